Context: an optimization exercise on an open-source flow, tuned for small area, a short achievable clock period and few clock cycles per item. The choices shown serve that exercise and are no tape-out recipe.
Function was checked by simulation only, so behaviour that the tests miss may differ from the original.
Runs are listed by start time; runs that overlapped did not see each other's results, and the first one shown may already differ from the original design.
Not every run is shown, and edits may drop behaviour that the tests do not exercise.
Power figures rest on the tool's default switching activity, not on a simulated workload.

`flow/design.v`:
```
package mips_pkg;
	typedef logic [32-1:0] word_t;
	typedef logic [5-1:0] reg_addr_t;
	typedef enum logic [5:0] {
		OP_RTYPE = 6'h00,
		OP_ADDI  = 6'h08,
		OP_SLTI  = 6'h0a,
		OP_ANDI  = 6'h0c,
		OP_ORI   = 6'h0d,
		OP_XORI  = 6'h0e,
		OP_LUI   = 6'h0f
	} opcode_t;
	typedef enum logic [5:0] {
		FN_SLL  = 6'h00,
		FN_SRL  = 6'h02,
		FN_SRA  = 6'h03,
		FN_SLLV = 6'h04,
		FN_SRLV = 6'h06,
		FN_SRAV = 6'h07,
		FN_ADD  = 6'h20,
		FN_SUB  = 6'h22,
		FN_AND  = 6'h24,
		FN_OR   = 6'h25,
		FN_XOR  = 6'h26,
		FN_NOR  = 6'h27,
		FN_SLT  = 6'h2a
	} funct_t;
	typedef enum logic [3:0] {
		ALU_ADD, ALU_SUB, ALU_AND, ALU_OR, ALU_XOR, ALU_NOR,
		ALU_SLT, ALU_SLL, ALU_SRL, ALU_SRA, ALU_LUI
	} alu_op_t;
endpackage
module mips_issue (
	input  logic                clk,
	input  logic                rst_n,
	input  logic                instr_valid,
	input  mips_pkg::word_t     instr,
	output logic                instr_credit,
	input  logic                res_credit,
	output logic [3:0]          rd_lo_a,
	output logic [7:0]          rd_hi_a,
	output logic [3:0]          rd_lo_b,
	output logic [7:0]          rd_hi_b,
	input  mips_pkg::word_t     rd_data_a,
	input  mips_pkg::word_t     rd_data_b,
	input  logic                wb_valid,
	input  mips_pkg::reg_addr_t wb_dest,
	input  mips_pkg::word_t     wb_data,
	output logic                ex_valid,
	output mips_pkg::reg_addr_t ex_dest,
	output mips_pkg::word_t     ex_a,
	output mips_pkg::word_t     ex_b,
	output logic                fwd_ap,
	output logic                fwd_an,
	output logic                fwd_b,
	output logic                fwd_amt,
	output logic [4:0]          ex_amt,
	output logic                ex_add,
	output logic                ex_sub,
	output logic                ex_slt,
	output logic                ex_shift,
	output logic                ex_sh_left,
	output logic                ex_sh_arith,
	output logic [3:0]          ex_logic
);
	localparam int CRED_W = $clog2(4 + 1);
	mips_pkg::word_t   q0;
	mips_pkg::word_t   q1;
	logic              v0;
	logic              v1;
	logic [CRED_W-1:0] out_credits;
	logic [5:0] op;
	logic [5:0] fn;
	logic [4:0] rs;
	logic [4:0] rt;
	logic [4:0] rd;
	logic       rtype;
	logic       supported;
	logic       fire;
	logic       issue;
	logic       d_add;
	logic       d_sub;
	logic       d_slt;
	logic       d_shift;
	logic [3:0] d_logic;
	logic       fwd_a;
	mips_pkg::word_t q0_next;
	mips_pkg::word_t imm_val;
	mips_pkg::word_t a_val;
	mips_pkg::word_t b_val;
	assign op = q0[31:26];
	assign fn = q0[5:0];
	assign rs = q0[25:21];
	assign rt = q0[20:16];
	assign rd = q0[15:11];
	assign rtype = (op == 6'h00);
	always_comb begin
		supported = 1'b1;
		d_add = 1'b0;
		d_sub = 1'b0;
		d_slt = 1'b0;
		d_shift = 1'b0;
		d_logic = 4'b0000;
		case (op)
			6'h00: begin
				case (fn)
					6'h00, 6'h02, 6'h03, 6'h04, 6'h06, 6'h07: d_shift = 1'b1;
					6'h20: d_add = 1'b1;
					6'h22: begin d_add = 1'b1; d_sub = 1'b1; end
					6'h24: d_logic = 4'b1000;
					6'h25: d_logic = 4'b1110;
					6'h26: d_logic = 4'b0110;
					6'h27: d_logic = 4'b0001;
					6'h2a: begin d_slt = 1'b1; d_sub = 1'b1; end
					default: supported = 1'b0;
				endcase
			end
			6'h08: d_add = 1'b1;
			6'h0a: begin d_slt = 1'b1; d_sub = 1'b1; end
			6'h0c: d_logic = 4'b1000;
			6'h0d: d_logic = 4'b1110;
			6'h0e: d_logic = 4'b0110;
			6'h0f: d_logic = 4'b1010;
			default: supported = 1'b0;
		endcase
	end
	always_comb begin
		case (op)
			6'h08, 6'h0a: imm_val = {{16{q0[15]}}, q0[15:0]};
			6'h0f: imm_val = {q0[15:0], 16'h0000};
			default: imm_val = {16'h0000, q0[15:0]};
		endcase
	end
	function automatic logic [3:0] dec_lo(input logic [4:0] r);
		dec_lo = 4'b0001 << r[1:0];
	endfunction
	function automatic logic [7:0] dec_hi(input logic [4:0] r);
		dec_hi = 8'b00000001 << r[4:2];
	endfunction
	assign a_val = (wb_valid && wb_dest == rs && rs != 5'd0) ? wb_data : rd_data_a;
	assign b_val = !rtype ? imm_val :
		(wb_valid && wb_dest == rt && rt != 5'd0) ? wb_data : rd_data_b;
	assign fwd_a = ex_valid && ex_dest == rs && rs != 5'd0 && !d_shift;
	assign fwd_ap = fwd_a && !d_sub;
	assign fwd_an = fwd_a && d_sub;
	assign fwd_b = rtype && ex_valid && ex_dest == rt && rt != 5'd0;
	assign fwd_amt = d_shift && fn[2] && ex_valid && ex_dest == rs && rs != 5'd0;
	assign fire = v0 && (!supported || out_credits != '0);
	assign issue = fire && supported;
	always_ff @(posedge clk or negedge rst_n) begin
		if (!rst_n) begin
			v0 <= 1'b0;
			v1 <= 1'b0;
			out_credits <= 4;
			instr_credit <= 1'b0;
			ex_valid <= 1'b0;
		end else begin
			if (fire) begin
				v0 <= v1 || instr_valid;
				v1 <= v1 && instr_valid;
			end else begin
				v0 <= v0 || instr_valid;
				v1 <= v1 || (v0 && instr_valid);
			end
			case ({issue, res_credit})
				2'b10: out_credits <= out_credits - 1'b1;
				2'b01: out_credits <= out_credits + 1'b1;
				default: out_credits <= out_credits;
			endcase
			instr_credit <= fire;
			ex_valid <= issue;
		end
	end
	assign q0_next = (fire && v1) ? q1 : instr;
	always_ff @(posedge clk) begin
		if (fire || !v0) begin
			q0 <= q0_next;
			rd_lo_a <= dec_lo(q0_next[25:21]);
			rd_hi_a <= dec_hi(q0_next[25:21]);
			rd_lo_b <= dec_lo(q0_next[20:16]);
			rd_hi_b <= dec_hi(q0_next[20:16]);
		end
		if (instr_valid)
			q1 <= instr;
	end
	always_ff @(posedge clk) begin
		ex_dest <= rtype ? rd : rt;
		ex_a <= fwd_a ? '0 : a_val ^ {32{d_sub}};
		ex_b <= fwd_b ? '0 : b_val;
		ex_amt <= fwd_amt ? 5'd0 : fn[2] ? a_val[4:0] : q0[10:6];
		ex_add <= d_add;
		ex_sub <= d_sub;
		ex_slt <= d_slt;
		ex_shift <= d_shift;
		ex_sh_left <= !fn[1];
		ex_sh_arith <= fn[0];
		ex_logic <= d_logic;
	end
endmodule
module mips_alu (
	input  logic                clk,
	input  logic                rst_n,
	input  logic                ex_valid,
	input  mips_pkg::reg_addr_t ex_dest,
	input  mips_pkg::word_t     ex_a,
	input  mips_pkg::word_t     ex_b,
	input  logic                fwd_ap,
	input  logic                fwd_an,
	input  logic                fwd_b,
	input  logic                fwd_amt,
	input  logic [4:0]          ex_amt,
	input  logic                ex_add,
	input  logic                ex_sub,
	input  logic                ex_slt,
	input  logic                ex_shift,
	input  logic                ex_sh_left,
	input  logic                ex_sh_arith,
	input  logic [3:0]          ex_logic,
	output logic                wb_valid,
	output mips_pkg::reg_addr_t wb_dest,
	output mips_pkg::word_t     wb_data
);
	mips_pkg::word_t a;
	mips_pkg::word_t b;
	mips_pkg::word_t hs;
	mips_pkg::word_t lgc;
	mips_pkg::word_t sh;
	mips_pkg::word_t other;
	mips_pkg::word_t x0;
	mips_pkg::word_t x1;
	mips_pkg::word_t carry;
	mips_pkg::word_t res;
	mips_pkg::word_t fwd_ap_q;
	mips_pkg::word_t fwd_an_q;
	mips_pkg::word_t fwd_b_q;
	logic [4:0]      fwd_amt_q;
	logic [4:0]      amt;
	logic            lt_c0;
	logic            lt_c1;
	logic            res0_c0;
	logic            res0_c1;
	assign a = fwd_ap_q | fwd_an_q | ex_a;
	assign b = fwd_b_q | ex_b;
	assign amt = fwd_amt_q | ex_amt;
	assign hs = a ^ b ^ {32{ex_sub}};
	logic [31:0] pg_g [0:5];
	logic [31:0] pg_p [0:5];
	always_comb begin
		pg_g[0] = a & b;
		pg_p[0] = a | b;
		for (int l = 0; l < 5; l++) begin
			for (int i = 0; i < 32; i++) begin
				if (i >= (1 << l)) begin
					pg_g[l+1][i] = pg_g[l][i] | (pg_p[l][i] & pg_g[l][i - (1 << l)]);
					pg_p[l+1][i] = pg_p[l][i] & pg_p[l][i - (1 << l)];
				end else begin
					pg_g[l+1][i] = pg_g[l][i];
					pg_p[l+1][i] = pg_p[l][i];
				end
			end
		end
		carry = {pg_g[5][30:0], 1'b0};
	end
	always_comb begin
		for (int i = 0; i < 32; i++)
			lgc[i] = ex_logic[{a[i], b[i]}];
	end
	always_comb begin
		if (ex_sh_left)
			sh = b << amt;
		else if (ex_sh_arith)
			sh = $signed(b) >>> amt;
		else
			sh = b >> amt;
	end
	assign other = lgc | ({32{ex_shift}} & sh);
	assign x0 = ex_add ? hs : other;
	assign x1 = ex_add ? ~hs : other;
	assign lt_c0 = (a[31] == b[31]) ? !a[31] : hs[31];
	assign lt_c1 = (a[31] == b[31]) ? !a[31] : !hs[31];
	assign res0_c0 = ex_add ? hs[0] : ex_slt ? lt_c0 : other[0];
	assign res0_c1 = ex_add ? hs[0] : ex_slt ? lt_c1 : other[0];
	always_comb begin
		for (int i = 1; i < 32; i++)
			res[i] = carry[i] ? x1[i] : x0[i];
		res[0] = carry[31] ? res0_c1 : res0_c0;
	end
	always_ff @(posedge clk or negedge rst_n) begin
		if (!rst_n)
			wb_valid <= 1'b0;
		else
			wb_valid <= ex_valid;
	end
	always_ff @(posedge clk) begin
		wb_dest <= ex_dest;
		wb_data <= res;
		fwd_ap_q <= res & {32{fwd_ap}};
		fwd_an_q <= ~res & {32{fwd_an}};
		fwd_b_q <= res & {32{fwd_b}};
		fwd_amt_q <= res[4:0] & {5{fwd_amt}};
	end
endmodule
module mips_regfile (
	input  logic                clk,
	input  logic                rst_n,
	input  logic [3:0]          rd_lo_a,
	input  logic [7:0]          rd_hi_a,
	input  logic [3:0]          rd_lo_b,
	input  logic [7:0]          rd_hi_b,
	output mips_pkg::word_t     rd_data_a,
	output mips_pkg::word_t     rd_data_b,
	input  logic                wr_en,
	input  mips_pkg::reg_addr_t wr_addr,
	input  mips_pkg::word_t     wr_data
);
	mips_pkg::word_t regs [1:32-1];
	logic [32-1:1] written;
	always_ff @(posedge clk) begin
		for (int i = 1; i < 32; i++)
			if (wr_en && wr_addr == i)
				regs[i] <= wr_data;
	end
	always_ff @(posedge clk or negedge rst_n) begin
		if (!rst_n)
			written <= '0;
		else
			for (int i = 1; i < 32; i++)
				if (wr_en && wr_addr == i)
					written[i] <= 1'b1;
	end
	logic [32-1:1] sel_a;
	logic [32-1:1] sel_b;
	always_comb begin
		for (int i = 1; i < 32; i++) begin
			sel_a[i] = rd_lo_a[i % 4] && rd_hi_a[i / 4] && written[i];
			sel_b[i] = rd_lo_b[i % 4] && rd_hi_b[i / 4] && written[i];
		end
	end
	always_comb begin
		rd_data_a = '0;
		rd_data_b = '0;
		for (int i = 1; i < 32; i++) begin
			rd_data_a = rd_data_a | (regs[i] & {32{sel_a[i]}});
			rd_data_b = rd_data_b | (regs[i] & {32{sel_b[i]}});
		end
	end
endmodule
module mips_core (
	input  logic                clk,
	input  logic                rst_n,
	input  logic                instr_valid,
	input  mips_pkg::word_t     instr,
	output logic                instr_credit,
	input  logic                res_credit,
	output logic                res_valid,
	output mips_pkg::reg_addr_t res_reg,
	output mips_pkg::word_t     res_data
);
	logic [3:0]          rd_lo_a;
	logic [7:0]          rd_hi_a;
	logic [3:0]          rd_lo_b;
	logic [7:0]          rd_hi_b;
	mips_pkg::word_t     rd_data_a;
	mips_pkg::word_t     rd_data_b;
	logic                ex_valid;
	mips_pkg::reg_addr_t ex_dest;
	mips_pkg::word_t     ex_a;
	mips_pkg::word_t     ex_b;
	logic                fwd_ap;
	logic                fwd_an;
	logic                fwd_b;
	logic                fwd_amt;
	logic [4:0]          ex_amt;
	logic                ex_add;
	logic                ex_sub;
	logic                ex_slt;
	logic                ex_shift;
	logic                ex_sh_left;
	logic                ex_sh_arith;
	logic [3:0]          ex_logic;
	logic                wb_valid;
	mips_pkg::reg_addr_t wb_dest;
	mips_pkg::word_t     wb_data;
	mips_issue u_issue (
		.clk(clk), .rst_n(rst_n),
		.instr_valid(instr_valid), .instr(instr), .instr_credit(instr_credit),
		.res_credit(res_credit),
		.rd_lo_a(rd_lo_a), .rd_hi_a(rd_hi_a), .rd_lo_b(rd_lo_b), .rd_hi_b(rd_hi_b),
		.rd_data_a(rd_data_a), .rd_data_b(rd_data_b),
		.wb_valid(wb_valid), .wb_dest(wb_dest), .wb_data(wb_data),
		.ex_valid(ex_valid), .ex_dest(ex_dest), .ex_a(ex_a), .ex_b(ex_b),
		.fwd_ap(fwd_ap), .fwd_an(fwd_an), .fwd_b(fwd_b), .fwd_amt(fwd_amt), .ex_amt(ex_amt),
		.ex_add(ex_add), .ex_sub(ex_sub), .ex_slt(ex_slt), .ex_shift(ex_shift),
		.ex_sh_left(ex_sh_left), .ex_sh_arith(ex_sh_arith), .ex_logic(ex_logic)
	);
	mips_alu u_alu (
		.clk(clk), .rst_n(rst_n),
		.ex_valid(ex_valid), .ex_dest(ex_dest), .ex_a(ex_a), .ex_b(ex_b),
		.fwd_ap(fwd_ap), .fwd_an(fwd_an), .fwd_b(fwd_b), .fwd_amt(fwd_amt), .ex_amt(ex_amt),
		.ex_add(ex_add), .ex_sub(ex_sub), .ex_slt(ex_slt), .ex_shift(ex_shift),
		.ex_sh_left(ex_sh_left), .ex_sh_arith(ex_sh_arith), .ex_logic(ex_logic),
		.wb_valid(wb_valid), .wb_dest(wb_dest), .wb_data(wb_data)
	);
	mips_regfile u_regfile (
		.clk(clk), .rst_n(rst_n),
		.rd_lo_a(rd_lo_a), .rd_hi_a(rd_hi_a), .rd_lo_b(rd_lo_b), .rd_hi_b(rd_hi_b),
		.rd_data_a(rd_data_a), .rd_data_b(rd_data_b),
		.wr_en(wb_valid), .wr_addr(wb_dest), .wr_data(wb_data)
	);
	assign res_valid = wb_valid;
	assign res_reg = wb_dest;
	assign res_data = wb_data;
endmodule
```
`flow/run.sh`:
```
#!/bin/bash
# synth_recipe.tcl (not shown) runs the flow's synth.tcl, then flattens the netlist and writes it again
# the make line also repeats each setting of config.mk as NAME=value (left out here)
make -C /OpenROAD-flow-scripts/flow DESIGN_CONFIG=/design/flow/config.mk WORK_HOME=/design/flow/orfs CLKGATE_MAP_FILE= SYNTH_SCRIPT=/design/flow/synth_recipe.tcl finish
```
`flow/config.mk`:
```
export PLATFORM = sky130hd
export DESIGN_NAME = mips_core
export DESIGN_NICKNAME = mips_core
export VERILOG_FILES = /design/flow/design.v
export SDC_FILE = /design/flow/constraint.sdc
export NUM_CORES = 4
export LEC_CHECK = 0
export CAP_MARGIN = 20
export CORE_MARGIN = 2
export CORE_UTILIZATION = 40
export SETUP_SLACK_MARGIN = 4.3
export SLEW_MARGIN = 20
export TNS_END_PERCENT = 0
```
`flow/constraint.sdc`:
```
create_clock -name core_clock -period 7.0 [get_ports {clk}]
set_input_delay 1.4000 -clock core_clock [delete_from_list [all_inputs] [get_ports {clk}]]
set_output_delay 1.4000 -clock core_clock [all_outputs]
set_load 0.01 [all_outputs]
```
==> flow_metrics.env, run 1 <==
export IMPL_status="no timing/DRC/antenna violations"
export IMPL_critPathBufInv=0
export IMPL_layout_nets=5018
export IMPL_slowest_delay_ps=890
export IMPL_grt_ovfl_total=0
export IMPL_grt_pass1_vias=50000
export IMPL_grt_use_total_pct=37.8
export IMPL_r2r_slack_ps=3750
export IMPL_io_pins=75
export IMPL_synth_compound_area_share_pct=18.2
export IMPL_wl_per_cell_um=43.1
export IMPL_drv_cap=0
export IMPL_first_iter_violations=12000
export IMPL_hold_depth=0
export IMPL_drive_gt1_share_pct=22.7
export IMPL_die_y_um=397
export IMPL_multiInputGateArea_mm2=0.0233
export IMPL_largest_register_ffs=992
export IMPL_stdcell_area_mm2=0.0736
export IMPL_final_util_pct=47.9
export IMPL_hold_class="reg2reg"
export IMPL_p_leak_nw=25.8
export IMPL_layout_commonest_cell="edfxtp_1"
export IMPL_antenna_found_initial=26
export IMPL_fp_row_count=144
export IMPL_end_kind="flop"
export IMPL_cts_path_max_buffers=3
export IMPL_worst_pin_slew_ps=1260
export IMPL_hp_start="u_issue.ex_dest[2]$_DFF_P_"
export IMPL_core_mm2=0.154
export IMPL_synth_seq_cells=1349
export IMPL_powerDensity_mw_per_mm2=255
export IMPL_r2r_start="u_issue.rd_lo_a[0]$_SDFFCE_PP0N_"
export IMPL_viasPerCell=7.49
export IMPL_initial_core_util_pct=40.1
export IMPL_cts_root_buf="clkbuf_16"
export IMPL_finClkSkew_ps=71.1
export IMPL_area_growth_pct=19.4
export IMPL_clock_sinks=1349
export IMPL_vias=53100
export IMPL_setup_tns_final_ps=0
export IMPL_synth_distinct_cells=97
export IMPL_io_buffers=74
export IMPL_synth_ff_type="edfxtp_1"
export IMPL_routed_wirelength_um=305000
export IMPL_crit_chain="and3_4, a22o_1, a221oi_1, nand4_1, nor3_2, a21oi_1, xnor2_1, nor2_1"
export IMPL_place_congestion=0.987
export IMPL_cts_htree_levels=4
export IMPL_synthMuxAreaShare_pct=4.53
export IMPL_hold_viol_final=0
export IMPL_r2r_end="u_issue.ex_a[16]$_SDFF_PP0_"
export IMPL_holdPathEnd="u_alu.wb_dest[2]$_DFF_P_"
export IMPL_synth_comb_area_leader="compound AO/OA/AOI/OAI gates"
export IMPL_clk_pin_slew_ps=60
export IMPL_grt_max_degree=50
export IMPL_synthSimpleGateAreaFrac_pct=9.00
export IMPL_netlist_area_leader_share_pct=52.6
export IMPL_yosysTopAreaCell="edfxtp_1"
export IMPL_synth_xor_xnor_area_share_pct=1.69
export IMPL_cp_max_fo=32
export IMPL_ant_nets=0
export IMPL_grt_setup_unrepaired="true"
export IMPL_regArea_mm2=0.0382
export IMPL_fmax_mhz=308
export IMPL_postSynth_asyncResetShare_pct=2.89
export IMPL_crit_required_ps=7660
export IMPL_avgSynthCellArea_um2=12.8
export IMPL_critPathSlowestCell="and3_4"
export IMPL_die_w_um=397
export IMPL_grt_pass1_wl_um=412000
export IMPL_fin_crit_sh_pct=46.4
export IMPL_clk_insertion_delay_late_ps=830
export IMPL_arrival_ps=3910
export IMPL_syn_cell_area_mm2=0.0616
export IMPL_fin_crit_ps=3250
export IMPL_syn_nets=4897
export IMPL_fillers=13500
export IMPL_ir_drop_v=0.000256
export IMPL_fin_cells=7095
export IMPL_slew_viol_final=0
export IMPL_synth_edff_count=1080
export IMPL_place_ws_ps=2990
export IMPL_dp_cells=6675
export IMPL_start_kind="flop"
export IMPL_syn_inst=4796
export IMPL_worst_path_dominant_cell_family="simple AND/OR/NAND/NOR gates"
export IMPL_place_area_mm2=0.0650
export IMPL_yosys_warnings=6
export IMPL_rr_worst_depth=8
export IMPL_synthAdderAreaFrac_pct=1.33
export IMPL_cts_buffers=143
export IMPL_drc=0
export IMPL_top_register="u_regfile.regs"
export IMPL_layout_common_cells="1080 x edfxtp_1, 405 x a22oi_1, 328 x nor2_1, 260 x a221oi_1, 254 x a22o_1"
export IMPL_setup_viol=0
export IMPL_post_dp_hpwl_um=171000
export IMPL_first_pass_iters=10
export IMPL_synth_area_leaders="edfxtp_1 53%, dfxtp_1 7.5%, a22oi_1 5.0%"
export IMPL_cts_tree="built"
export IMPL_dieArea_mm2=0.157
export IMPL_worstSetupPathType="reg2reg"
export IMPL_timing_final_ws_setup_ps=3750
export IMPL_yosysSeqAreaShare_pct=61.7
export IMPL_relSlewSlack_pct=16.3
cell type report:
| cell class | count | share of cell area [%] |
|---|---|---|
| diodes | 14 | 0.0476 |
| clock buffers | 178 | 5.19 |
| clock inverters | 87 | 1.35 |
| inverters | 135 | 0.755 |
| multi-input cells | 2906 | 31.6 |
| flip-flops and latches | 1349 | 51.9 |
| well taps | 2044 | 3.48 |
| repair buffers | 382 | 5.69 |
per-layer routing:
metal	global-route usage [%]	routed length, um	vias to the layer above
met5	1.11	316	-
met4	28.1	29800	24
met3	17.1	51500	1940
met2	53.7	124000	5960
met1	44.7	99700	25600
li1	-	-	19600
Yosys cell counts (all sizes together), types with 6 or more instances:
cell type / n
nor3: 106
a222oi: 64
a22oi: 409
a21o: 9
a2111oi: 20
or3: 36
o31ai: 19
and3: 72
mux2: 32
mux2i: 74
inv: 131
o311ai: 6
nand2b: 14
a221oi: 272
a22o: 254
o211ai: 22
and2: 23
clkbuf: 336
edfxtp: 1080
xor2: 22
a31oi: 22
xnor2: 94
a32o: 7
nor2b: 25
a211oi: 43
mux4: 75
or4: 12
o21ai: 57
o22ai: 10
nand2: 107
dfxtp: 230
buf: 76
ha: 64
dfrtp: 38
nand4: 144
o21a: 8
or2: 67
nor4: 31
nor2: 374
nand3: 93
a21oi: 149
stage by stage:
step           power (mW)  hold slack, ps
4_1_cts              18.6             387
3_3_place_gp         10.7             384
2_1_floorplan        10.1             373
5_1_grt              19.1             393
3_5_place_dp         10.7             386
6_report             18.7             386
logic make-up after synthesis:
group	count (synthesis)
XOR/XNOR	117
multiplexers	181
adder cells (fa/ha/maj)	65
buffers and inverters	547
AND/OR/NAND/NOR	1112
AO/OA/AOI/OAI	1425
flip-flops	1349
worst max-delay path by stage:
stage,depth (start not counted),endpoint,slack [ps],start
2_1_floorplan,4,u_regfile.regs[15][0]$_DFFE_PP_,4230,u_alu.wb_dest[3]$_DFF_P_
3_3_place_gp,10,u_alu.fwd_an_q[31]$_DFF_P_,2980,u_issue.ex_b[8]$_SDFF_PP0_
3_5_place_dp,9,u_alu.fwd_an_q[13]$_DFF_P_,2990,u_issue.ex_amt[2]$_SDFF_PP0_
4_1_cts,11,u_alu.fwd_an_q[26]$_DFF_P_,4010,u_alu.fwd_b_q[18]$_DFF_P_
5_1_grt,12,flop,3890,u_issue.q0[27]$_DFFE_PN_
6_report,8,u_issue.ex_a[16]$_SDFF_PP0_,3750,u_issue.rd_lo_a[0]$_SDFFCE_PP0N_
where the power goes:
part	leakage [nW]	total (mW)	switching (mW)	internal, mW
clock	2.31	7.85	3.43	4.42
combinational	10.6	1.95	1.22	0.729
sequential	12.9	8.94	0.177	8.76
total	25.8	18.7	4.83	13.9
what timing repair did:
item	CTS	global route
pin swaps	51	28
gates resized for setup	560	90
cloned	29	0
setup buffers	107	5
endpoints found under the setup margin	454	368
hold buffers	0	0
Testbench counts, summed over its fixed seeds: cycles 24,024, items 24,000.
==> run 2: changes to the inputs <==
--- a/flow/config.mk
+++ b/flow/config.mk
@@ -9,4 +9,5 @@
 export CORE_MARGIN = 2
 export CORE_UTILIZATION = 40
+export PLACE_DENSITY = 0.45
 export SETUP_SLACK_MARGIN = 4.3
 export SLEW_MARGIN = 20
==> flow_metrics.env, run 2 <==
export IMPL_status="no timing/DRC/antenna violations"
export IMPL_grt_pass1_wl_um=437000
export IMPL_grt_max_degree=71
export IMPL_area_growth_pct=17.8
export IMPL_ant_nets=0
export IMPL_end_kind="flop"
export IMPL_synth_seq_cells=1349
export IMPL_holdWs_ps=394
export IMPL_layout_nets=4979
export IMPL_place_ws_ps=2930
export IMPL_clk_insertion_delay_late_ps=810
export IMPL_worstSetupPathType="reg2reg"
export IMPL_grt_ovfl_total=0
export IMPL_fin_crit_sh_pct=49.0
export IMPL_crit_required_ps=7650
export IMPL_grt_use_total_pct=41.0
export IMPL_postSynth_asyncResetShare_pct=2.89
export IMPL_layout_commonest_cell="edfxtp_1"
export IMPL_place_congestion=0.980
export IMPL_routed_wirelength_um=332000
export IMPL_finClkSkew_ps=39.4
export IMPL_hold_class="reg2reg"
export IMPL_arrival_ps=4080
export IMPL_io_buffers=74
export IMPL_die_w_um=397
export IMPL_cp_max_fo=17
export IMPL_synth_edff_count=1080
export IMPL_largest_register_ffs=992
export IMPL_clk_pin_slew_ps=60
export IMPL_drv_cap=0
export IMPL_synth_top_cells_by_count="1080 x edfxtp_1, 409 x a22oi_1, 371 x nor2_1"
export IMPL_grt_pass1_vias=48500
export IMPL_synth_area_leaders="edfxtp_1 53%, dfxtp_1 7.5%, a22oi_1 5.0%"
export IMPL_p_leak_nw=25.6
export IMPL_yosys_warnings=6
export IMPL_viasPerCell=7.36
export IMPL_first_iter_violations=11200
export IMPL_grt_setup_unrepaired="true"
export IMPL_stdcell_area_mm2=0.0726
export IMPL_core_mm2=0.154
export IMPL_relSlewSlack_pct=16.6
export IMPL_syn_cell_area_mm2=0.0616
export IMPL_fmax_mhz=292
export IMPL_netlist_area_leader_share_pct=52.6
export IMPL_timing_final_ws_setup_ps=3570
export IMPL_drc=0
export IMPL_hold_viol_final=0
export IMPL_dieArea_mm2=0.157
export IMPL_place_area_mm2=0.0653
export IMPL_syn_inst=4796
export IMPL_syn_nets=4897
export IMPL_io_pins=75
export IMPL_setup_tns_final_ps=0
export IMPL_synth_ff_type="edfxtp_1"
export IMPL_ir_drop_v=0.000260
export IMPL_layout_common_cells="1080 x edfxtp_1, 408 x a22oi_1, 328 x nor2_1, 264 x a221oi_1, 254 x a22o_1"
export IMPL_initial_core_util_pct=40.1
export IMPL_cts_tree="built"
export IMPL_powerDensity_mw_per_mm2=261
export IMPL_fin_crit_ps=3430
export IMPL_vias=51900
export IMPL_drive_gt1_share_pct=20.4
export IMPL_slew_viol_final=0
export IMPL_yosysMostFrequentCell="edfxtp_1"
export IMPL_synth_distinct_cells=97
export IMPL_worst_pin_slew_ps=1250
export IMPL_setup_viol=0
export IMPL_avgSynthCellArea_um2=12.8
export IMPL_cts_htree_levels=4
export IMPL_fp_row_count=144
export IMPL_yosysTopAreaCell="edfxtp_1"
export IMPL_cts_buffers=149
export IMPL_post_dp_hpwl_um=196000
export IMPL_die_y_um=397
export IMPL_top_register="u_regfile.regs"
export IMPL_cts_hold_buf=0
export IMPL_first_pass_iters=7
export IMPL_yosysSeqAreaShare_pct=61.7
export IMPL_clock_sinks=1349
export IMPL_wl_per_cell_um=47.1
export IMPL_final_util_pct=47.3
export IMPL_cts_path_max_buffers=3
export IMPL_cts_root_buf="clkbuf_16"
export IMPL_antenna_found_initial=10
export IMPL_start_kind="flop"
==> run 2: metrics by stage <==
stage	std cells	total power, mW
6_report	7048	19.0
5_1_grt	7044	19.4
4_1_cts	7021	18.9
3_5_place_dp	6716	10.7
3_3_place_gp	6714	10.8
2_1_floorplan	4796	10.1
==> run 2: worst paths after layout <==
kind | start | end | slack [ps] | cells past startpoint
min in group asynchronous | rst_n | u_issue.out_credits[0]$_DFFE_PN0P_ | 470 | 1
worst max-delay path | u_issue.rd_lo_b[2]$_SDFFCE_PN0N_ | u_issue.ex_b[1]$_SDFF_PP0_ | 3570 | 8
worst min register to register | u_issue.ex_dest[0]$_DFF_P_ | u_alu.wb_dest[0]$_DFF_P_ | 390 | 0
max in group asynchronous | rst_n | u_regfile.written[30]$_DFFE_PN0P_ | 6060 | 2
worst min-delay path | u_issue.ex_dest[0]$_DFF_P_ | u_alu.wb_dest[0]$_DFF_P_ | 390 | 0
worst max register to register | u_issue.rd_lo_b[2]$_SDFFCE_PN0N_ | u_issue.ex_b[1]$_SDFF_PP0_ | 3570 | 8
==> run 2: cells by family after synthesis <==
kind of cell	after synthesis	synth area share [%]
DFF	1349	61.7
buffers and inverters	547	3.56
and+or+nand+nor	1112	9.00
muxes	181	4.53
AOI/OAI and AO/OA	1425	18.2
adders and majority gates	65	1.33
xor gates and xnor gates	117	1.69
==> run 2: power by group <==
group	internal, mW	switching [mW]	total (mW)	leakage [nW]
registers	8.77	0.166	8.94	12.9
logic	0.678	1.23	1.91	10.3
clock network	4.64	3.49	8.13	2.43
total	14.1	4.89	19.0	25.6
==> run 2: routing by layer <==
metal | wire length [um] | GRT usage (%) | up-vias | part of all wire [%]
li1 | - | - | 19500 | -
met1 | 131000 | 57.0 | 26300 | 39
met2 | 133000 | 56.3 | 4972 | 40
met3 | 46900 | 14.6 | 1082 | 14
met4 | 20400 | 20.1 | 8 | 6.2
met5 | 237 | 0.862 | - | 0.071
==> run 2: worst max-delay path, cell delays in order (launching register included) <==
cell and delay (ps):
edfxtp_1 560, and3_4 750, buf_4 620, a22oi_1 180, nand4_1 190, nor3_2 110, a211oi_2 470, a21oi_1 90
nor2_1 300
==> run 2: repair_timing <==
item	CTS	global route
setup buffers	22	17
pin swaps	15	14
hold endpoints to repair	0	0
setup endpoints to repair	734	601
gates cloned	12	3
gates resized for setup	370	91
==> run 2: final cells by class <==
class / instances / area, um^2
Clock inverter: 91 / 1000
Multi-Input combinational cell: 2904 / 22900
Antenna cell: 6 / 15.0
Sequential cell: 1349 / 38100
Clock buffer: 180 / 3980
Fill cell: 13800 / 80900
Tap cell: 2044 / 2560
Timing Repair Buffer: 339 / 3510
Inverter: 135 / 531
==> run 3: changes to the inputs <==
--- a/flow/design.v
+++ b/flow/design.v
@@ -38,8 +38,9 @@
 	output logic                instr_credit,
 	input  logic                res_credit,
-	output logic [3:0]          rd_lo_a,
-	output logic [7:0]          rd_hi_a,
-	output logic [3:0]          rd_lo_b,
-	output logic [7:0]          rd_hi_b,
+	output mips_pkg::reg_addr_t nxt_rs,
+	output mips_pkg::reg_addr_t nxt_rt,
+	output logic                nxt_rt_en,
+	output logic                nxt_byp_a,
+	output logic                nxt_byp_b,
 	input  mips_pkg::word_t     rd_data_a,
 	input  mips_pkg::word_t     rd_data_b,
@@ -86,4 +87,5 @@
 	logic       fwd_a;
 	mips_pkg::word_t q0_next;
+	mips_pkg::word_t head_next;
 	mips_pkg::word_t imm_val;
 	mips_pkg::word_t a_val;
@@ -132,13 +134,6 @@
 		endcase
 	end
-	function automatic logic [3:0] dec_lo(input logic [4:0] r);
-		dec_lo = 4'b0001 << r[1:0];
-	endfunction
-	function automatic logic [7:0] dec_hi(input logic [4:0] r);
-		dec_hi = 8'b00000001 << r[4:2];
-	endfunction
-	assign a_val = (wb_valid && wb_dest == rs && rs != 5'd0) ? wb_data : rd_data_a;
-	assign b_val = !rtype ? imm_val :
-		(wb_valid && wb_dest == rt && rt != 5'd0) ? wb_data : rd_data_b;
+	assign a_val = rd_data_a;
+	assign b_val = rd_data_b | (imm_val & {32{!rtype}});
 	assign fwd_a = ex_valid && ex_dest == rs && rs != 5'd0 && !d_shift;
 	assign fwd_ap = fwd_a && !d_sub;
@@ -173,15 +168,17 @@
 	end
 	assign q0_next = (fire && v1) ? q1 : instr;
+	assign head_next = (fire || !v0) ? q0_next : q0;
 	always_ff @(posedge clk) begin
 		if (fire || !v0) begin
 			q0 <= q0_next;
-			rd_lo_a <= dec_lo(q0_next[25:21]);
-			rd_hi_a <= dec_hi(q0_next[25:21]);
-			rd_lo_b <= dec_lo(q0_next[20:16]);
-			rd_hi_b <= dec_hi(q0_next[20:16]);
 		end
 		if (instr_valid)
 			q1 <= instr;
 	end
+	assign nxt_rs = head_next[25:21];
+	assign nxt_rt = head_next[20:16];
+	assign nxt_rt_en = head_next[31:26] == 6'h00;
+	assign nxt_byp_a = ex_valid && ex_dest == nxt_rs && nxt_rs != 5'd0;
+	assign nxt_byp_b = ex_valid && ex_dest == nxt_rt && nxt_rt != 5'd0 && nxt_rt_en;
 	always_ff @(posedge clk) begin
 		ex_dest <= rtype ? rd : rt;
@@ -304,8 +301,9 @@
 	input  logic                clk,
 	input  logic                rst_n,
-	input  logic [3:0]          rd_lo_a,
-	input  logic [7:0]          rd_hi_a,
-	input  logic [3:0]          rd_lo_b,
-	input  logic [7:0]          rd_hi_b,
+	input  mips_pkg::reg_addr_t nxt_rs,
+	input  mips_pkg::reg_addr_t nxt_rt,
+	input  logic                nxt_rt_en,
+	input  logic                nxt_byp_a,
+	input  logic                nxt_byp_b,
 	output mips_pkg::word_t     rd_data_a,
 	output mips_pkg::word_t     rd_data_b,
@@ -331,13 +329,18 @@
 	logic [32-1:1] sel_a;
 	logic [32-1:1] sel_b;
-	always_comb begin
+	logic                       byp_a;
+	logic                       byp_b;
+	always_ff @(posedge clk) begin
+		byp_a <= nxt_byp_a;
+		byp_b <= nxt_byp_b;
 		for (int i = 1; i < 32; i++) begin
-			sel_a[i] = rd_lo_a[i % 4] && rd_hi_a[i / 4] && written[i];
-			sel_b[i] = rd_lo_b[i % 4] && rd_hi_b[i / 4] && written[i];
+			sel_a[i] <= nxt_rs == i && (written[i] || (wr_en && wr_addr == i)) && !nxt_byp_a;
+			sel_b[i] <= nxt_rt_en && nxt_rt == i && (written[i] || (wr_en && wr_addr == i)) &&
+				!nxt_byp_b;
 		end
 	end
 	always_comb begin
-		rd_data_a = '0;
-		rd_data_b = '0;
+		rd_data_a = wr_data & {32{byp_a}};
+		rd_data_b = wr_data & {32{byp_b}};
 		for (int i = 1; i < 32; i++) begin
 			rd_data_a = rd_data_a | (regs[i] & {32{sel_a[i]}});
@@ -357,8 +360,9 @@
 	output mips_pkg::word_t     res_data
 );
-	logic [3:0]          rd_lo_a;
-	logic [7:0]          rd_hi_a;
-	logic [3:0]          rd_lo_b;
-	logic [7:0]          rd_hi_b;
+	mips_pkg::reg_addr_t nxt_rs;
+	mips_pkg::reg_addr_t nxt_rt;
+	logic                nxt_rt_en;
+	logic                nxt_byp_a;
+	logic                nxt_byp_b;
 	mips_pkg::word_t     rd_data_a;
 	mips_pkg::word_t     rd_data_b;
@@ -386,5 +390,6 @@
 		.instr_valid(instr_valid), .instr(instr), .instr_credit(instr_credit),
 		.res_credit(res_credit),
-		.rd_lo_a(rd_lo_a), .rd_hi_a(rd_hi_a), .rd_lo_b(rd_lo_b), .rd_hi_b(rd_hi_b),
+		.nxt_rs(nxt_rs), .nxt_rt(nxt_rt), .nxt_rt_en(nxt_rt_en),
+		.nxt_byp_a(nxt_byp_a), .nxt_byp_b(nxt_byp_b),
 		.rd_data_a(rd_data_a), .rd_data_b(rd_data_b),
 		.wb_valid(wb_valid), .wb_dest(wb_dest), .wb_data(wb_data),
@@ -404,5 +409,6 @@
 	mips_regfile u_regfile (
 		.clk(clk), .rst_n(rst_n),
-		.rd_lo_a(rd_lo_a), .rd_hi_a(rd_hi_a), .rd_lo_b(rd_lo_b), .rd_hi_b(rd_hi_b),
+		.nxt_rs(nxt_rs), .nxt_rt(nxt_rt), .nxt_rt_en(nxt_rt_en),
+		.nxt_byp_a(nxt_byp_a), .nxt_byp_b(nxt_byp_b),
 		.rd_data_a(rd_data_a), .rd_data_b(rd_data_b),
 		.wr_en(wb_valid), .wr_addr(wb_dest), .wr_data(wb_data)
==> flow_metrics.env, run 3 <==
export IMPL_status="no timing/DRC/antenna violations"
export IMPL_clk_pin_slew_ps=60
export IMPL_cts_buffers=154
export IMPL_synth_edff_count=1040
export IMPL_yosysMostFrequentCell="edfxtp_1"
export IMPL_fp_row_count=144
export IMPL_internal_power_mw=14.2
export IMPL_postSynth_asyncResetShare_pct=2.81
export IMPL_regArea_mm2=0.0385
export IMPL_cts_tree="built"
export IMPL_layout_common_cells="1040 x edfxtp_1, 600 x a22oi_1, 244 x nor2_1, 230 x buf_4, 227 x dfxtp_1"
export IMPL_stdcell_area_mm2=0.0729
export IMPL_powerDensity_mw_per_mm2=257
export IMPL_antenna_found_initial=25
export IMPL_setup_tns_final_ps=0
export IMPL_avgSynthCellArea_um2=13.0
export IMPL_io_pins=75
export IMPL_drive_gt1_share_pct=18.5
export IMPL_cp_max_fo=9
export IMPL_layout_nets=5037
export IMPL_routed_wirelength_um=338000
export IMPL_post_dp_hpwl_um=203000
export IMPL_arrival_ps=4090
export IMPL_crit_required_ps=7660
export IMPL_final_util_pct=47.3
export IMPL_fin_crit_ps=3430
export IMPL_fmax_mhz=292
export IMPL_synth_ff_type="edfxtp_1"
export IMPL_grt_pass1_vias=49300
export IMPL_relSlewSlack_pct=14.9
export IMPL_worstSetupPathType="reg2reg"
export IMPL_grt_pass1_wl_um=447000
export IMPL_largest_register_ffs=992
export IMPL_worst_pin_slew_ps=1270
export IMPL_first_iter_violations=10400
export IMPL_layout_commonest_cell="edfxtp_1"
export IMPL_wl_per_cell_um=47.4
export IMPL_ir_drop_v=0.000261
export IMPL_p_seq_share_pct=48.3
export IMPL_die_w_um=398
export IMPL_synth_top_cells_by_count="1040 x edfxtp_1, 603 x a22oi_1, 310 x dfxtp_1"
export IMPL_dieArea_mm2=0.158
export IMPL_finClkSkew_ps=41.8
export IMPL_r2r_slack_ps=3570
export IMPL_ant_nets=0
export IMPL_netlist_area_leader_share_pct=50.3
export IMPL_fin_crit_sh_pct=49.0
export IMPL_syn_inst=4790
export IMPL_p_sw_share_pct=24.5
export IMPL_p_switching_mw=4.59
export IMPL_multiInputGateArea_mm2=0.0227
export IMPL_synth_seq_cells=1389
export IMPL_vias=52800
export IMPL_top_register="u_regfile.regs"
export IMPL_syn_nets=4891
export IMPL_first_pass_iters=9
export IMPL_die_y_um=398
export IMPL_start_kind="flop"
export IMPL_hold_viol_final=0
export IMPL_drc=0
export IMPL_cts_htree_levels=4
export IMPL_core_mm2=0.154
export IMPL_hold_class="reg2reg"
export IMPL_grt_max_degree=55
export IMPL_io_buffers=74
export IMPL_drv_cap=0
export IMPL_cts_path_max_buffers=3
export IMPL_area_growth_pct=17.4
export IMPL_synth_area_leaders="edfxtp_1 50%, dfxtp_1 10%, a22oi_1 7.3%"
export IMPL_p_leak_nw=25.3
export IMPL_slew_viol_final=0
export IMPL_clock_power_share_pct=43.6
export IMPL_cts_hold_buf=0
export IMPL_end_kind="flop"
export IMPL_setup_viol=0
export IMPL_viasPerCell=7.41
export IMPL_grt_ovfl_total=0
export IMPL_place_area_mm2=0.0665
export IMPL_yosysSeqAreaShare_pct=61.9
export IMPL_initial_core_util_pct=40.3
export IMPL_grt_use_total_pct=41.8
export IMPL_fillers=13800
export IMPL_pwr_share_comb_pct=8.1
export IMPL_syn_cell_area_mm2=0.0621
export IMPL_grt_setup_unrepaired="true"
export IMPL_yosys_warnings=6
export IMPL_yosysTopAreaCell="edfxtp_1"
export IMPL_cts_root_buf="clkbuf_16"
export IMPL_clk_insertion_delay_late_ps=800
export IMPL_place_congestion=0.973
export IMPL_clock_sinks=1389
export IMPL_synth_distinct_cells=86
-- run 3: layout make-up --
cell class	count	area share [%]
diodes	15	0.0515
clock buffers	216	6.02
clock inverters	67	0.828
inverters	151	0.874
multi-input cells	2888	31.1
flip-flops and latches	1389	52.9
well taps	2044	3.51
repair buffers	352	4.71
-- run 3: metal layers --
| metal | part of all wire [%] | wire length (um) | global-route usage, % | vias up |
|---|---|---|---|---|
| met2 | 41 | 137000 | 57.9 | 4942 |
| met3 | 14 | 48100 | 14.7 | 1170 |
| met1 | 38 | 128000 | 56.4 | 26900 |
| met5 | 0.11 | 355 | 0.424 | - |
| met4 | 7.1 | 23900 | 23.9 | 36 |
| li1 | - | - | - | 19700 |
-- run 3: final timing paths --
check                                                    endpoint                        start  cells past startpoint
worst min register to register     u_issue.ex_logic[0]$_SDFF_PN0_                         flop                      1
max in group asynchronous       u_regfile.written[12]$_DFFE_PN0P_                        rst_n                      2
worst max register to register           u_alu.wb_data[8]$_DFF_P_  u_issue.ex_b[26]$_SDFF_PP0_                      8
worst min-delay path               u_issue.ex_logic[0]$_SDFF_PN0_                         flop                      1
worst max-delay path                     u_alu.wb_data[8]$_DFF_P_  u_issue.ex_b[26]$_SDFF_PP0_                      8
min in group asynchronous          u_issue.instr_credit$_DFF_PN0_                        rst_n                      2
-- run 3: critical path, stage by stage (launching register included) --
cell,delay (ps)
dfxtp_1,520
or2_2,300
inv_1,260
mux4_2,550
mux2i_1,470
mux4_2,420
nor4_1,60
a21oi_1,350
and2_1,370
-- run 3: logic make-up (layout without fill, tap and decap cells) --
kind of cell	after synthesis	after routing	share of synthesized area, %
compound gates	1452	1453	18.0
flops	1389	1389	61.9
simple gates	1065	1068	8.84
buf+inv	517	786	3.19
mux	198	198	5.29
xor+xnor	104	104	1.47
fa+ha+maj	65	65	1.32
other cells	0	15	0
-- run 3: stage by stage --
| step | setup slack, ps | cells | power (mW) | hold slack, ps |
|---|---|---|---|---|
| after floorplan | 4030 | 4790 | 10.0 | 329 |
| after global placement | 2680 | 6773 | 10.6 | 418 |
| after detailed placement | 2480 | 6782 | 10.6 | 432 |
| after CTS | 3620 | 7098 | 18.7 | 444 |
| after global routing | 3570 | 7110 | 19.2 | 471 |
| final | 3570 | 7122 | 18.8 | 442 |
-- run 3: timing repair --
action / CTS / global route
pin swaps: 24 / 14
gates resized for setup: 167 / 61
setup endpoints to repair: 845 / 711
setup buffers: 23 / 8
cloned: 10 / 1
-- run 3: power groups by stage --
stage	combinational, mW	clock [mW]	sequential, mW
finish	1.52	8.19	9.05
detailed placement	1.38	0	9.21
global route	1.59	8.54	9.05
CTS	1.45	8.22	9.04
global placement	1.38	0	9.21
floorplan	0.849	0	9.17
Testbench counts for the RTL of run 3, summed over its fixed seeds: cycles 24,024, items 24,000.
==> run 4: changes to the inputs <==
--- a/flow/design.v
+++ b/flow/design.v
@@ -45,7 +45,4 @@
 	input  mips_pkg::word_t     rd_data_a,
 	input  mips_pkg::word_t     rd_data_b,
-	input  logic                wb_valid,
-	input  mips_pkg::reg_addr_t wb_dest,
-	input  mips_pkg::word_t     wb_data,
 	output logic                ex_valid,
 	output mips_pkg::reg_addr_t ex_dest,
@@ -214,7 +211,10 @@
 	input  logic                ex_sh_arith,
 	input  logic [3:0]          ex_logic,
-	output logic                wb_valid,
+	output logic                wb_we,
 	output mips_pkg::reg_addr_t wb_dest,
-	output mips_pkg::word_t     wb_data
+	output mips_pkg::word_t     wb_data,
+	output logic                res_valid,
+	output mips_pkg::reg_addr_t res_reg,
+	output mips_pkg::word_t     res_data
 );
 	mips_pkg::word_t a;
@@ -284,8 +284,17 @@
 	end
 	always_ff @(posedge clk or negedge rst_n) begin
-		if (!rst_n)
-			wb_valid <= 1'b0;
-		else
-			wb_valid <= ex_valid;
+		if (!rst_n) begin
+			res_valid <= 1'b0;
+			wb_we <= 1'b0;
+		end else begin
+			res_valid <= ex_valid;
+			wb_we <= ex_valid && ex_dest != '0;
+		end
+	end
+	always_ff @(posedge clk) begin
+		if (ex_valid) begin
+			res_reg <= ex_dest;
+			res_data <= res;
+		end
 	end
 	always_ff @(posedge clk) begin
@@ -383,5 +392,5 @@
 	logic                ex_sh_arith;
 	logic [3:0]          ex_logic;
-	logic                wb_valid;
+	logic                wb_we;
 	mips_pkg::reg_addr_t wb_dest;
 	mips_pkg::word_t     wb_data;
@@ -393,5 +402,4 @@
 		.nxt_byp_a(nxt_byp_a), .nxt_byp_b(nxt_byp_b),
 		.rd_data_a(rd_data_a), .rd_data_b(rd_data_b),
-		.wb_valid(wb_valid), .wb_dest(wb_dest), .wb_data(wb_data),
 		.ex_valid(ex_valid), .ex_dest(ex_dest), .ex_a(ex_a), .ex_b(ex_b),
 		.fwd_ap(fwd_ap), .fwd_an(fwd_an), .fwd_b(fwd_b), .fwd_amt(fwd_amt), .ex_amt(ex_amt),
@@ -405,5 +413,6 @@
 		.ex_add(ex_add), .ex_sub(ex_sub), .ex_slt(ex_slt), .ex_shift(ex_shift),
 		.ex_sh_left(ex_sh_left), .ex_sh_arith(ex_sh_arith), .ex_logic(ex_logic),
-		.wb_valid(wb_valid), .wb_dest(wb_dest), .wb_data(wb_data)
+		.wb_we(wb_we), .wb_dest(wb_dest), .wb_data(wb_data),
+		.res_valid(res_valid), .res_reg(res_reg), .res_data(res_data)
 	);
 	mips_regfile u_regfile (
@@ -412,8 +421,5 @@
 		.nxt_byp_a(nxt_byp_a), .nxt_byp_b(nxt_byp_b),
 		.rd_data_a(rd_data_a), .rd_data_b(rd_data_b),
-		.wr_en(wb_valid), .wr_addr(wb_dest), .wr_data(wb_data)
+		.wr_en(wb_we), .wr_addr(wb_dest), .wr_data(wb_data)
 	);
-	assign res_valid = wb_valid;
-	assign res_reg = wb_dest;
-	assign res_data = wb_data;
 endmodule
==> flow_metrics.env, run 4 <==
export IMPL_yosysSeqAreaShare_pct=62.9
export IMPL_synth_distinct_cells=101
export IMPL_place_ws_ps=2950
export IMPL_p_seq_share_pct=48.2
export IMPL_routed_wirelength_um=334000
export IMPL_clk_pin_slew_ps=60
export IMPL_io_buffers=74
export IMPL_hold_depth=1
export IMPL_ir_drop_v=0.000268
export IMPL_grt_setup_unrepaired="true"
export IMPL_yosysTopAreaCell="edfxtp_1"
export IMPL_cts_buffers=159
export IMPL_largest_register_ffs=992
export IMPL_slew_viol_final=0
export IMPL_cts_tree="built"
export IMPL_area_growth_pct=16.7
export IMPL_wl_met2_um=138000
export IMPL_pwr_share_comb_pct=7.4
export IMPL_arrival_ps=4060
export IMPL_holdPathEnd="u_issue.ex_logic[0]$_SDFF_PN0_"
export IMPL_hold_class="reg2reg"
export IMPL_vias=52100
export IMPL_r2r_slack_ps=3540
export IMPL_netlist_area_leader_share_pct=51.5
export IMPL_postSynth_asyncResetShare_pct=2.80
export IMPL_fin_crit_ps=3460
export IMPL_crit_required_ps=7600
export IMPL_worst_pin_slew_ps=1220
export IMPL_p_switching_mw=4.75
export IMPL_grt_ovfl_total=0
export IMPL_powerDensity_mw_per_mm2=264
export IMPL_r2r_end="u_issue.ex_amt[0]$_SDFF_PP0_"
export IMPL_layout_common_cells="1077 x edfxtp_1, 581 x a22oi_1, 291 x nor2_1, 254 x buf_4, 228 x dfxtp_1"
export IMPL_viasPerCell=7.25
export IMPL_internal_power_mw=14.6
export IMPL_hold_viol_final=0
export IMPL_setup_viol=0
export IMPL_top_layer="met5"
export IMPL_fmax_mhz=289
export IMPL_grt_max_degree=51
export IMPL_holdWs_ps=431
export IMPL_worstSetupPathType="reg2reg"
export IMPL_syn_nets=4931
export IMPL_drive_gt1_share_pct=18.3
export IMPL_synth_ff_type="edfxtp_1"
export IMPL_first_iter_violations=10600
export IMPL_met1_length_um=127000
export IMPL_grt_pass1_wl_um=440000
export IMPL_status="no timing/DRC/antenna violations"
export IMPL_dr_wl_met3_um=45800
export IMPL_wl_per_cell_um=46.5
export IMPL_synth_area_leaders="edfxtp_1 51%, dfxtp_1 9.9%, a22oi_1 7.0%"
export IMPL_layout_commonest_cell="edfxtp_1"
export IMPL_power_mw=19.3
export IMPL_p_sw_share_pct=24.5
export IMPL_place_congestion=0.966
export IMPL_end_kind="flop"
export IMPL_drv_cap=0
export IMPL_timing_final_ws_setup_ps=3540
export IMPL_relSlewSlack_pct=18.6
export IMPL_clk_insertion_delay_late_ps=820
export IMPL_synth_seq_cells=1427
export IMPL_cts_hold_buf=0
export IMPL_antenna_found_initial=30
export IMPL_die_w_um=400
export IMPL_layout_nets=5076
export IMPL_fp_row_count=145
export IMPL_post_dp_hpwl_um=197000
export IMPL_fin_crit_sh_pct=49.4
export IMPL_crit_start="u_regfile.sel_a[22]$_DFF_P_"
export IMPL_core_mm2=0.156
export IMPL_yosysMostFrequentCell="edfxtp_1"
export IMPL_p_leak_nw=25.5
export IMPL_top_register="u_regfile.regs"
export IMPL_first_pass_iters=7
export IMPL_avgSynthCellArea_um2=13.0
export IMPL_clock_sinks=1427
export IMPL_cts_root_buf="clkbuf_16"
export IMPL_clock_power_share_pct=44.5
export IMPL_synth_edff_count=1077
export IMPL_start_kind="flop"
export IMPL_cp_max_fo=14
export IMPL_cts_path_max_buffers=3
export IMPL_cts_htree_levels=4
export IMPL_io_pins=75
export IMPL_yosys_warnings=6
export IMPL_finClkSkew_ps=35.0
export IMPL_drc=0
export IMPL_ant_nets=0
export IMPL_initial_core_util_pct=40.2
export IMPL_die_y_um=400
export IMPL_grt_use_total_pct=40.4
export IMPL_grt_pass1_vias=48900
export IMPL_syn_cell_area_mm2=0.0628
export IMPL_syn_inst=4830
export IMPL_synth_top_cells_by_count="1077 x edfxtp_1, 584 x a22oi_1, 328 x nor2_1"
export IMPL_dieArea_mm2=0.160
export IMPL_setup_tns_final_ps=0
export IMPL_fillers=14000
export IMPL_r2r_start="u_regfile.sel_a[22]$_DFF_P_"
export IMPL_rr_worst_depth=7
-- run 4: changes by cell type in the layout (fill, tap and decap cells not counted), sizes merged, moves of 13 or more --
cell and change:
inv +33, nor2 +52, or3 -13, mux4 -13, nor3 -19, nand3 +17, dlygate4sd2 -13, or2 -19
mux2i -21, a22oi -19, clkdlybuf4s50 +15, nand2 +30, edfxtp +37
-- run 4: how the worst max path moves through the flow --
stage                                               to  slack [ps]
after floorplan            u_regfile.sel_a[16]$_DFF_P_        3340
after global placement    u_alu.res_data[10]$_DFFE_PP_        2950
after detailed placement   u_alu.res_data[0]$_DFFE_PP_        2950
after CTS                  u_alu.res_data[0]$_DFFE_PP_        3740
after global routing       u_regfile.sel_a[27]$_DFF_P_        3620
final                     u_issue.ex_amt[0]$_SDFF_PP0_        3540
-- run 4: logic make-up (layout without fill, tap and decap cells) --
family	count (synthesis)	count (layout)	synth area share [%]
AO/OA/AOI/OAI	1435	1435	17.6
flip-flops	1427	1427	62.9
AND/OR/NAND/NOR	1101	1104	8.82
buffers and inverters	528	805	3.37
multiplexers	165	165	4.45
XOR/XNOR	109	109	1.52
adder cells (fa/ha/maj)	65	65	1.31
other	0	24	0
-- run 4: area by class of cell --
cell class              count  area [um^2]  share of cell area [%]
flip-flops and latches   1427        39700                    54.1
multi-input cells        2878        22200                    30.2
clock buffers             225         4590                    6.26
repair buffers            340         2870                    3.91
well taps                2058         2570                    3.51
clock inverters            71          742                    1.01
inverters                 169          674                   0.919
diodes                     24         60.1                  0.0819
-- run 4: power groups by stage --
stage                     clock (mW)  combinational [mW]  sequential [mW]
after detailed placement           0                1.27             9.48
after CTS                       8.63                1.35             9.31
after global routing            8.95                1.49             9.32
final                           8.60                1.42             9.31
after global placement             0                1.28             9.48
after floorplan                    0               0.775             9.43
-- run 4: worst max-delay path, cell delays in order, from the launching register on --
cell and delay [ps]:
dfxtp_2 870, buf_4 400, buf_4 430, a22oi_1 120
nand3_1 120, nor4_1 120, buf_4 180, a211oi_1 910
-- run 4: layer usage --
| layer | vias up | global-route usage [%] |
|---|---|---|
| met3 | 1044 | 13.6 |
| met2 | 4807 | 56.8 |
| met1 | 26500 | 54.3 |
| met5 | - | 0 |
| li1 | 19700 | - |
| met4 | 20 | 23.3 |
-- run 4: through the flow --
stage,instances,utilization [%],instance area (um^2)
after floorplan,4830,-,62800
after global placement,6817,42.7,66700
after detailed placement,6818,42.7,66700
after CTS,7149,46.7,72900
after global routing,7178,46.9,73300
final,7192,47.0,73300
-- run 4: what timing repair did --
item,4_1_cts,5_1_grt
gates cloned,5,1
endpoints found under the setup margin,849,902
pin swaps,23,17
setup buffers,30,18
resized for setup,135,53
Testbench counts for the RTL of run 4, summed over its fixed seeds: cycles 24,024, items 24,000.
==> run 5: changes to the inputs <==
==> flow/design.v: back to that of run 1 <==
--- a/flow/config.mk
+++ b/flow/config.mk
@@ -9,6 +9,5 @@
 export CORE_MARGIN = 2
 export CORE_UTILIZATION = 40
-export PLACE_DENSITY = 0.45
 export SETUP_SLACK_MARGIN = 4.3
 export SLEW_MARGIN = 20
-export TNS_END_PERCENT = 0
+export TNS_END_PERCENT = 10
==> flow_metrics.env, run 5 <==
export IMPL_status="no timing/DRC/antenna violations"
export IMPL_r2r_start="u_issue.rd_lo_a[1]$_SDFFCE_PP0N_"
export IMPL_area_growth_pct=25.0
export IMPL_fin_crit_sh_pct=44.7
export IMPL_hp_start="u_issue.ex_dest[4]$_DFF_P_"
export IMPL_clock_sinks=1349
export IMPL_io_buffers=74
export IMPL_synth_ff_type="edfxtp_1"
export IMPL_syn_nets=4897
export IMPL_synth_distinct_cells=97
export IMPL_hold_viol_final=0
export IMPL_synth_top_cells_by_count="1080 x edfxtp_1, 409 x a22oi_1, 371 x nor2_1"
export IMPL_post_dp_hpwl_um=179000
export IMPL_postSynth_asyncResetShare_pct=2.89
export IMPL_synth_area_leaders="edfxtp_1 53%, dfxtp_1 7.5%, a22oi_1 5.0%"
export IMPL_netlist_area_leader_share_pct=52.6
export IMPL_fin_crit_ps=3130
export IMPL_fillers=13000
export IMPL_cts_path_max_buffers=3
export IMPL_routed_wirelength_um=321000
export IMPL_holdWs_ps=397
export IMPL_top_register="u_regfile.regs"
export IMPL_dieArea_mm2=0.157
export IMPL_first_pass_iters=13
export IMPL_fmax_mhz=319
export IMPL_relSlewSlack_pct=16.8
export IMPL_avgSynthCellArea_um2=12.8
export IMPL_largest_register_ffs=992
export IMPL_p_leak_nw=27.3
export IMPL_layout_nets=5206
export IMPL_io_pins=75
export IMPL_arrival_ps=3770
export IMPL_syn_cell_area_mm2=0.0616
export IMPL_die_w_um=397
export IMPL_grt_use_total_pct=38.4
export IMPL_fp_row_count=144
export IMPL_cp_max_fo=27
export IMPL_cts_root_buf="clkbuf_16"
export IMPL_die_y_um=397
export IMPL_clk_pin_slew_ps=70
export IMPL_cts_buffers=141
export IMPL_worstSetupPathType="reg2reg"
export IMPL_yosysSeqAreaShare_pct=61.7
export IMPL_place_ws_ps=3120
export IMPL_worst_pin_slew_ps=1250
export IMPL_place_congestion=1.03
export IMPL_yosysMostFrequentCell="edfxtp_1"
export IMPL_wl_per_cell_um=44.0
export IMPL_clk_insertion_delay_late_ps=810
export IMPL_crit_required_ps=7640
export IMPL_drc=0
export IMPL_viasPerCell=7.60
export IMPL_syn_inst=4796
export IMPL_grt_pass1_wl_um=417000
export IMPL_layout_commonest_cell="edfxtp_1"
export IMPL_core_mm2=0.154
export IMPL_yosys_warnings=6
export IMPL_drv_cap=0
export IMPL_dp_cells=6703
export IMPL_cts_hold_buf=0
export IMPL_ant_nets=0
export IMPL_slew_viol_final=0
export IMPL_hold_class="reg2reg"
export IMPL_finClkSkew_ps=45.3
export IMPL_fin_cells=7286
export IMPL_crit_start="u_issue.rd_lo_a[1]$_SDFFCE_PP0N_"
export IMPL_first_iter_violations=13400
export IMPL_synth_edff_count=1080
export IMPL_drive_gt1_share_pct=28.0
export IMPL_setup_viol=0
export IMPL_vias=55400
export IMPL_layout_common_cells="1080 x edfxtp_1, 404 x a22oi_1, 324 x buf_4, 321 x nor2_1, 253 x a22o_1"
export IMPL_grt_ovfl_total=0
export IMPL_powerDensity_mw_per_mm2=245
export IMPL_timing_final_ws_setup_ps=3870
export IMPL_grt_pass1_vias=49700
export IMPL_ir_drop_v=0.000218
export IMPL_antenna_found_initial=23
export IMPL_end_kind="flop"
export IMPL_start_kind="flop"
export IMPL_power_mw=18.9
export IMPL_yosysTopAreaCell="edfxtp_1"
export IMPL_setup_tns_final_ps=0
export IMPL_cts_tree="built"
export IMPL_initial_core_util_pct=40.1
export IMPL_cts_htree_levels=4
export IMPL_synth_seq_cells=1349
export IMPL_grt_setup_unrepaired="true"
export IMPL_grt_max_degree=64
run 5: changes by cell type in the layout (fill, tap and decap cells not counted), sizes merged, moves of 34 or more:
cell and change:
nand2 -62, a222oi +63, a21oi +43, clkdlybuf4s50 -36
nand4 -35, clkbuf -34, and3 +62, nor2 +41
a22oi -175, dfxtp -80, buf +219, a221oi +43
run 5: where the power goes:
part / total [mW] / switching (mW) / leakage, nW / internal (mW)
combinational: 2.24 / 1.35 / 12.1 / 0.882
clock: 7.73 / 3.32 / 2.30 / 4.41
sequential: 8.95 / 0.186 / 12.9 / 8.76
run 5: layout make-up:
class	count	area, um^2	area share (%)
clock inverters	78	823	1.07
flip-flops and latches	1349	38200	49.5
well taps	2044	2560	3.32
inverters	135	587	0.761
repair buffers	573	6550	8.50
multi-input cells	2905	24500	31.7
diodes	23	57.6	0.0747
clock buffers	179	3860	5.00
run 5: path summary, 6_finish.rpt:
kind	slack, ps	endpoint	cells after the start
setup reg to reg	3870	u_issue.ex_a[12]$_SDFF_PP0_	9
hold / removal	400	u_alu.wb_dest[4]$_DFF_P_	0
max in group asynchronous	5590	u_regfile.written[3]$_DFFE_PN0P_	1
min in group asynchronous	750	u_issue.instr_credit$_DFF_PN0_	1
setup / recovery	3870	u_issue.ex_a[12]$_SDFF_PP0_	9
hold reg to reg	400	u_alu.wb_dest[4]$_DFF_P_	0
run 5: what timing repair did:
action / CTS / global route
gates resized for setup: 674 / 376
pin swaps: 55 / 125
gates cloned: 28 / 16
setup buffers: 106 / 153
setup endpoints to repair: 552 / 458
run 5: kinds of logic (layout without fill, tap and decap cells):
family | count (synthesis) | after routing | share of synthesized area (%)
buffers and inverters | 547 | 965 | 3.56
AOI/OAI and AO/OA | 1425 | 1425 | 18.2
adders and majority gates | 65 | 65 | 1.33
and+or+nand+nor | 1112 | 1117 | 9.00
other | 0 | 23 | 0
DFF | 1349 | 1349 | 61.7
xor gates and xnor gates | 117 | 117 | 1.69
muxes | 181 | 181 | 4.53
run 5: through the flow:
stage | instance area [um^2] | util, %
2_1_floorplan | 61800 | -
3_3_place_gp | 65200 | 42.5
3_5_place_dp | 65300 | 42.5
4_1_cts | 73700 | 48.0
5_1_grt | 77000 | 50.2
6_report | 77100 | 50.2
run 5: worst max-delay path: stages (launching register included):
cell      delay [ps]
edfxtp_1         550
and3_4           330
buf_8            270
a22o_1           240
a221oi_1         320
nand4_1          170
nor3_2           640
a21oi_1          190
xnor2_1          160
nor2_1            50
run 5: routing by layer:
layer / GRT usage (%) / part of all wire, % / up-vias
met1: 46.6 / 33 / 26500
met3: 17.2 / 17 / 2204
met4: 27.4 / 10 / 26
li1: - / - / 20000
met5: 0 / 0.094 / -
met2: 53.9 / 39 / 6666
Testbench counts for the RTL of run 5, summed over its fixed seeds: cycles 24,024, items 24,000.
==> run 6: changes to the inputs <==
--- a/flow/config.mk
+++ b/flow/config.mk
@@ -6,7 +6,9 @@
 export NUM_CORES = 4
 export LEC_CHECK = 0
+export ABC_AREA = 1
 export CAP_MARGIN = 20
 export CORE_MARGIN = 2
 export CORE_UTILIZATION = 40
+export PLACE_DENSITY = 0.45
 export SETUP_SLACK_MARGIN = 4.3
 export SLEW_MARGIN = 20
==> flow_metrics.env, run 6 <==
export IMPL_status="no timing/DRC/antenna violations"
export IMPL_synth_ff_type="edfxtp_1"
export IMPL_arrival_ps=3700
export IMPL_postSynth_asyncResetShare_pct=2.89
export IMPL_viasPerCell=6.70
export IMPL_grt_use_met2_pct=62.7
export IMPL_die_y_um=404
export IMPL_syn_inst=6670
export IMPL_wl_per_cell_um=41.9
export IMPL_place_congestion=0.997
export IMPL_die_w_um=404
export IMPL_hold_viol_final=0
export IMPL_cts_path_max_buffers=3
export IMPL_yosys_warnings=6
export IMPL_cp_max_fo=20
export IMPL_end_kind="flop"
export IMPL_io_buffers=74
export IMPL_avgSynthCellArea_um2=9.58
export IMPL_clock_sinks=1349
export IMPL_synth_distinct_cells=59
export IMPL_clk_pin_slew_ps=60
export IMPL_cts_htree_levels=4
export IMPL_io_pins=75
export IMPL_busiest_layer="met2"
export IMPL_worstSetupPathType="reg2reg"
export IMPL_layout_common_cells="1428 x nand2_1, 1080 x edfxtp_1, 716 x inv_1, 543 x nor2_1, 360 x nand3_1"
export IMPL_ant_nets=0
export IMPL_synth_area_leaders="edfxtp_1 51%, nand2_1 8.6%, dfxtp_1 7.2%"
export IMPL_yosysSeqAreaShare_pct=59.5
export IMPL_syn_cell_area_mm2=0.0639
export IMPL_grt_setup_unrepaired="true"
export IMPL_syn_nets=6771
export IMPL_p_leak_nw=30.9
export IMPL_fin_crit_ps=3040
export IMPL_initial_core_util_pct=40.3
export IMPL_largest_register_ffs=992
export IMPL_fillers=14900
export IMPL_layout_commonest_cell="nand2_1"
export IMPL_first_pass_iters=10
export IMPL_yosysTopAreaCell="edfxtp_1"
export IMPL_area_growth_pct=21.6
export IMPL_crit_required_ps=7660
export IMPL_cts_root_buf="clkbuf_16"
export IMPL_grt_use_total_pct=46.4
export IMPL_layout_nets=7144
export IMPL_post_dp_hpwl_um=232000
export IMPL_drc=0
export IMPL_cts_tree="built"
export IMPL_slew_viol_final=0
export IMPL_synth_top_cells_by_count="1465 x nand2_1, 1080 x edfxtp_1, 748 x inv_1"
export IMPL_ir_drop_v=0.000271
export IMPL_finClkSkew_ps=49.4
export IMPL_grt_pass1_vias=55600
export IMPL_routed_wirelength_um=389000
export IMPL_clk_insertion_delay_late_ps=830
export IMPL_first_iter_violations=12800
export IMPL_relSlewSlack_pct=16.7
export IMPL_cts_buffers=151
export IMPL_powerDensity_mw_per_mm2=249
export IMPL_setup_viol=0
export IMPL_setup_tns_final_ps=0
export IMPL_drv_cap=0
export IMPL_drive_gt1_share_pct=16.1
export IMPL_fp_row_count=146
export IMPL_synth_edff_count=1080
export IMPL_worst_pin_slew_ps=1250
export IMPL_grtUsageMet1_pct=60.5
export IMPL_synth_seq_cells=1349
export IMPL_core_mm2=0.159
export IMPL_grt_max_degree=57
export IMPL_grt_pass1_wl_um=504000
export IMPL_top_register="u_regfile.regs"
export IMPL_netlist_area_leader_share_pct=50.8
export IMPL_fin_crit_sh_pct=43.5
export IMPL_fmax_mhz=329
export IMPL_dieArea_mm2=0.163
export IMPL_hold_class="reg2reg"
export IMPL_cts_hold_buf=0
export IMPL_final_util_pct=49.0
export IMPL_vias=62200
export IMPL_grt_ovfl_total=0
export IMPL_antenna_found_initial=41
export IMPL_yosysMostFrequentCell="nand2_1"
export IMPL_grt_use_met3_pct=18.9
export IMPL_power_mw=19.3
export IMPL_start_kind="flop"
-- run 6: cell types whose count changed in the layout (fill, tap and decap cells not counted), sizes merged, moves of 163 or more --
cell	before	now
a221oi	272	96
a22oi	409	143
nand3	93	403
nand2	108	1473
o22ai	10	173
a22o	254	15
nor2	374	630
o21ai	57	359
inv	142	757
-- run 6: what timing repair did --
| item | 4_1_cts | 5_1_grt |
|---|---|---|
| gates cloned | 32 | 6 |
| resized for setup | 551 | 311 |
| setup buffers | 103 | 50 |
| endpoints found under the setup margin | 350 | 333 |
| pin swaps | 12 | 42 |
-- run 6: through the flow --
step | area [um^2] | setup WS [ps] | instances | hold slack, ps
2_1_floorplan | 63900 | 4260 | 6670 | 351
3_3_place_gp | 68100 | 2990 | 8768 | 384
3_5_place_dp | 68100 | 2990 | 8771 | 381
4_1_cts | 76000 | 4100 | 9183 | 398
5_1_grt | 77600 | 4070 | 9241 | 411
6_report | 77700 | 3960 | 9283 | 399
-- run 6: layout make-up --
cell class,instances,area (um^2),share of cell area (%)
Antenna cell,44,110,0.142
Clock buffer,208,4160,5.35
Clock inverter,69,678,0.873
Inverter,784,3110,4.01
Multi-Input combinational cell,4252,23100,29.7
Sequential cell,1349,38200,49.1
Tap cell,2072,2590,3.34
Timing Repair Buffer,504,5770,7.43
Timing Repair inverter,1,5.00,0.00644
-- run 6: routing by layer --
metal  wire (um)  up-vias
li1            -    24200
met1      145000    30300
met2      152000     6139
met3       58800     1610
met4       33000       18
met5         171        -
-- run 6: power breakdown --
part           internal [mW]  switching [mW]
Sequential              8.91           0.188
Combinational          0.780            1.46
Clock                   4.57            3.43
-- run 6: kinds of logic after synthesis --
| kind of cell | count (synthesis) | synth area share (%) |
|---|---|---|
| and+or+nand+nor | 2813 | 18.7 |
| DFF | 1349 | 59.5 |
| AOI/OAI and AO/OA | 1305 | 13.0 |
| buffers and inverters | 1075 | 6.58 |
| adders and majority gates | 65 | 1.28 |
| xor gates and xnor gates | 46 | 0.631 |
| muxes | 17 | 0.300 |
-- run 6: final timing paths --
path                                                           to                             start  slack [ps]  cells past startpoint
worst min register to register           u_alu.wb_valid$_DFF_PN0_        u_issue.ex_valid$_DFF_PN0_         400                      0
worst max-delay path                  u_issue.ex_b[10]$_SDFF_PP0_  u_issue.rd_lo_b[3]$_SDFFCE_PN0N_        3960                     10
worst min-delay path                     u_alu.wb_valid$_DFF_PN0_        u_issue.ex_valid$_DFF_PN0_         400                      0
worst max register to register        u_issue.ex_b[10]$_SDFF_PP0_  u_issue.rd_lo_b[3]$_SDFFCE_PN0N_        3960                     10
min in group asynchronous       u_regfile.written[24]$_DFFE_PN0P_                             rst_n         760                      1
max in group asynchronous                u_alu.wb_valid$_DFF_PN0_                             rst_n        5550                      1
-- run 6: worst max-delay path, cell delays in order (launching register included) --
cell	delay [ps]
edfxtp_1	560
nand3_1	170
buf_6	360
inv_1	150
buf_4	350
a221oi_1	350
nand3_1	150
nor2_1	140
nand3_1	210
nand3_1	270
a21oi_1	110

-- static timing again, ports no longer ideal --
The flow's constraints put no driver on any port. The routed layouts listed below were extracted and timed again, unchanged, in two steps.
Step 1 (the two cells are an assumption about what drives the block):
set clk [get_ports {clk}]
set_driving_cell -lib_cell sky130_fd_sc_hd__clkbuf_16 $clk
set_driving_cell -lib_cell sky130_fd_sc_hd__buf_2 [delete_from_list [all_inputs] $clk]
Step 2, shift: input delay + t, output delay - t, t = (earliest + latest rising clock arrival at the registers) / 2. This alone moves slack from input paths to output paths.
a / b / c = no drivers / after step 1 / after step 2; a / b = the first two.
run	shift t [ns]	slack for setup (ns)	worst hold slack (ns)	worst setup path after step 2	worst register clock-pin slew, ns
run 1	0.871	3.754 / 3.754 / 3.647	0.386 / 0.386 / 0.386	input to register	0.07 / 0.07
run 2	0.873	3.570 / 3.570 / 3.570	0.394 / 0.394 / 0.394	register to register	0.08 / 0.08
run 3	0.865	3.573 / 3.554 / 3.036	0.442 / 0.442 / 0.442	input to register	0.07 / 0.07
run 4	0.889	3.542 / 3.542 / 3.057	0.431 / 0.431 / 0.431	input to register	0.07 / 0.07
run 5	0.879	3.870 / 3.870 / 3.776	0.397 / 0.397 / 0.397	input to register	0.07 / 0.07
run 6	0.897	3.957 / 3.957 / 3.957	0.399 / 0.399 / 0.399	register to register	0.07 / 0.07
After both steps every run listed still meets setup and hold. The setup slack of run 3, which loses most, moves by -0.019 ns with the drivers and by -0.537 ns with both steps.
